Source: an optimization exercise on an open RTL-to-GDS flow (aim: a short achievable clock period and few clock cycles per item). Production flows keep margins and buffers that such runs may drop. The RTL was checked by simulation tests, not by an equivalence proof against the original design. Runs are listed by start time; runs that overlapped did not see each other's results, and the first one shown may already differ from the original design. Some runs may be left out. An edit can pass the tests and still lose a function that they never use. Power figures rest on the tool's default switching activity, not on a simulated workload.

==> design.v <==
package pn_pkg;
    localparam int TOK_DEPTH = 12;               
    localparam int VAL_W     = 18;               
    localparam int FRM_DEPTH = 6;                
    typedef logic [2:0]            tok_field_t;  
    typedef logic signed [31:0]    result_t;     
    typedef logic signed [VAL_W-1:0] val_t;      
    typedef logic [3:0]            tok_idx_t;    
    typedef logic [1:0]            mode_t;
    localparam mode_t MODE_PREFIX  = 2'd2;
    localparam mode_t MODE_POSTFIX = 2'd3;
    localparam tok_field_t OP_ADD     = 3'd0;
    localparam tok_field_t OP_SUB     = 3'd1;
    localparam tok_field_t OP_MUL     = 3'd2;
    localparam tok_field_t OP_ABS_SUM = 3'd3;
    typedef enum logic [2:0] {
        IDLE,        
        RECEIVE,     
        DRAIN,       
        REPLAY,      
        REPLAY_END,  
        REJECT       
    } seq_state_t;
    function automatic val_t alu(input tok_field_t op, input val_t l, input val_t r);
        val_t s;
        s = l + r;
        case (op)
            OP_ADD:     alu = s;
            OP_SUB:     alu = l - r;
            OP_MUL:     alu = l * r;
            OP_ABS_SUM: alu = s[VAL_W-1] ? -s : s;
            default:    alu = '0;
        endcase
    endfunction
endpackage
`timescale 1ns/10ps
module pn_token_buffer (
    input  logic               clk,
    input  logic               wr_en,
    input  pn_pkg::tok_idx_t   wr_idx,
    input  logic               wr_op,
    input  pn_pkg::tok_field_t wr_val,
    input  pn_pkg::tok_idx_t   rd_a,
    output logic               a_op,
    output pn_pkg::tok_field_t a_val,
    input  pn_pkg::tok_idx_t   rd_b,
    output logic               b_op,
    output pn_pkg::tok_field_t b_val
);
    pn_pkg::tok_field_t store_val [pn_pkg::TOK_DEPTH];
    logic               store_op  [pn_pkg::TOK_DEPTH];
    always_ff @(posedge clk) begin
        if (wr_en && wr_idx < pn_pkg::TOK_DEPTH) begin
            store_val[wr_idx] <= wr_val;
            store_op[wr_idx]  <= wr_op;
        end
    end
    always_comb begin
        a_op  = 1'b0;
        a_val = '0;
        b_op  = 1'b0;
        b_val = '0;
        if (rd_a < pn_pkg::TOK_DEPTH) begin
            a_op  = store_op[rd_a];
            a_val = store_val[rd_a];
        end
        if (rd_b < pn_pkg::TOK_DEPTH) begin
            b_op  = store_op[rd_b];
            b_val = store_val[rd_b];
        end
    end
endmodule
`timescale 1ns/10ps
module pn_stack_eval (
    input  logic               clk,
    input  logic               rst_n,
    input  logic               clear,       
    input  logic               tok_valid,
    input  logic               tok_op,
    input  pn_pkg::tok_field_t tok_val,
    input  logic               swap,        
    output pn_pkg::val_t       result       
);
    localparam int SD = pn_pkg::TOK_DEPTH - 1;
    pn_pkg::val_t     acc;                  
    pn_pkg::val_t     stk [SD];             
    pn_pkg::val_t     bottom;
    pn_pkg::tok_idx_t depth;
    pn_pkg::val_t     operand;
    pn_pkg::val_t     r_add, r_sub, r_mul, r_abs, op_res;
    logic             do_push, do_pop;
    assign operand = pn_pkg::val_t'(tok_val);
    assign do_push = tok_valid && !tok_op && (depth < pn_pkg::TOK_DEPTH);
    assign do_pop  = tok_valid &&  tok_op && (depth >= 2);
    always_comb begin
        pn_pkg::val_t s;
        s     = stk[0] + acc;
        r_add = s;
        r_sub = swap ? (acc - stk[0]) : (stk[0] - acc);
        r_mul = stk[0] * acc;
        r_abs = s[pn_pkg::VAL_W-1] ? -s : s;
        case (tok_val)
            pn_pkg::OP_ADD:     op_res = r_add;
            pn_pkg::OP_SUB:     op_res = r_sub;
            pn_pkg::OP_MUL:     op_res = r_mul;
            pn_pkg::OP_ABS_SUM: op_res = r_abs;
            default:            op_res = '0;
        endcase
    end
    always_ff @(posedge clk) begin
        if (do_push) begin
            acc    <= operand;
            stk[0] <= acc;
            for (int i = 1; i < SD; i++)
                stk[i] <= stk[i-1];
        end else if (do_pop) begin
            acc <= op_res;
            for (int i = 0; i < SD - 1; i++)
                stk[i] <= stk[i+1];
        end
        if (do_push && depth == '0)
            bottom <= operand;
        else if (do_pop && depth == pn_pkg::tok_idx_t'(2))
            bottom <= op_res;
    end
    always_ff @(posedge clk or negedge rst_n) begin
        if (!rst_n)
            depth <= '0;
        else if (clear)
            depth <= '0;
        else if (do_push)
            depth <= depth + 1'b1;
        else if (do_pop)
            depth <= depth - 1'b1;
    end
    assign result = (depth == '0) ? '0 : bottom;
endmodule
module pn_prefix_eval (
    input  logic               clk,
    input  logic               rst_n,
    input  logic               clear,       
    input  logic               tok_valid,   
    input  logic               tok_op,
    input  pn_pkg::tok_field_t tok_val,
    output logic               consume,     
    output logic               root_now,    
    output pn_pkg::val_t       root_val,
    output logic               done,        
    output pn_pkg::val_t       res,
    output logic               malformed,
    output logic               busy         
);
    localparam int FD = pn_pkg::FRM_DEPTH;
    pn_pkg::tok_field_t f_op  [FD];         
    logic               f_has [FD];         
    pn_pkg::val_t       f_l   [FD];
    logic [2:0]         fcnt;
    pn_pkg::val_t       cval;               
    pn_pkg::val_t       operand;
    pn_pkg::val_t       r_chain;
    pn_pkg::val_t       r_small [8];
    pn_pkg::val_t       r_tok;
    pn_pkg::val_t       r;
    logic               tok_operand;
    logic               reduce;
    logic               fill;
    logic               push;
    logic               bad;
    assign operand = pn_pkg::val_t'(tok_val);
    assign consume = tok_valid && !busy;
    assign tok_operand = consume && !tok_op && !done;
    assign r_chain = pn_pkg::alu(f_op[0], f_l[0], cval);
    always_comb begin
        for (int k = 0; k < 8; k++)
            r_small[k] = pn_pkg::alu(f_op[0], f_l[0], pn_pkg::val_t'(k));
        r_tok = r_small[tok_val];
    end
    assign reduce = busy || (tok_operand && fcnt != '0 && f_has[0]);
    assign fill   = tok_operand && fcnt != '0 && !f_has[0];
    assign push   = consume && tok_op && !done && fcnt != 3'(FD);
    assign bad    = consume && (done || (tok_op && fcnt == 3'(FD)));
    assign r      = busy ? r_chain : r_tok;
    assign root_now = (reduce && fcnt == 3'd1) || (tok_operand && fcnt == '0);
    assign root_val = (reduce) ? r : operand;
    always_ff @(posedge clk) begin
        if (reduce) begin
            for (int i = 0; i < FD - 1; i++) begin
                f_op[i]  <= f_op[i+1];
                f_has[i] <= f_has[i+1];
                f_l[i]   <= f_l[i+1];
            end
            if (!f_has[1]) begin
                f_has[0] <= 1'b1;
                f_l[0]   <= r;
            end
            cval <= r;
        end else if (push) begin
            f_op[0]  <= tok_val;
            f_has[0] <= 1'b0;
            for (int i = 1; i < FD; i++) begin
                f_op[i]  <= f_op[i-1];
                f_has[i] <= f_has[i-1];
                f_l[i]   <= f_l[i-1];
            end
        end else if (fill) begin
            f_has[0] <= 1'b1;
            f_l[0]   <= operand;
        end
        if (root_now)
            res <= root_val;
    end
    always_ff @(posedge clk or negedge rst_n) begin
        if (!rst_n) begin
            fcnt      <= '0;
            busy      <= 1'b0;
            done      <= 1'b0;
            malformed <= 1'b0;
        end else if (clear) begin
            fcnt      <= '0;
            busy      <= 1'b0;
            done      <= 1'b0;
            malformed <= 1'b0;
        end else begin
            if (reduce) begin
                fcnt <= fcnt - 1'b1;
                busy <= (fcnt != 3'd1) && f_has[1];
            end else if (push) begin
                fcnt <= fcnt + 1'b1;
            end
            if (root_now)
                done <= 1'b1;
            if (bad)
                malformed <= 1'b1;
        end
    end
endmodule
`timescale 1ns/10ps
module pn_top (
    input  logic               clk,
    input  logic               rst_n,
    input  logic               in_valid,
    input  pn_pkg::mode_t      mode,
    input  logic               operator,
    input  pn_pkg::tok_field_t in,
    output logic               out_valid,
    output pn_pkg::result_t    out
);
    pn_pkg::seq_state_t state;
    pn_pkg::seq_state_t state_d;
    logic       pre_q;               
    pn_pkg::tok_idx_t   wr;                  
    pn_pkg::tok_idx_t   rp;                  
    pn_pkg::tok_idx_t   ridx;                
    logic       capture;
    logic       live_pre;
    logic       live_post;
    logic       clear;
    logic       a_op, b_op;
    pn_pkg::tok_field_t a_val, b_val;
    logic       q_empty;
    logic       p_valid, p_op;
    pn_pkg::tok_field_t p_val;
    logic       p_consume, p_root_now, p_done, p_malformed, p_busy;
    pn_pkg::val_t       p_root_val, p_res;
    logic       s_valid, s_op, s_swap;
    pn_pkg::tok_field_t s_val;
    pn_pkg::val_t       s_result;
    logic       ended;
    logic       q_empty_after;
    logic       fire_post, fire_pre, fire_rep, fire;
    logic       fallback;
    pn_pkg::val_t       fire_val;
    assign capture   = in_valid && ((state == pn_pkg::IDLE && mode[1]) || state == pn_pkg::RECEIVE);
    assign live_pre  = in_valid && ((state == pn_pkg::IDLE && mode == pn_pkg::MODE_PREFIX)  || (state == pn_pkg::RECEIVE &&  pre_q));
    assign live_post = in_valid && ((state == pn_pkg::IDLE && mode == pn_pkg::MODE_POSTFIX) || (state == pn_pkg::RECEIVE && !pre_q));
    assign clear     = out_valid;    
    pn_token_buffer i_token_buffer (
        .clk    (clk),
        .wr_en  (capture),
        .wr_idx (wr),
        .wr_op  (operator),
        .wr_val (in),
        .rd_a   (rp),
        .a_op   (a_op),
        .a_val  (a_val),
        .rd_b   (ridx),
        .b_op   (b_op),
        .b_val  (b_val)
    );
    assign q_empty = (rp == wr);
    assign p_valid = q_empty ? live_pre : (pre_q && (state == pn_pkg::RECEIVE || state == pn_pkg::DRAIN));
    assign p_op    = q_empty ? operator : a_op;
    assign p_val   = q_empty ? in       : a_val;
    pn_prefix_eval i_prefix_eval (
        .clk       (clk),
        .rst_n     (rst_n),
        .clear     (clear),
        .tok_valid (p_valid),
        .tok_op    (p_op),
        .tok_val   (p_val),
        .consume   (p_consume),
        .root_now  (p_root_now),
        .root_val  (p_root_val),
        .done      (p_done),
        .res       (p_res),
        .malformed (p_malformed),
        .busy      (p_busy)
    );
    assign s_swap  = (state == pn_pkg::REPLAY);
    assign s_valid = s_swap ? 1'b1  : live_post;
    assign s_op    = s_swap ? b_op  : operator;
    assign s_val   = s_swap ? b_val : in;
    pn_stack_eval i_stack_eval (
        .clk       (clk),
        .rst_n     (rst_n),
        .clear     (clear),
        .tok_valid (s_valid),
        .tok_op    (s_op),
        .tok_val   (s_val),
        .swap      (s_swap),
        .result    (s_result)
    );
    assign ended         = (state == pn_pkg::RECEIVE && pre_q && !in_valid) || state == pn_pkg::DRAIN;
    assign q_empty_after = (rp + pn_pkg::tok_idx_t'(p_consume)) == wr;
    assign fire_pre  = ended && !p_malformed && q_empty_after && (p_root_now || (p_done && !p_consume));
    assign fallback  = ended && !fire_pre && (p_malformed || (q_empty && !p_busy && !p_done));
    assign fire_post = state == pn_pkg::RECEIVE && !pre_q && !in_valid;
    assign fire_rep  = state == pn_pkg::REPLAY_END;
    assign fire      = fire_post || fire_pre || fire_rep;
    assign fire_val  = fire_pre ? (p_root_now ? p_root_val : p_res) : s_result;
    always_comb begin
        state_d = state;
        case (state)
            pn_pkg::IDLE:       if (in_valid) state_d = mode[1] ? pn_pkg::RECEIVE : pn_pkg::REJECT;
            pn_pkg::REJECT:     if (!in_valid) state_d = pn_pkg::IDLE;
            pn_pkg::RECEIVE, pn_pkg::DRAIN: begin
                if (state == pn_pkg::RECEIVE && in_valid)
                    state_d = pn_pkg::RECEIVE;
                else if (fire_post || fire_pre)
                    state_d = pn_pkg::IDLE;
                else if (fallback)
                    state_d = pn_pkg::REPLAY;
                else
                    state_d = pn_pkg::DRAIN;
            end
            pn_pkg::REPLAY:     if (ridx == '0) state_d = pn_pkg::REPLAY_END;
            pn_pkg::REPLAY_END: state_d = pn_pkg::IDLE;
            default:    state_d = pn_pkg::IDLE;
        endcase
    end
    always_ff @(posedge clk or negedge rst_n) begin
        if (!rst_n) begin
            state     <= pn_pkg::IDLE;
            pre_q     <= 1'b0;
            wr        <= '0;
            rp        <= '0;
            ridx      <= '0;
            out_valid <= 1'b0;
            out       <= '0;
        end else begin
            state <= state_d;
            if (state == pn_pkg::IDLE && in_valid)
                pre_q <= (mode == pn_pkg::MODE_PREFIX);
            if (clear)
                wr <= '0;
            else if (capture && wr < pn_pkg::TOK_DEPTH)
                wr <= wr + 1'b1;
            if (clear)
                rp <= '0;
            else if (p_consume)
                rp <= rp + 1'b1;
            if (fallback)
                ridx <= wr - 1'b1;
            else if (state == pn_pkg::REPLAY)
                ridx <= ridx - 1'b1;
            out_valid <= fire;
            out       <= fire ? pn_pkg::result_t'(fire_val) : '0;
        end
    end
endmodule
==> run.sh <==
#!/bin/bash
# synth_recipe.tcl (not shown) runs the flow's synth.tcl, then flattens the netlist and writes it again
# the make line also repeats each setting of config.mk as NAME=value (left out here)
make -C /OpenROAD-flow-scripts/flow DESIGN_CONFIG=/design/flow/config.mk WORK_HOME=/design/flow/orfs CLKGATE_MAP_FILE= SYNTH_SCRIPT=/design/flow/synth_recipe.tcl finish
==> config.mk <==
export PLATFORM = sky130hd
export DESIGN_NAME = pn_top
export DESIGN_NICKNAME = pn_top
export VERILOG_FILES = /design/flow/design.v
export SDC_FILE = /design/flow/constraint.sdc
export NUM_CORES = 4
export LEC_CHECK = 0
export CAP_MARGIN = 20
export CORE_MARGIN = 2
export CORE_UTILIZATION = 40
export SLEW_MARGIN = 20
==> constraint.sdc <==
create_clock -name core_clock -period 11.0 [get_ports {clk}]
set_input_delay 2.2000 -clock core_clock [delete_from_list [all_inputs] [get_ports {clk}]]
set_output_delay 2.2000 -clock core_clock [all_outputs]
set_load 0.01 [all_outputs]
==> metrics.cfg, run 1 <==
[layout]
nets=6418
area_growth_syn_to_layout_pct=7.923
multi_input_area_mm2=0.03254
seq_area_mm2=0.01415
drive_gt1_share_pct=5.329
fillers=12380

[die]
fp.dieH_um=357.2
coreArea_mm2=0.1238
die-area_mm2=0.1276
io_pins=42
start_util_pct=40.31
rows=129
die_width_um=357.2

[place]
portBuffers=41
dp_hpwl_um=143500
gp_congestion=1.069

[global_route]
grt.overflow.total=0
grt_max_degree=148
antenna_found_initial=5
grt_first_pass_wirelength_um=289500
grt_util_all_layers_pct=30.21
grt_pass1_vias=44070

[setup_path]
crit_path_end_kind=register
cpMostUsedCell=fa_1
worst-path-max-fanout=14
slowest_stage=a222oi_1
cp.depth=23
reg2reg_depth=23
cp.arrival_ns=8.48
max_stage_delay_ns=0.92
crit_start=i_prefix_eval.f_l[0][0]
path_class=reg -> reg
path_delay_family=compound AO/OA/AOI/OAI gates
reg2reg_from=i_prefix_eval.f_l[0][0]
start_kind=register
required_ns=11.51
path_cells=inv_1 -> buf_4 -> nor2_1 -> fa_1 -> fa_1 -> ha_1 -> ha_1 -> ha_1 -> inv_1 -> fa_1 -> inv_1 -> fa_1 -> a211oi_1 -> o21ai_0 -> a21oi_1 -> nor2b_1 -> o21ai_0 -> a21oi_1 -> xnor2_1 -> a222oi_1 -> o22ai_1 -> a22o_1 -> a22o_1
r2r_setup_slack_ns=3.03
crit_buf_inv=4

[cts]
cts_buffers=53
cts.path.max_buffers=3
cts-resized-gates=0
postCtsSetupBuffers=0
clock_sinks=495
cts_tree=built
cts.clk_slew.worst_paths_ns=0.07
worstSkewPairLatency_ns=0.64
cts_root_buf=clkbuf_16
cts-htree-levels=2
hold_buffers=0

[logic_synthesis]
syn_inst=5982
synth_edf_count=401
ys_types=94
yosys_register_bits=495
synth.net_count=6571
ys_warn_count=9
synth_ff_type=edfxtp_1
syn-cell-area_mm2=0.04990
ys_seq_area_share_pct=28.35
synth-async-reset-ratio_pct=9.091
syn_area_per_cell_um2=8.342

[outcome]
outcome=no timing/DRC/antenna violations

[routing]
drc=0
vias_per_cell=6.142
wl_per_cell_um=26.18
drt_iter0_drc=6451
finalWirelength_um=196900
num_vias=46180
ant_nets=0
dr.pass1.iters=8

[timing]
setup_viol=0
hold_ws_ns=0.4489
post-route-min-period_ns=7.967
tightest_slew_ns=1.334
max_slew_margin_pct=10.27
final.setup_skew_ns=0.02733
hold_viol=0
fin_setup_tns_ns=0
post-route-period-util_pct=72.43
timing.fmax_mhz=125.5
finalMaxSlewViolations=0
rsz0062_at_grt=no

[power_and_ir_drop]
clockPowerShare_pct=14.0
sw_frac_of_total_pct=50.84
seqPwrFrac_pct=23.4
ir_worst_vdd_mv=0.2962
power.internal_w=0.006501
p_sw_w=0.006723
p_leak_nw=22.09
power_density_mw_per_mm2=245.5
comb_power_share_pct=62.6

[hold_path]
hold_depth=0
min_from=i_stack_eval.stk[9][14]
min_path_type=reg -> reg

[run]
maxCapViolations=0

==> per-layer routing <==
metal  track usage, %  part of all wire [%]
met1            42.34                    41
met2            43.09                    41
met3            9.551                    14
met4            11.50                   4.4
met5            1.222                  0.11
==> path summary, 6_finish.rpt <==
kind | end
max | out[30]
min | i_stack_eval.stk[10][14]
min reg2reg | i_stack_eval.stk[10][14]
min in group asynchronous | out[7]
max in group asynchronous | out[16]
max reg2reg | out[30]
==> per-stage QoR <==
stage,cells,area [µm²],utilization (%),total power [W],setup WS [ns]
floorplan,5982,49900,-,0.008262,3.379
global placement,7410,52010,42.01,0.01097,3.623
detailed placement,7411,52020,42.02,0.01104,3.546
CTS,7511,53810,43.47,0.01296,3.495
global route,7511,53840,43.49,0.01398,2.947
finish,7519,53860,43.50,0.01322,3.033
==> synth_stat cells (27+ instances only) <==
master	number	area, µm²
nand2_1	1147	4305
inv_1	481	1805
nor2_1	444	1667
xnor2_1	422	3696
edfxtp_1	401	12040
ha_1	343	4292
o21ai_0	319	1597
clkbuf_1	291	1092
a21oi_1	283	1416
fa_1	237	4745
nand3_1	127	635.6
nor3_1	124	620.6
xor2_1	100	875.8
a31oi_1	67	419.2
o22ai_1	62	387.9
a211oi_1	59	442.9
mux2i_1	59	590.6
dfxtp_1	49	980.9
buf_1	46	172.7
nor2b_1	46	287.8
dfrtp_1	45	1126
o31ai_1	43	322.8
a221oi_1	39	341.6
nand4_1	39	244.0
a21o_1	38	285.3
and2_1	37	231.5
nand2b_1	37	231.5
o211ai_1	35	262.8
and3_1	33	206.5
a22o_1	32	280.3
a22oi_1	31	232.7
or3_1	30	187.7
buf_2	29	145.1
nor4_1	28	175.2
o221ai_1	27	236.5
==> cell type report <==
cell class              instances  area share (%)
diodes                          8         0.03717
clock buffers                  74           2.827
clock inverters                26          0.5018
inverters                     501           3.506
multi-input cells            4604           60.43
flip-flops and latches        495           26.27
well taps                    1637           3.803
repair buffers                174           2.630
==> power by group through the flow <==
stage                     registers, W  logic, W  clock network [W]
after floorplan                0.00293   0.00533                  0
after global placement         0.00311   0.00786                  0
after detailed placement       0.00312   0.00792                  0
after CTS                      0.00309   0.00798            0.00189
after global routing           0.00315   0.00887            0.00196
final                          0.00309   0.00827            0.00186
==> cells by family after synthesis <==
family                     share of synthesized area [%]
and+or+nand+nor                                    18.88
muxes                                              2.475
AOI/OAI and AO/OA                                  16.17
DFF                                                28.35
adders and majority gates                          18.11
xor gates and xnor gates                           9.161
buffers and inverters                              6.857
==> registers in the layout (all words and copies together) (netlist names) <==
name / count
i_prefix_eval.f_has: 6
ridx: 4
i_prefix_eval.malformed: 1
i_prefix_eval.res: 18
i_prefix_eval.cval: 18
i_prefix_eval.f_op: 18
pre_q: 1
wr: 4
i_stack_eval.stk: 198
i_stack_eval.depth: 4
i_prefix_eval.done: 1
i_prefix_eval.busy: 1
i_prefix_eval.f_l: 108
i_stack_eval.acc: 18
rp: 4
i_token_buffer.store_op: 12
i_token_buffer.store_val: 36
out: 18
state: 3
i_stack_eval.bottom: 18
out_valid: 1
i_prefix_eval.fcnt: 3
==> cells in the final DEF, fill, tap and decap left out, types with 35 or more instances in the layout <==
cell	n
nand2_1	1142
inv_1	480
nor2_1	439
xnor2_1	422
edfxtp_1	401
ha_1	342
o21ai_0	317
a21oi_1	281
fa_1	237
buf_4	132
nand3_1	125
nor3_1	123
xor2_1	99
a31oi_1	67
o22ai_1	62
mux2i_1	59
a211oi_1	58
clkbuf_16	57
dfxtp_1	49
nor2b_1	46
dfrtp_1	45
o31ai_1	42
clkdlybuf4s50_1	40
nand4_1	39
a221oi_1	39
a21o_1	38
nand2b_1	37
and2_1	37
o211ai_1	35
==> worst register-to-register path: cells and delay by family (launching register included) <==
family,cells,cell delay (ns)
AOI/OAI and AO/OA,9,3.04
xor gates and xnor gates,1,0.14
buffers and inverters,4,1.05
DFF,1,0.52
adders and majority gates,7,2.89
and+or+nand+nor,2,0.20
Testbench counts, summed over its fixed seeds: cycles 34,907, exprs 3,200.
==> run 2, diff against run 1 <==
--- a/design.v
+++ b/design.v
@@ -21,13 +21,25 @@
         REPLAY_END,  
         REJECT       
     } seq_state_t;
+    localparam int SML_W = 10;                  
+    function automatic val_t vmul(input val_t l, input val_t r);
+        logic                    l_small;
+        logic signed [SML_W-1:0] ls, rs;
+        val_t                    pl, pr;
+        l_small = (l[VAL_W-1:SML_W-1] == '0) || (l[VAL_W-1:SML_W-1] == '1);
+        ls = l[SML_W-1:0];
+        rs = r[SML_W-1:0];
+        pl = ls * r;
+        pr = l * rs;
+        vmul = l_small ? pl : pr;
+    endfunction
     function automatic val_t alu(input tok_field_t op, input val_t l, input val_t r);
         val_t s;
         s = l + r;
         case (op)
             OP_ADD:     alu = s;
             OP_SUB:     alu = l - r;
-            OP_MUL:     alu = l * r;
+            OP_MUL:     alu = vmul(l, r);
             OP_ABS_SUM: alu = s[VAL_W-1] ? -s : s;
             default:    alu = '0;
         endcase
@@ -97,7 +109,7 @@
         s     = stk[0] + acc;
         r_add = s;
         r_sub = swap ? (acc - stk[0]) : (stk[0] - acc);
-        r_mul = stk[0] * acc;
+        r_mul = pn_pkg::vmul(stk[0], acc);
         r_abs = s[pn_pkg::VAL_W-1] ? -s : s;
         case (tok_val)
             pn_pkg::OP_ADD:     op_res = r_add;
--- a/config.mk
+++ b/config.mk
@@ -8,4 +8,5 @@
 export CAP_MARGIN = 20
 export CORE_MARGIN = 2
 export CORE_UTILIZATION = 40
+export SETUP_SLACK_MARGIN = 5
 export SLEW_MARGIN = 20
==> metrics.cfg, run 2 <==
[global_route]
globalRouteMet2Util_pct=45.42
grt.overflow.total=0
grt_first_pass_wirelength_um=332000
met3_usage_pct=8.735
grtUsageMet1_pct=42.14
antenna_found_initial=13
grt_max_degree=123
grt_util_all_layers_pct=31.39
grt_pass1_vias=49850
busiest_layer=met2

[routing]
wl_per_cell_um=26.94
finalWirelength_um=228800
ant_nets=0
num_vias=52390
vias_per_cell=6.171
dr.pass1.iters=7
drc=0
drt_iter0_drc=7154

[cts]
cts.clk_slew.worst_paths_ns=0.07
cts_tree=built
hold_buffers=0
worstSkewPairLatency_ns=0.65
clock_sinks=495
cts_buffers=54
cts_root_buf=clkbuf_16
cts.path.max_buffers=3
cts-htree-levels=2

[logic_synthesis]
yosysMostFrequentCell=nand2_1
synth.net_count=7395
syn-cell-area_mm2=0.05548
ys_warn_count=9
yosys_register_bits=495
yosys-top-cells-area=edfxtp_1 22%, fa_1 13%, ha_1 8.7%
syn_area_per_cell_um2=8.362
ys_seq_area_share_pct=25.50
synth-async-reset-ratio_pct=9.091
ys_types=111
yosys-top-cells-count=1216 x nand2_1, 644 x inv_1, 492 x nor2_1
synth_edf_count=401
synth_area_leader_cell=edfxtp_1
synth_top_area_share_pct=21.70
syn_inst=6635
synth_ff_type=edfxtp_1

[timing]
post-route-min-period_ns=6.511
hold_viol=0
finalMaxSlewViolations=0
rsz0062_at_grt=yes
final.setup_skew_ns=0.03966
fin_setup_tns_ns=0
post-route-period-util_pct=59.19
setup_viol=0
timing.fmax_mhz=153.6
max_slew_margin_pct=13.96
tightest_slew_ns=1.281

[outcome]
outcome=no timing/DRC/antenna violations

[layout]
fillers=13500
largestRegisters=i_stack_eval.stk (198), i_prefix_eval.f_l (108), i_token_buffer.store_val (36)
nets=7406
drive_gt1_share_pct=10.94
largest_reg_flops=198
area_growth_syn_to_layout_pct=13.09
regMostFlops=i_stack_eval.stk
final_common_cell=nand2_1
final_cell_mix=1198 x nand2_1, 600 x inv_1, 472 x nor2_1

[place]
dp_hpwl_um=163000
portBuffers=41
gp_congestion=1.048

[die]
io_pins=42
fp.dieH_um=376.4
start_util_pct=40.35
rows=136
die_width_um=376.4
coreArea_mm2=0.1375
die-area_mm2=0.1417

[setup_path]
start_kind=register
crit_path_end_kind=register
required_ns=11.54
worst-path-max-fanout=27
path_class=reg -> reg
cp.arrival_ns=7.05

[hold_path]
min_path_type=reg -> reg

[run]
maxCapViolations=0

run 2: cell types whose count changed in the layout (fill, tap and decap cells not counted), moves of 20 or more:
| cell | change |
|---|---|
| buf_6 | +27 |
| inv_1 | +120 |
| o21ai_0 | +28 |
| nand2_1 | +56 |
| a21oi_2 | +20 |
| inv_2 | +21 |
| buf_4 | +118 |
| o21ai_1 | +20 |
| a21oi_1 | +32 |
| fa_1 | +119 |
| nor2_1 | +33 |
| ha_4 | +25 |
run 2: critical path, stage by stage, from the launching register on:
cell and delay (ns):
edfxtp_1 0.38, buf_12 0.14, buf_4 0.14, buf_4 0.37
ha_1 0.36, buf_4 0.38, and4_1 0.80, nand3_1 0.66
nor2_1 0.54, xnor2_1 0.26, nand4_1 0.15, a21oi_1 0.14
a2111oi_0 0.41, nand3_1 0.20, nor4_4 0.76, o32ai_4 0.24
a22o_1 0.24, a22o_1 0.18
run 2: area by class of cell:
cell class                      instances  area (µm²)  area share (%)
Timing Repair inverter                  1       8.758         0.01396
Sequential cell                       495       14150           22.56
Clock buffer                           73        1568           2.499
Antenna cell                            8       20.02         0.03191
Clock inverter                         26       439.2          0.6999
Timing Repair Buffer                  345        3137           4.999
Inverter                              676        2704           4.309
Multi-Input combinational cell       5073       38470           61.31
Tap cell                             1794        2245           3.577
run 2: cell families after synthesis:
logic type               count (synthesis)  share of synthesized area [%]
AO/OA/AOI/OAI                         1347                          15.57
XOR/XNOR                               545                          8.603
adder cells (fa/ha/maj)                751                          21.85
buffers and inverters                 1067                          7.643
flip-flops                             495                          25.50
multiplexers                            95                          2.377
AND/OR/NAND/NOR                       2335                          18.46
run 2: repair_timing:
action,CTS,global route
pin swaps,81,89
gates cloned,4,1
gates resized for setup,224,155
setup buffers,101,58
endpoints found under the setup margin,188,221
run 2: through the flow:
step	setup WS [ns]	std cells	hold slack, ns	cell area, µm²	utilization [%]
2_1_floorplan	4.941	6635	0.4238	55810	-
3_3_place_gp	3.746	8220	0.4290	57770	42.02
3_5_place_dp	3.658	8220	0.4334	57770	42.02
4_1_cts	4.815	8424	0.4385	61610	44.81
5_1_grt	4.565	8486	0.4561	62730	45.63
6_report	4.489	8491	0.4392	62750	45.64
run 2: metal layers:
layer  part of all wire, %  up-vias
met3                    12      913
met1                    40    25480
li1                      -    22620
met2                    41     3371
met5                 0.024        -
met4                   7.1        8
run 2: path summary, 6_finish.rpt:
path,endpoint,start,cells past startpoint,slack [ns]
setup / recovery,out[30],i_prefix_eval.f_l[0][5],17,4.49
hold / removal,i_stack_eval.stk[10][12],i_stack_eval.stk[9][12],0,0.44
setup reg to reg,out[30],i_prefix_eval.f_l[0][5],17,4.49
hold reg to reg,i_stack_eval.stk[10][12],i_stack_eval.stk[9][12],0,0.44
max in group asynchronous,out[15],rst_n,2,8.84
min in group asynchronous,ridx[1],rst_n,2,1.69
Testbench counts for the RTL of run 2, summed over its fixed seeds: cycles 34,907, exprs 3,200.
Power of run 2 is not shown: the default activity estimate is doubtful for this run.
==> run 3, diff against run 2 <==
==> design.v (replaced) <==
package pn_pkg;
    localparam int TOK_DEPTH = 12;               
    localparam int VAL_W     = 18;               
    localparam int SML_W     = 10;               
    localparam int FRM_DEPTH = 6;                
    typedef logic [2:0]              tok_field_t;  
    typedef logic signed [31:0]      result_t;     
    typedef logic signed [VAL_W-1:0] val_t;        
    typedef logic [3:0]              tok_idx_t;    
    typedef logic [1:0]              mode_t;
    localparam mode_t MODE_PREFIX  = 2'd2;
    localparam mode_t MODE_POSTFIX = 2'd3;
    localparam tok_field_t OP_ADD     = 3'd0;
    localparam tok_field_t OP_SUB     = 3'd1;
    localparam tok_field_t OP_MUL     = 3'd2;
    localparam tok_field_t OP_ABS_SUM = 3'd3;
    typedef enum logic [2:0] {
        IDLE,        
        RECEIVE,     
        DRAIN,       
        REPLAY,      
        REPLAY_END,  
        REJECT       
    } seq_state_t;
    function automatic val_t mul_op(input val_t b, input tok_field_t k);
        mul_op = (k[0] ? b : '0) + (k[1] ? (b << 1) : '0) + (k[2] ? (b << 2) : '0);
    endfunction
    function automatic val_t fast_alu(input tok_field_t op, input val_t l, input val_t r,
                                      input logic l_raw);
        val_t s, ns;
        s  = l + r;
        ns = (~l) + (~r) + val_t'(2);            
        case (op)
            OP_ADD:     fast_alu = s;
            OP_SUB:     fast_alu = l - r;
            OP_MUL:     fast_alu = l_raw ? mul_op(r, l[2:0]) : mul_op(l, r[2:0]);
            OP_ABS_SUM: fast_alu = s[VAL_W-1] ? ns : s;
            default:    fast_alu = '0;
        endcase
    endfunction
    function automatic logic fits_small(input val_t x);
        fits_small = (x[VAL_W-1:SML_W-1] == '0) || (x[VAL_W-1:SML_W-1] == '1);
    endfunction
endpackage
`timescale 1ns/10ps
module pn_token_buffer (
    input  logic               clk,
    input  logic               wr_en,
    input  pn_pkg::tok_idx_t   wr_idx,
    input  logic               wr_op,
    input  pn_pkg::tok_field_t wr_val,
    input  pn_pkg::tok_idx_t   rd_a,
    output logic               a_op,
    output pn_pkg::tok_field_t a_val,
    input  pn_pkg::tok_idx_t   rd_b,
    output logic               b_op,
    output pn_pkg::tok_field_t b_val
);
    pn_pkg::tok_field_t store_val [pn_pkg::TOK_DEPTH];
    logic               store_op  [pn_pkg::TOK_DEPTH];
    always_ff @(posedge clk) begin
        if (wr_en && wr_idx < pn_pkg::TOK_DEPTH) begin
            store_val[wr_idx] <= wr_val;
            store_op[wr_idx]  <= wr_op;
        end
    end
    always_comb begin
        a_op  = 1'b0;
        a_val = '0;
        b_op  = 1'b0;
        b_val = '0;
        if (rd_a < pn_pkg::TOK_DEPTH) begin
            a_op  = store_op[rd_a];
            a_val = store_val[rd_a];
        end
        if (rd_b < pn_pkg::TOK_DEPTH) begin
            b_op  = store_op[rd_b];
            b_val = store_val[rd_b];
        end
    end
endmodule
`timescale 1ns/10ps
module pn_booth_cs (
    input  logic [pn_pkg::SML_W-1:0] s,
    input  pn_pkg::val_t             b,
    output pn_pkg::val_t             sum,
    output pn_pkg::val_t             carry
);
    localparam int NR = pn_pkg::SML_W / 2;
    pn_pkg::val_t rows [NR+1];
    pn_pkg::val_t s1, c1, s2, c2, s3, c3;
    always_comb begin
        pn_pkg::val_t m;
        logic lo, one, two, neg;
        rows[NR] = '0;
        for (int j = 0; j < NR; j++) begin
            lo  = (j == 0) ? 1'b0 : s[2*j-1];
            one = s[2*j] ^ lo;
            two = (s[2*j+1] & ~s[2*j] & ~lo) | (~s[2*j+1] & s[2*j] & lo);
            neg = s[2*j+1] & ~(s[2*j] & lo);
            m   = one ? b : (two ? (b << 1) : '0);
            m   = neg ? ~m : m;
            rows[j] = m << (2*j);
            rows[NR][2*j] = neg;
        end
        s1    = rows[0] ^ rows[1] ^ rows[2];
        c1    = ((rows[0] & rows[1]) | (rows[0] & rows[2]) | (rows[1] & rows[2])) << 1;
        s2    = rows[3] ^ rows[4] ^ rows[5];
        c2    = ((rows[3] & rows[4]) | (rows[3] & rows[5]) | (rows[4] & rows[5])) << 1;
        s3    = s1 ^ c1 ^ s2;
        c3    = ((s1 & c1) | (s1 & s2) | (c1 & s2)) << 1;
        sum   = s3 ^ c3 ^ c2;
        carry = ((s3 & c3) | (s3 & c2) | (c3 & c2)) << 1;
    end
endmodule
module pn_mul_stage (
    input  logic         clk,
    input  pn_pkg::val_t x,
    input  pn_pkg::val_t y,
    output pn_pkg::val_t prod        
);
    pn_pkg::val_t sa, ca, sb, cb;
    pn_pkg::val_t sa_q, ca_q, sb_q, cb_q;
    logic         x_small_q;
    pn_booth_cs i_bx (.s(x[pn_pkg::SML_W-1:0]), .b(y), .sum(sa), .carry(ca));
    pn_booth_cs i_by (.s(y[pn_pkg::SML_W-1:0]), .b(x), .sum(sb), .carry(cb));
    always_ff @(posedge clk) begin
        x_small_q <= pn_pkg::fits_small(x);
        sa_q      <= sa;
        ca_q      <= ca;
        sb_q      <= sb;
        cb_q      <= cb;
    end
    assign prod = x_small_q ? (sa_q + ca_q) : (sb_q + cb_q);
endmodule
module pn_stack_eval (
    input  logic               clk,
    input  logic               rst_n,
    input  logic               clear,       
    input  logic               tok_valid,
    input  logic               tok_op,
    input  pn_pkg::tok_field_t tok_val,
    input  logic               swap,        
    output logic               consume,     
    output pn_pkg::val_t       result       
);
    localparam int SD = pn_pkg::TOK_DEPTH - 1;
    pn_pkg::val_t     acc;                  
    logic             acc_raw;              
    pn_pkg::val_t     stk     [SD];         
    logic             stk_raw [SD];
    pn_pkg::val_t     bottom;
    pn_pkg::tok_idx_t depth;
    logic             mp;                   
    pn_pkg::val_t     operand;
    pn_pkg::val_t     lhs, rhs;
    pn_pkg::val_t     full_p;
    pn_pkg::val_t     op_res;
    logic             is_pop, stall, do_push, do_pop;
    pn_mul_stage i_mul (.clk(clk), .x(stk[0]), .y(acc), .prod(full_p));
    assign operand = pn_pkg::val_t'(tok_val);
    assign lhs     = swap ? acc : stk[0];
    assign rhs     = swap ? stk[0] : acc;
    assign is_pop  = tok_valid && tok_op && (depth >= 2);
    assign stall   = is_pop && !mp && tok_val == pn_pkg::OP_MUL && !acc_raw && !stk_raw[0];
    assign consume = tok_valid && !stall;
    assign do_push = consume && !tok_op && (depth < pn_pkg::TOK_DEPTH);
    assign do_pop  = consume && is_pop;
    assign op_res  = mp ? full_p : pn_pkg::fast_alu(tok_val, lhs, rhs, swap ? acc_raw : stk_raw[0]);
    always_ff @(posedge clk) begin
        if (do_push) begin
            acc        <= operand;
            acc_raw    <= 1'b1;
            stk[0]     <= acc;
            stk_raw[0] <= acc_raw;
            for (int i = 1; i < SD; i++) begin
                stk[i]     <= stk[i-1];
                stk_raw[i] <= stk_raw[i-1];
            end
        end else if (do_pop) begin
            acc     <= op_res;
            acc_raw <= 1'b0;
            for (int i = 0; i < SD - 1; i++) begin
                stk[i]     <= stk[i+1];
                stk_raw[i] <= stk_raw[i+1];
            end
        end
        if (do_push && depth == '0)
            bottom <= operand;
        else if (do_pop && depth == pn_pkg::tok_idx_t'(2))
            bottom <= op_res;
    end
    always_ff @(posedge clk or negedge rst_n) begin
        if (!rst_n) begin
            depth <= '0;
            mp    <= 1'b0;
        end else if (clear) begin
            depth <= '0;
            mp    <= 1'b0;
        end else begin
            mp <= stall;
            if (do_push)
                depth <= depth + 1'b1;
            else if (do_pop)
                depth <= depth - 1'b1;
        end
    end
    assign result = (depth == '0) ? '0 : bottom;
endmodule
module pn_prefix_eval (
    input  logic               clk,
    input  logic               rst_n,
    input  logic               clear,       
    input  logic               tok_valid,   
    input  logic               tok_op,
    input  pn_pkg::tok_field_t tok_val,
    output logic               consume,     
    output logic               root_now,    
    output pn_pkg::val_t       root_val,
    output logic               done,        
    output pn_pkg::val_t       res,
    output logic               malformed,
    output logic               busy         
);
    localparam int FD = pn_pkg::FRM_DEPTH;
    pn_pkg::tok_field_t f_op  [FD];         
    logic               f_has [FD];         
    logic               f_raw [FD];         
    pn_pkg::val_t       f_l   [FD];
    logic [2:0]         fcnt;
    pn_pkg::val_t       cval;               
    logic               mp;                 
    pn_pkg::val_t       operand;
    pn_pkg::val_t       full_p;
    pn_pkg::val_t       r_chain;
    pn_pkg::val_t       r_small [8];
    pn_pkg::val_t       r_tok;
    pn_pkg::val_t       r;
    logic               tok_operand;
    logic               stall;
    logic               reduce;
    logic               fill;
    logic               push;
    logic               bad;
    pn_mul_stage i_mul (.clk(clk), .x(f_l[0]), .y(cval), .prod(full_p));
    assign operand     = pn_pkg::val_t'(tok_val);
    assign consume     = tok_valid && !busy;
    assign tok_operand = consume && !tok_op && !done;
    assign stall   = busy && !mp && f_op[0] == pn_pkg::OP_MUL && !f_raw[0];
    assign r_chain = mp ? full_p : pn_pkg::fast_alu(f_op[0], f_l[0], cval, f_raw[0]);
    always_comb begin
        for (int k = 0; k < 8; k++)
            r_small[k] = pn_pkg::fast_alu(f_op[0], f_l[0], pn_pkg::val_t'(k), 1'b0);
        r_tok = r_small[tok_val];
    end
    assign reduce = (busy && !stall) || (tok_operand && fcnt != '0 && f_has[0]);
    assign fill   = tok_operand && fcnt != '0 && !f_has[0];
    assign push   = consume && tok_op && !done && fcnt != 3'(FD);
    assign bad    = consume && (done || (tok_op && fcnt == 3'(FD)));
    assign r      = busy ? r_chain : r_tok;
    assign root_now = (reduce && fcnt == 3'd1) || (tok_operand && fcnt == '0);
    assign root_val = reduce ? r : operand;
    always_ff @(posedge clk) begin
        if (reduce) begin
            for (int i = 0; i < FD - 1; i++) begin
                f_op[i]  <= f_op[i+1];
                f_has[i] <= f_has[i+1];
                f_raw[i] <= f_raw[i+1];
                f_l[i]   <= f_l[i+1];
            end
            if (!f_has[1]) begin
                f_has[0] <= 1'b1;
                f_raw[0] <= 1'b0;
                f_l[0]   <= r;
            end
            cval <= r;
        end else if (push) begin
            f_op[0]  <= tok_val;
            f_has[0] <= 1'b0;
            for (int i = 1; i < FD; i++) begin
                f_op[i]  <= f_op[i-1];
                f_has[i] <= f_has[i-1];
                f_raw[i] <= f_raw[i-1];
                f_l[i]   <= f_l[i-1];
            end
        end else if (fill) begin
            f_has[0] <= 1'b1;
            f_raw[0] <= 1'b1;
            f_l[0]   <= operand;
        end
        if (root_now)
            res <= root_val;
    end
    always_ff @(posedge clk or negedge rst_n) begin
        if (!rst_n) begin
            fcnt      <= '0;
            busy      <= 1'b0;
            done      <= 1'b0;
            malformed <= 1'b0;
            mp        <= 1'b0;
        end else if (clear) begin
            fcnt      <= '0;
            busy      <= 1'b0;
            done      <= 1'b0;
            malformed <= 1'b0;
            mp        <= 1'b0;
        end else begin
            mp <= stall;
            if (reduce) begin
                fcnt <= fcnt - 1'b1;
                busy <= (fcnt != 3'd1) && f_has[1];
            end else if (push) begin
                fcnt <= fcnt + 1'b1;
            end
            if (root_now)
                done <= 1'b1;
            if (bad)
                malformed <= 1'b1;
        end
    end
endmodule
`timescale 1ns/10ps
module pn_top (
    input  logic               clk,
    input  logic               rst_n,
    input  logic               in_valid,
    input  pn_pkg::mode_t      mode,
    input  logic               operator,
    input  pn_pkg::tok_field_t in,
    output logic               out_valid,
    output pn_pkg::result_t    out
);
    pn_pkg::seq_state_t state;
    pn_pkg::seq_state_t state_d;
    logic               pre_q;           
    pn_pkg::tok_idx_t   wr;              
    pn_pkg::tok_idx_t   rp;              
    pn_pkg::tok_idx_t   ridx;            
    logic               live;            
    logic               clear;
    logic               cur_pre;
    logic               a_op, b_op;
    pn_pkg::tok_field_t a_val, b_val;
    logic               q_empty;
    logic               h_valid, h_op;
    pn_pkg::tok_field_t h_val;
    logic               consume;
    logic               p_consume, p_root_now, p_done, p_malformed, p_busy;
    pn_pkg::val_t       p_root_val, p_res;
    logic               replay;
    logic               s_valid, s_op, s_consume;
    pn_pkg::tok_field_t s_val;
    pn_pkg::val_t       s_result;
    logic               ended;
    logic               q_empty_after;
    logic               fire_post, fire_pre, fire_rep, fire;
    logic               fallback;
    pn_pkg::val_t       fire_val;
    assign live    = in_valid && ((state == pn_pkg::IDLE && mode[1]) || state == pn_pkg::RECEIVE);
    assign cur_pre = (state == pn_pkg::IDLE) ? (mode == pn_pkg::MODE_PREFIX) : pre_q;
    assign clear   = out_valid;      
    assign replay  = (state == pn_pkg::REPLAY);
    pn_token_buffer i_token_buffer (
        .clk    (clk),
        .wr_en  (live),
        .wr_idx (wr),
        .wr_op  (operator),
        .wr_val (in),
        .rd_a   (rp),
        .a_op   (a_op),
        .a_val  (a_val),
        .rd_b   (ridx),
        .b_op   (b_op),
        .b_val  (b_val)
    );
    assign q_empty = (rp == wr);
    assign h_valid = q_empty ? live : (state == pn_pkg::RECEIVE || state == pn_pkg::DRAIN);
    assign h_op    = q_empty ? operator : a_op;
    assign h_val   = q_empty ? in       : a_val;
    pn_prefix_eval i_prefix_eval (
        .clk       (clk),
        .rst_n     (rst_n),
        .clear     (clear),
        .tok_valid (h_valid && cur_pre),
        .tok_op    (h_op),
        .tok_val   (h_val),
        .consume   (p_consume),
        .root_now  (p_root_now),
        .root_val  (p_root_val),
        .done      (p_done),
        .res       (p_res),
        .malformed (p_malformed),
        .busy      (p_busy)
    );
    assign s_valid = replay ? 1'b1  : (h_valid && !cur_pre);
    assign s_op    = replay ? b_op  : h_op;
    assign s_val   = replay ? b_val : h_val;
    pn_stack_eval i_stack_eval (
        .clk       (clk),
        .rst_n     (rst_n),
        .clear     (clear),
        .tok_valid (s_valid),
        .tok_op    (s_op),
        .tok_val   (s_val),
        .swap      (replay),
        .consume   (s_consume),
        .result    (s_result)
    );
    assign consume = h_valid && (cur_pre ? p_consume : s_consume) && !replay;
    assign ended         = (state == pn_pkg::RECEIVE && !in_valid) || state == pn_pkg::DRAIN;
    assign q_empty_after = (rp + pn_pkg::tok_idx_t'(p_consume)) == wr;
    assign fire_pre  = ended && pre_q && !p_malformed && q_empty_after &&
                       (p_root_now || (p_done && !p_consume));
    assign fallback  = ended && pre_q && !fire_pre &&
                       (p_malformed || (q_empty && !p_busy && !p_done));
    assign fire_post = ended && !pre_q && q_empty;
    assign fire_rep  = state == pn_pkg::REPLAY_END;
    assign fire      = fire_post || fire_pre || fire_rep;
    assign fire_val  = fire_pre ? (p_root_now ? p_root_val : p_res) : s_result;
    always_comb begin
        state_d = state;
        case (state)
            pn_pkg::IDLE:       if (in_valid) state_d = mode[1] ? pn_pkg::RECEIVE : pn_pkg::REJECT;
            pn_pkg::REJECT:     if (!in_valid) state_d = pn_pkg::IDLE;
            pn_pkg::RECEIVE, pn_pkg::DRAIN: begin
                if (state == pn_pkg::RECEIVE && in_valid)
                    state_d = pn_pkg::RECEIVE;
                else if (fire)
                    state_d = pn_pkg::IDLE;
                else if (fallback)
                    state_d = pn_pkg::REPLAY;
                else
                    state_d = pn_pkg::DRAIN;
            end
            pn_pkg::REPLAY:     if (ridx == '0 && s_consume) state_d = pn_pkg::REPLAY_END;
            pn_pkg::REPLAY_END: state_d = pn_pkg::IDLE;
            default:            state_d = pn_pkg::IDLE;
        endcase
    end
    always_ff @(posedge clk or negedge rst_n) begin
        if (!rst_n) begin
            state     <= pn_pkg::IDLE;
            pre_q     <= 1'b0;
            wr        <= '0;
            rp        <= '0;
            ridx      <= '0;
            out_valid <= 1'b0;
            out       <= '0;
        end else begin
            state <= state_d;
            if (state == pn_pkg::IDLE && in_valid)
                pre_q <= (mode == pn_pkg::MODE_PREFIX);
            if (clear)
                wr <= '0;
            else if (live && wr < pn_pkg::TOK_DEPTH)
                wr <= wr + 1'b1;
            if (clear)
                rp <= '0;
            else if (consume)
                rp <= rp + 1'b1;
            if (fallback)
                ridx <= wr - 1'b1;
            else if (replay && s_consume)
                ridx <= ridx - 1'b1;
            out_valid <= fire;
            out       <= fire ? pn_pkg::result_t'(fire_val) : '0;
        end
    end
endmodule
==> flow/run.sh (new file) <==
#!/bin/bash
set -euo pipefail
bash standard.sh SETUP_SLACK_MARGIN=8 finish > standard_flow.log 2>&1
==> standard.sh (new file) <==
#!/bin/bash
# synth_recipe.tcl (not shown) runs the flow's synth.tcl, then flattens the netlist and writes it again
# the make line also repeats each setting of config.mk as NAME=value (left out here)
make -C /OpenROAD-flow-scripts/flow DESIGN_CONFIG=/design/flow/config.mk WORK_HOME=/design/flow/orfs CLKGATE_MAP_FILE= SYNTH_SCRIPT=/design/flow/synth_recipe.tcl "${@:-finish}"
--- a/config.mk
+++ b/config.mk
@@ -8,5 +8,4 @@
 export CAP_MARGIN = 20
 export CORE_MARGIN = 2
 export CORE_UTILIZATION = 40
-export SETUP_SLACK_MARGIN = 5
 export SLEW_MARGIN = 20
removed: run.sh
==> metrics.cfg, run 3 <==
[outcome]
outcome=no timing/DRC/antenna violations

[cts]
cts_root_buf=clkbuf_16
cts_tree=built
cts-htree-levels=3
cts.clk_slew.worst_paths_ns=0.06
cts.path.max_buffers=3
hold_buffers=0
worstSkewPairLatency_ns=0.75
clock_sinks=649
cts_buffers=77

[logic_synthesis]
synth_edf_count=418
synth-async-reset-ratio_pct=7.242
synth_comb_area_leader=compound AO/OA/AOI/OAI gates
yosys_register_bits=649
synthXorXnorAreaFrac_pct=8.757
ys_warn_count=21
ys_types=111
ys_seq_area_share_pct=27.77
synth_top_area_share_pct=20.02
synth-simple-area-share_pct=17.42
muxShareOfSynthArea_pct=3.323
syn_area_per_cell_um2=8.404
syn-cell-area_mm2=0.06269
synth_area_leader_cell=edfxtp_1
synth_ff_type=edfxtp_1
synthAdderAreaFrac_pct=15.23
yosysMostFrequentCell=nand2_1
yosys-top-cells-area=edfxtp_1 20%, ha_1 8.6%, nand2_1 7.4%
synth_compound_area_share_pct=21.75
synth.net_count=8108
yosys-top-cells-count=1229 x nand2_1, 442 x xnor2_1, 438 x nor2_1
syn_inst=7460

[global_route]
grt_max_degree=64
grt.overflow.total=0
grt_pass1_vias=65020
grt_first_pass_wirelength_um=482900
antenna_found_initial=21
grt_util_all_layers_pct=41.94

[place]
place_area_mm2=0.06661
dp_hpwl_um=211000
gp_congestion=1.110
portBuffers=41

[layout]
nets=8860
final_cell_mix=836 x nand2_1, 595 x buf_4, 418 x edfxtp_1
largest_reg_flops=198
final_common_cell=nand2_1
area_growth_syn_to_layout_pct=44.39
final_cell_area_mm2=0.09052
largestRegisters=i_stack_eval.stk (198), i_prefix_eval.f_l (108), i_token_buffer.store_val (36)
drive_gt1_share_pct=35.90
regMostFlops=i_stack_eval.stk

[routing]
wl_per_cell_um=34.36
vias_per_cell=6.802
dr.pass1.iters=14
drc=0
finalWirelength_um=355700
ant_nets=0
drt_iter0_drc=11390
num_vias=70410

[run]
maxCapViolations=0

[timing]
hold_viol=0
post-route-min-period_ns=4.864
max_slew_margin_pct=17.66
rsz0062_at_grt=yes
post-route-period-util_pct=44.22
tightest_slew_ns=1.222
setup_viol=0
timing.fmax_mhz=205.6
finalMaxSlewViolations=0
fin_setup_tns_ns=0
final.setup_skew_ns=0.06160

[die]
die_width_um=399.9
fp.dieH_um=399.9
io_pins=42
start_util_pct=40.23
rows=145
die-area_mm2=0.1599
coreArea_mm2=0.1558

[setup_path]
required_ns=11.64
path_class=reg -> reg
crit_path_end_kind=register
worst-path-max-fanout=8
cp.arrival_ns=5.50
start_kind=register

[hold_path]
min_path_type=reg -> reg

-- run 3: cell count changes after synthesis, sizes merged, moves of 40 or more --
cell	before	now
inv	654	337
a22oi	21	230
clkbuf	246	415
fa	363	207
dfxtp	49	184
mux2i	59	138
xor2	116	184
a21oi	341	407
or2	10	68
nor2	494	438
ha	388	432
a31oi	68	108
-- run 3: path summary, 6_finish.rpt --
check                                       startpoint  cells past startpoint                 endpoint  slack [ns]
max in group asynchronous                        rst_n                      2                    rp[2]        8.70
worst max register to register                state[0]                     21  i_stack_eval.bottom[16]        6.14
min in group asynchronous                        rst_n                      2    i_stack_eval.depth[0]        1.63
worst max-delay path                          state[0]                     21  i_stack_eval.bottom[16]        6.14
worst min-delay path            i_prefix_eval.f_raw[4]                      0   i_prefix_eval.f_raw[5]        0.45
worst min register to register  i_prefix_eval.f_raw[4]                      0   i_prefix_eval.f_raw[5]        0.45
-- run 3: metal layers --
| layer | GRT usage [%] | share of wire [%] |
|---|---|---|
| met4 | 23.85 | 7.6 |
| met5 | 1.453 | 0.12 |
| met2 | 56.35 | 39 |
| met3 | 19.19 | 16 |
| met1 | 54.69 | 38 |
-- run 3: cells by family after synthesis --
kind of cell | after synthesis
fa+ha+maj | 639
compound gates | 2008
flops | 649
xor+xnor | 626
buf+inv | 919
simple gates | 2439
mux | 180
-- run 3: final cells by class --
type / instances / area (µm²)
fillers: 12830 / 65320
diodes: 18 / 45.04
clock buffers: 94 / 2021
repair inverters: 16 / 235.2
well taps: 2058 / 2575
inverters: 348 / 1521
repair buffers: 1184 / 14890
clock inverters: 48 / 680.7
multi-input cells: 5936 / 51100
flip-flops and latches: 649 / 17460
-- run 3: timing repair --
item / CTS / global route
pin swaps: 462 / 317
setup buffers: 643 / 191
cloned: 155 / 17
gates resized for setup: 1732 / 875
endpoints found under the setup margin: 991 / 945
-- run 3: worst max-delay path: stages (launching register included) --
cell	delay (ns)
dfrtp_2	0.45
nand3b_1	0.21
buf_6	0.15
buf_12	0.14
nand2_1	0.10
and2_4	0.19
or2_4	0.23
fa_1	0.56
inv_2	0.07
ha_4	0.17
fa_2	0.37
a211oi_4	0.29
o21ai_2	0.10
a221oi_2	0.25
buf_4	0.17
o211ai_1	0.12
o41a_1	0.38
a31oi_4	0.23
a21oi_2	0.07
o211a_4	0.21
mux2i_1	0.15
a221o_1	0.17
-- run 3: metrics by stage --
| step | cells | hold WS (ns) | setup WS [ns] | utilization (%) |
|---|---|---|---|---|
| detailed placement | 9182 | 0.4326 | 2.882 | 42.74 |
| global placement | 9182 | 0.4302 | 2.958 | 42.74 |
| CTS | 10120 | 0.4472 | 6.294 | 54.38 |
| global route | 10340 | 0.4610 | 6.090 | 58.06 |
| finish | 10350 | 0.4509 | 6.136 | 58.09 |
| floorplan | 7460 | 0.4174 | 4.184 | - |
Testbench counts for the RTL of run 3, summed over its fixed seeds: cycles 35,588, exprs 3,200.
Power of run 3 is not shown: the default activity estimate is doubtful for this run.
==> run 4, diff against run 3 <==
--- a/design.v
+++ b/design.v
@@ -23,17 +23,21 @@
         REJECT       
     } seq_state_t;
     function automatic val_t mul_op(input val_t b, input tok_field_t k);
-        mul_op = (k[0] ? b : '0) + (k[1] ? (b << 1) : '0) + (k[2] ? (b << 2) : '0);
+        val_t hi, lo;
+        hi = (k[2] ^ k[1]) ? (b << 2) : ((k[2] & k[1]) ? (b << 3) : '0);
+        lo = k[0] ? b : (k[1] ? (b << 1) : '0);
+        lo = k[1] ? ~lo : lo;
+        mul_op = hi + lo + val_t'(k[1]);
     endfunction
-    function automatic val_t fast_alu(input tok_field_t op, input val_t l, input val_t r,
-                                      input logic l_raw);
+    function automatic val_t fast_alu(input tok_field_t op, input val_t x, input val_t y,
+                                      input logic x_raw, input logic sub_rev);
         val_t s, ns;
-        s  = l + r;
-        ns = (~l) + (~r) + val_t'(2);            
+        s  = x + y;
+        ns = (~x) + (~y) + val_t'(2);            
         case (op)
             OP_ADD:     fast_alu = s;
-            OP_SUB:     fast_alu = l - r;
-            OP_MUL:     fast_alu = l_raw ? mul_op(r, l[2:0]) : mul_op(l, r[2:0]);
+            OP_SUB:     fast_alu = sub_rev ? (y - x) : (x - y);
+            OP_MUL:     fast_alu = x_raw ? mul_op(y, x[2:0]) : mul_op(x, y[2:0]);
             OP_ABS_SUM: fast_alu = s[VAL_W-1] ? ns : s;
             default:    fast_alu = '0;
         endcase
@@ -153,20 +157,17 @@
     pn_pkg::tok_idx_t depth;
     logic             mp;                   
     pn_pkg::val_t     operand;
-    pn_pkg::val_t     lhs, rhs;
     pn_pkg::val_t     full_p;
     pn_pkg::val_t     op_res;
     logic             is_pop, stall, do_push, do_pop;
     pn_mul_stage i_mul (.clk(clk), .x(stk[0]), .y(acc), .prod(full_p));
     assign operand = pn_pkg::val_t'(tok_val);
-    assign lhs     = swap ? acc : stk[0];
-    assign rhs     = swap ? stk[0] : acc;
     assign is_pop  = tok_valid && tok_op && (depth >= 2);
     assign stall   = is_pop && !mp && tok_val == pn_pkg::OP_MUL && !acc_raw && !stk_raw[0];
     assign consume = tok_valid && !stall;
     assign do_push = consume && !tok_op && (depth < pn_pkg::TOK_DEPTH);
     assign do_pop  = consume && is_pop;
-    assign op_res  = mp ? full_p : pn_pkg::fast_alu(tok_val, lhs, rhs, swap ? acc_raw : stk_raw[0]);
+    assign op_res  = mp ? full_p : pn_pkg::fast_alu(tok_val, stk[0], acc, stk_raw[0], swap);
     always_ff @(posedge clk) begin
         if (do_push) begin
             acc        <= operand;
@@ -247,10 +248,10 @@
     assign consume     = tok_valid && !busy;
     assign tok_operand = consume && !tok_op && !done;
     assign stall   = busy && !mp && f_op[0] == pn_pkg::OP_MUL && !f_raw[0];
-    assign r_chain = mp ? full_p : pn_pkg::fast_alu(f_op[0], f_l[0], cval, f_raw[0]);
+    assign r_chain = mp ? full_p : pn_pkg::fast_alu(f_op[0], f_l[0], cval, f_raw[0], 1'b0);
     always_comb begin
         for (int k = 0; k < 8; k++)
-            r_small[k] = pn_pkg::fast_alu(f_op[0], f_l[0], pn_pkg::val_t'(k), 1'b0);
+            r_small[k] = pn_pkg::fast_alu(f_op[0], f_l[0], pn_pkg::val_t'(k), 1'b0, 1'b0);
         r_tok = r_small[tok_val];
     end
     assign reduce = (busy && !stall) || (tok_operand && fcnt != '0 && f_has[0]);
@@ -408,7 +409,7 @@
     );
     assign consume = h_valid && (cur_pre ? p_consume : s_consume) && !replay;
     assign ended         = (state == pn_pkg::RECEIVE && !in_valid) || state == pn_pkg::DRAIN;
-    assign q_empty_after = (rp + pn_pkg::tok_idx_t'(p_consume)) == wr;
+    assign q_empty_after = p_consume ? ((rp + 1'b1) == wr) : q_empty;
     assign fire_pre  = ended && pre_q && !p_malformed && q_empty_after &&
                        (p_root_now || (p_done && !p_consume));
     assign fallback  = ended && pre_q && !fire_pre &&
@@ -416,7 +417,9 @@
     assign fire_post = ended && !pre_q && q_empty;
     assign fire_rep  = state == pn_pkg::REPLAY_END;
     assign fire      = fire_post || fire_pre || fire_rep;
-    assign fire_val  = fire_pre ? (p_root_now ? p_root_val : p_res) : s_result;
+    assign fire_val  = ({pn_pkg::VAL_W{fire_pre &&  p_root_now}} & p_root_val) |
+                       ({pn_pkg::VAL_W{fire_pre && !p_root_now}} & p_res) |
+                       ({pn_pkg::VAL_W{fire_post || fire_rep}}   & s_result);
     always_comb begin
         state_d = state;
         case (state)
@@ -458,12 +461,12 @@
                 rp <= '0;
             else if (consume)
                 rp <= rp + 1'b1;
-            if (fallback)
-                ridx <= wr - 1'b1;
-            else if (replay && s_consume)
+            if (!replay)
+                ridx <= wr - 1'b1;       
+            else if (s_consume)
                 ridx <= ridx - 1'b1;
             out_valid <= fire;
-            out       <= fire ? pn_pkg::result_t'(fire_val) : '0;
+            out       <= pn_pkg::result_t'(fire_val);
         end
     end
 endmodule
==> metrics.cfg, run 4 <==
[logic_synthesis]
syn_area_per_cell_um2=8.836
synth_area_leader_cell=edfxtp_1
yosys-top-cells-count=686 x nand2_1, 497 x ha_1, 460 x a21oi_1
synth_edf_count=436
ys_seq_area_share_pct=28.16
synth_ff_type=edfxtp_1
yosys-top-cells-area=edfxtp_1 21%, ha_1 10%, xnor2_1 6.2%
ys_warn_count=21
synth-async-reset-ratio_pct=7.242
ys_types=101
synth_top_area_share_pct=20.96
yosysMostFrequentCell=nand2_1
yosys_register_bits=649
synth.net_count=7722
syn-cell-area_mm2=0.06248
syn_inst=7071

[place]
place_area_mm2=0.06587
gp_congestion=1.069
portBuffers=41
dp_hpwl_um=187800

[setup_path]
crit_path_end_kind=register
path_class=reg -> reg
required_ns=11.46
reg2reg_from=i_prefix_eval.f_l[0][1]
crit_start=i_prefix_eval.f_l[0][1]
start_kind=register
cp.arrival_ns=4.94
worst-path-max-fanout=11

[global_route]
globalRouteMet2Util_pct=55.98
grt_first_pass_wirelength_um=441700
grt_util_all_layers_pct=37.74
grt_max_degree=56
grt.overflow.total=0
antenna_found_initial=16
busiest_layer=met2
met3_usage_pct=12.66
grt_pass1_vias=62330
grtUsageMet1_pct=45.33

[cts]
cts_buffers=75
cts_root_buf=clkbuf_16
worstSkewPairLatency_ns=0.79
clock_sinks=649
cts.clk_slew.worst_paths_ns=0.07
cts_tree=built
cts.path.max_buffers=3
hold_buffers=0
cts-htree-levels=3

[routing]
dr.pass1.iters=12
ant_nets=0
drc=0
num_vias=66630
vias_per_cell=6.785
wl_per_cell_um=32.72
drt_iter0_drc=9430
finalWirelength_um=321300

[layout]
area_growth_syn_to_layout_pct=41.12
regMostFlops=i_stack_eval.stk
seq_area_mm2=0.01765
largestRegisters=i_stack_eval.stk (198), i_prefix_eval.f_l (108), i_token_buffer.store_val (36)
final_util_pct=56.64
final_cell_mix=506 x buf_4, 490 x nand2_1, 436 x edfxtp_1
largest_reg_flops=198
drive_gt1_share_pct=33.98
final_cell_area_mm2=0.08816
nets=8345
multi_input_area_mm2=0.04929
fillers=12960
final_common_cell=buf_4

[run]
maxCapViolations=0

[timing]
hold_viol=0
timing.fmax_mhz=223.3
rsz0062_at_grt=yes
setup_viol=0
post-route-min-period_ns=4.478
fin_setup_tns_ns=0
finalMaxSlewViolations=0
max_slew_margin_pct=9.733
post-route-period-util_pct=40.71
tightest_slew_ns=1.348
final.setup_skew_ns=0.08528

[outcome]
outcome=no timing/DRC/antenna violations

[die]
rows=145
io_pins=42
die_width_um=399.2
die-area_mm2=0.1594
fp.dieH_um=399.2
start_util_pct=40.14
coreArea_mm2=0.1557

[hold_path]
min_from=i_stack_eval.stk[9][12]
min_path_type=reg -> reg

run 4: cell count changes after synthesis, sizes merged, moves of 26 or more:
cell   before  now
a21oi     407  462
a22o       37   99
a31oi     108   74
fa        207  145
ha        432  497
inv       337  263
mux2       22  205
mux2i     138  112
nand2    1229  686
nand3     173  143
nor2      438  404
o21ai     396  459
or2        68   26
run 4: metal layers:
metal  wire length, µm  part of all wire, %
met5                68                0.021
met4             31480                  9.8
met3             42700                   13
met2            134400                   42
met1            112600                   35
run 4: critical path, cell delays in order, from the launching register on:
cell	delay (ns)
edfxtp_1	0.44
buf_12	0.18
buf_16	0.16
clkinv_16	0.08
buf_4	0.11
ha_1	0.28
a21o_4	0.27
nand4_1	0.26
and2_4	0.31
a21oi_1	0.14
buf_4	0.23
o32ai_1	0.12
o22ai_2	0.30
nand4_1	0.26
nand4_1	0.19
a311o_1	0.33
o211ai_1	0.14
buf_4	0.20
o21ba_1	0.17
run 4: final cells by class:
| cell class | count | share of cell area (%) |
|---|---|---|
| clock buffer | 93 | 2.286 |
| sequential | 649 | 20.01 |
| clock inverter | 44 | 0.7167 |
| antenna | 7 | 0.01987 |
| timing repair buffer | 1059 | 16.15 |
| timing repair inverter | 24 | 0.4953 |
| multi-input combinational | 5614 | 55.91 |
| tap | 2058 | 2.921 |
| inverter | 271 | 1.483 |
run 4: cells by family (layout without fill, tap and decap cells):
kind of cell,count (synthesis),count (layout),synth area share [%]
adders and majority gates,642,642,14.60
other,0,7,0
AOI/OAI and AO/OA,2172,2174,23.36
buffers and inverters,818,1491,5.147
DFF,649,649,28.16
xor gates and xnor gates,638,638,8.956
and+or+nand+nor,1813,1821,13.50
muxes,339,339,6.282
run 4: final timing paths:
check | slack [ns] | endpoint | cells past startpoint
max in group asynchronous | 8.79 | rp[3] | 2
max | 6.52 | i_prefix_eval.f_l[0][11] | 18
min | 0.45 | i_stack_eval.stk[10][12] | 0
max reg2reg | 6.52 | i_prefix_eval.f_l[0][11] | 18
min in group asynchronous | 1.63 | state[0] | 2
min reg2reg | 0.45 | i_stack_eval.stk[10][12] | 0
run 4: what timing repair did:
item	4_1_cts	5_1_grt
gates resized for setup	1651	732
setup buffers	474	239
pin swaps	415	338
setup endpoints to repair	1008	948
gates cloned	155	18
run 4: metrics by stage:
stage	hold slack [ns]	cells	worst slack [ns]
floorplan	0.4222	7071	4.435
global placement	0.4266	8787	4.688
detailed placement	0.4300	8787	4.562
CTS	0.4455	9553	6.823
global route	0.4635	9814	6.566
finish	0.4496	9819	6.522
Testbench counts for the RTL of run 4, summed over its fixed seeds: cycles 35,588, exprs 3,200.
Power of run 4 is not shown: the default activity estimate is doubtful for this run.
==> run 5, diff against run 4 <==
--- a/design.v
+++ b/design.v
@@ -338,7 +338,9 @@
     pn_pkg::tok_idx_t   rp;              
     pn_pkg::tok_idx_t   ridx;            
     logic               live;            
-    logic               clear;
+    logic               clear;           
+    logic               p_clear;
+    logic               s_clear;
     logic               cur_pre;
     logic               a_op, b_op;
     pn_pkg::tok_field_t a_val, b_val;
@@ -357,9 +359,11 @@
     logic               fire_post, fire_pre, fire_rep, fire;
     logic               fallback;
     pn_pkg::val_t       fire_val;
-    assign live    = in_valid && ((state == pn_pkg::IDLE && mode[1]) || state == pn_pkg::RECEIVE);
-    assign cur_pre = (state == pn_pkg::IDLE) ? (mode == pn_pkg::MODE_PREFIX) : pre_q;
-    assign clear   = out_valid;      
+    assign live    = in_valid && (state == pn_pkg::IDLE || state == pn_pkg::RECEIVE);
+    assign cur_pre = (state == pn_pkg::IDLE) || pre_q;
+    assign clear   = out_valid || state == pn_pkg::REJECT;    
+    assign p_clear = clear || (state == pn_pkg::RECEIVE && !pre_q);
+    assign s_clear = clear || (state == pn_pkg::RECEIVE &&  pre_q);
     assign replay  = (state == pn_pkg::REPLAY);
     pn_token_buffer i_token_buffer (
         .clk    (clk),
@@ -381,7 +385,7 @@
     pn_prefix_eval i_prefix_eval (
         .clk       (clk),
         .rst_n     (rst_n),
-        .clear     (clear),
+        .clear     (p_clear),
         .tok_valid (h_valid && cur_pre),
         .tok_op    (h_op),
         .tok_val   (h_val),
@@ -393,13 +397,13 @@
         .malformed (p_malformed),
         .busy      (p_busy)
     );
-    assign s_valid = replay ? 1'b1  : (h_valid && !cur_pre);
+    assign s_valid = replay ? 1'b1  : (h_valid && (state == pn_pkg::IDLE || !pre_q));
     assign s_op    = replay ? b_op  : h_op;
     assign s_val   = replay ? b_val : h_val;
     pn_stack_eval i_stack_eval (
         .clk       (clk),
         .rst_n     (rst_n),
-        .clear     (clear),
+        .clear     (s_clear),
         .tok_valid (s_valid),
         .tok_op    (s_op),
         .tok_val   (s_val),
@@ -407,7 +411,7 @@
         .consume   (s_consume),
         .result    (s_result)
     );
-    assign consume = h_valid && (cur_pre ? p_consume : s_consume) && !replay;
+    assign consume = h_valid && (pre_q ? p_consume : s_consume) && !replay;
     assign ended         = (state == pn_pkg::RECEIVE && !in_valid) || state == pn_pkg::DRAIN;
     assign q_empty_after = p_consume ? ((rp + 1'b1) == wr) : q_empty;
     assign fire_pre  = ended && pre_q && !p_malformed && q_empty_after &&
==> flow/run.sh (replaced) <==
#!/bin/bash
set -euo pipefail
bash standard.sh SETUP_SLACK_MARGIN=7.5 finish > standard_flow.log 2>&1
==> metrics.cfg, run 5 <==
[place]
dp_hpwl_um=185200
gp_congestion=1.055
dp_slack_ns=4.170
portBuffers=41
place_area_mm2=0.06525

[layout]
final_common_cell=nand2_1
largest_reg_flops=198
final_cell_mix=1035 x nand2_1, 513 x buf_4, 436 x edfxtp_1
regMostFlops=i_stack_eval.stk
largestRegisters=i_stack_eval.stk (198), i_prefix_eval.f_l (108), i_token_buffer.store_val (36)
final_cell_area_mm2=0.08393
drive_gt1_share_pct=28.04
nets=8601
area_growth_syn_to_layout_pct=34.58

[logic_synthesis]
yosys-top-cells-count=1185 x nand2_1, 501 x o21ai_0, 498 x nor2_1
syn_area_per_cell_um2=8.358
yosysMostFrequentCell=nand2_1
ys_seq_area_share_pct=28.21
yosys-top-cells-area=edfxtp_1 21%, ha_1 10%, nand2_1 7.1%
ys_types=99
syn-cell-area_mm2=0.06236
synth_edf_count=436
synth_ff_type=edfxtp_1
synth-async-reset-ratio_pct=7.242
syn_inst=7461
ys_warn_count=21
synth_top_area_share_pct=20.99
yosys_register_bits=649
synth_area_leader_cell=edfxtp_1
synth.net_count=8112

[routing]
finalWirelength_um=305700
ant_nets=0
vias_per_cell=6.638
num_vias=66780
wl_per_cell_um=30.39
drc=0
drt_iter0_drc=10580
dr.pass1.iters=15

[global_route]
grt.overflow.total=0
antenna_found_initial=18
grt_max_degree=94
grt_pass1_vias=60650
grt_first_pass_wirelength_um=421200
grt_util_all_layers_pct=35.71

[timing]
hold_ws_ns=0.4463
final.setup_skew_ns=0.06954
post-route-period-util_pct=40.77
tightest_slew_ns=1.162
finalMaxSlewViolations=0
max_slew_margin_pct=21.96
post-route-min-period_ns=4.485
setup_viol=0
rsz0062_at_grt=yes
hold_viol=0
timing.fmax_mhz=223.0
fin_setup_tns_ns=0
setup_slack_ns=6.515

[outcome]
outcome=no timing/DRC/antenna violations

[setup_path]
crit_path_end_kind=register
crit_start=i_prefix_eval.f_l[0][11]
crit_buf_inv=3
cp.arrival_ns=4.88
worst-path-max-fanout=15
reg2reg_from=i_prefix_eval.f_l[0][11]
start_kind=register
path_delay_family=compound AO/OA/AOI/OAI gates
path_class=reg -> reg
max_stage_delay_ns=0.48
slowest_stage=edfxtp_1
path_cells=buf_12 -> inv_4 -> buf_12 -> ha_2 -> nand4_1 -> o21a_1 -> a22o_1 -> o21ai_0 -> o221ai_2 -> a31oi_1 -> nand4_1 -> a211oi_2 -> and2_4 -> a21oi_1
required_ns=11.39

[cts]
worstSkewPairLatency_ns=0.72
cts_root_buf=clkbuf_16
cts.path.max_buffers=3
cts_buffers=72
cts.clk_slew.worst_paths_ns=0.06
cts-htree-levels=3
hold_buffers=0
cts_tree=built
clock_sinks=649

[die]
fp.dieH_um=398.8
die-area_mm2=0.1591
coreArea_mm2=0.1544
io_pins=42
die_width_um=398.8
rows=144
start_util_pct=40.39

[run]
maxCapViolations=0

[hold_path]
min_from=i_stack_eval.stk[9][11]
min_path_type=reg -> reg

==> run 5: worst paths after layout <==
path                       depth (start not counted)  slack [ns]                        to
max                                               14        6.52  i_prefix_eval.f_l[0][14]
min                                                0        0.45  i_stack_eval.stk[10][11]
max reg2reg                                       14        6.52  i_prefix_eval.f_l[0][14]
min reg2reg                                        0        0.45  i_stack_eval.stk[10][11]
max in group asynchronous                          2        8.74                   out[17]
min in group asynchronous                          2        1.64                  state[0]
==> run 5: worst register-to-register path, cell delays in order, from the launching register on <==
cell      delay [ns]
edfxtp_1        0.48
buf_12          0.20
inv_4           0.14
buf_12          0.26
ha_2            0.39
nand4_1         0.44
o21a_1          0.38
a22o_1          0.19
o21ai_0         0.26
o221ai_2        0.17
a31oi_1         0.23
nand4_1         0.33
a211oi_2        0.40
and2_4          0.26
a21oi_1         0.08
==> run 5: logic make-up after synthesis <==
family	share of synthesized area, %
flops	28.21
mux	2.881
fa+ha+maj	14.63
buf+inv	5.299
xor+xnor	8.834
simple gates	16.18
compound gates	23.97
==> run 5: layer usage <==
layer | wire (µm) | vias to the layer above | track usage, % | share of wire [%]
met5 | 282 | - | 0.3329 | 0.092
met4 | 21560 | 24 | 20.21 | 7.1
met3 | 45840 | 1356 | 14.41 | 15
met2 | 120800 | 5017 | 48.87 | 40
met1 | 117300 | 32310 | 47.11 | 38
li1 | - | 28070 | - | -
==> run 5: cell type report <==
class,count,area [µm²]
timing repair inverter,6,61.31
clock buffer,94,1978
clock inverter,35,464.2
multi-input combinational,6004,48860
inverter,299,1430
sequential,649,17630
antenna,12,30.03
fill,13490,70480
timing repair buffer,918,10910
tap,2044,2557
==> run 5: what timing repair did <==
action                                   CTS  global route
gates cloned                              76            51
endpoints found under the setup margin   971           858
setup buffers                            475           170
gates resized for setup                 1291           695
pin swaps                                323           389
==> run 5: stage by stage <==
stage          instances  util [%]
3_5_place_dp        9148     42.26
3_3_place_gp        9148     42.26
2_1_floorplan       7461         -
4_1_cts             9828     50.83
6_report           10060     54.35
5_1_grt            10050     54.34
Testbench counts for the RTL of run 5, summed over its fixed seeds: cycles 35,588, exprs 3,200.
Power of run 5 is left out: the tool's default activity adds up to more than one toggle a clock period on the data nets, which glitch-free logic cannot reach.
==> run 6, diff against run 5 <==
--- a/design.v
+++ b/design.v
@@ -22,22 +22,26 @@
         REPLAY_END,  
         REJECT       
     } seq_state_t;
-    function automatic val_t mul_op(input val_t b, input tok_field_t k);
+    function automatic val_t mul_op(input val_t b, input logic [1:0] k, input logic kx,
+                                    input logic ka);
         val_t hi, lo;
-        hi = (k[2] ^ k[1]) ? (b << 2) : ((k[2] & k[1]) ? (b << 3) : '0);
+        hi = kx ? (b << 2) : (ka ? (b << 3) : '0);
         lo = k[0] ? b : (k[1] ? (b << 1) : '0);
         lo = k[1] ? ~lo : lo;
         mul_op = hi + lo + val_t'(k[1]);
     endfunction
     function automatic val_t fast_alu(input tok_field_t op, input val_t x, input val_t y,
-                                      input logic x_raw, input logic sub_rev);
+                                      input logic x_raw, input logic sub_rev,
+                                      input logic x_kx, input logic x_ka,
+                                      input logic y_kx, input logic y_ka);
         val_t s, ns;
         s  = x + y;
         ns = (~x) + (~y) + val_t'(2);            
         case (op)
             OP_ADD:     fast_alu = s;
             OP_SUB:     fast_alu = sub_rev ? (y - x) : (x - y);
-            OP_MUL:     fast_alu = x_raw ? mul_op(y, x[2:0]) : mul_op(x, y[2:0]);
+            OP_MUL:     fast_alu = x_raw ? mul_op(y, x[1:0], x_kx, x_ka)
+                                         : mul_op(x, y[1:0], y_kx, y_ka);
             OP_ABS_SUM: fast_alu = s[VAL_W-1] ? ns : s;
             default:    fast_alu = '0;
         endcase
@@ -146,6 +150,7 @@
     input  pn_pkg::tok_field_t tok_val,
     input  logic               swap,        
     output logic               consume,     
+    output logic               busy,        
     output pn_pkg::val_t       result       
 );
     localparam int SD = pn_pkg::TOK_DEPTH - 1;
@@ -153,30 +158,41 @@
     logic             acc_raw;              
     pn_pkg::val_t     stk     [SD];         
     logic             stk_raw [SD];
+    logic             acc_kx, acc_ka;       
+    logic             stk_kx [SD], stk_ka [SD];
     pn_pkg::val_t     bottom;
     pn_pkg::tok_idx_t depth;
     logic             mp;                   
+    logic             mp_bottom;            
     pn_pkg::val_t     operand;
     pn_pkg::val_t     full_p;
     pn_pkg::val_t     op_res;
-    logic             is_pop, stall, do_push, do_pop;
+    logic             is_pop, mul_full, do_push, do_pop;
     pn_mul_stage i_mul (.clk(clk), .x(stk[0]), .y(acc), .prod(full_p));
     assign operand = pn_pkg::val_t'(tok_val);
     assign is_pop  = tok_valid && tok_op && (depth >= 2);
-    assign stall   = is_pop && !mp && tok_val == pn_pkg::OP_MUL && !acc_raw && !stk_raw[0];
-    assign consume = tok_valid && !stall;
+    assign mul_full = tok_val == pn_pkg::OP_MUL && !acc_raw && !stk_raw[0];
+    assign consume  = tok_valid && !mp;
+    assign busy     = mp;
     assign do_push = consume && !tok_op && (depth < pn_pkg::TOK_DEPTH);
     assign do_pop  = consume && is_pop;
-    assign op_res  = mp ? full_p : pn_pkg::fast_alu(tok_val, stk[0], acc, stk_raw[0], swap);
+    assign op_res  = pn_pkg::fast_alu(tok_val, stk[0], acc, stk_raw[0], swap,
+                                                       stk_kx[0], stk_ka[0], acc_kx, acc_ka);
     always_ff @(posedge clk) begin
         if (do_push) begin
             acc        <= operand;
             acc_raw    <= 1'b1;
+            acc_kx     <= tok_val[2] ^ tok_val[1];
+            acc_ka     <= tok_val[2] & tok_val[1];
             stk[0]     <= acc;
             stk_raw[0] <= acc_raw;
+            stk_kx[0]  <= acc_kx;
+            stk_ka[0]  <= acc_ka;
             for (int i = 1; i < SD; i++) begin
                 stk[i]     <= stk[i-1];
                 stk_raw[i] <= stk_raw[i-1];
+                stk_kx[i]  <= stk_kx[i-1];
+                stk_ka[i]  <= stk_ka[i-1];
             end
         end else if (do_pop) begin
             acc     <= op_res;
@@ -184,12 +200,20 @@
             for (int i = 0; i < SD - 1; i++) begin
                 stk[i]     <= stk[i+1];
                 stk_raw[i] <= stk_raw[i+1];
+                stk_kx[i]  <= stk_kx[i+1];
+                stk_ka[i]  <= stk_ka[i+1];
             end
+        end else if (mp) begin
+            acc <= full_p;
         end
         if (do_push && depth == '0)
             bottom <= operand;
         else if (do_pop && depth == pn_pkg::tok_idx_t'(2))
             bottom <= op_res;
+        else if (mp && mp_bottom)
+            bottom <= full_p;
+        if (do_pop)
+            mp_bottom <= (depth == pn_pkg::tok_idx_t'(2));
     end
     always_ff @(posedge clk or negedge rst_n) begin
         if (!rst_n) begin
@@ -199,7 +223,7 @@
             depth <= '0;
             mp    <= 1'b0;
         end else begin
-            mp <= stall;
+            mp <= do_pop && mul_full;
             if (do_push)
                 depth <= depth + 1'b1;
             else if (do_pop)
@@ -227,7 +251,10 @@
     pn_pkg::tok_field_t f_op  [FD];         
     logic               f_has [FD];         
     logic               f_raw [FD];         
+    logic               f_kx  [FD];         
+    logic               f_ka  [FD];
     pn_pkg::val_t       f_l   [FD];
+    pn_pkg::val_t       f_lt;               
     logic [2:0]         fcnt;
     pn_pkg::val_t       cval;               
     logic               mp;                 
@@ -248,10 +275,12 @@
     assign consume     = tok_valid && !busy;
     assign tok_operand = consume && !tok_op && !done;
     assign stall   = busy && !mp && f_op[0] == pn_pkg::OP_MUL && !f_raw[0];
-    assign r_chain = mp ? full_p : pn_pkg::fast_alu(f_op[0], f_l[0], cval, f_raw[0], 1'b0);
+    assign r_chain = mp ? full_p : pn_pkg::fast_alu(f_op[0], f_l[0], cval, f_raw[0], 1'b0,
+                                                         f_kx[0], f_ka[0], 1'b0, 1'b0);
     always_comb begin
         for (int k = 0; k < 8; k++)
-            r_small[k] = pn_pkg::fast_alu(f_op[0], f_l[0], pn_pkg::val_t'(k), 1'b0, 1'b0);
+            r_small[k] = pn_pkg::fast_alu(f_op[0], f_lt, pn_pkg::val_t'(k), 1'b0, 1'b0, 1'b0, 1'b0,
+                                          k[2] ^ k[1], k[2] & k[1]);
         r_tok = r_small[tok_val];
     end
     assign reduce = (busy && !stall) || (tok_operand && fcnt != '0 && f_has[0]);
@@ -267,27 +296,37 @@
                 f_op[i]  <= f_op[i+1];
                 f_has[i] <= f_has[i+1];
                 f_raw[i] <= f_raw[i+1];
+                f_kx[i]  <= f_kx[i+1];
+                f_ka[i]  <= f_ka[i+1];
                 f_l[i]   <= f_l[i+1];
             end
+            f_lt <= f_l[1];
             if (!f_has[1]) begin
                 f_has[0] <= 1'b1;
                 f_raw[0] <= 1'b0;
                 f_l[0]   <= r;
+                f_lt     <= r;
             end
             cval <= r;
         end else if (push) begin
             f_op[0]  <= tok_val;
             f_has[0] <= 1'b0;
+            f_lt     <= '0;                 
             for (int i = 1; i < FD; i++) begin
                 f_op[i]  <= f_op[i-1];
                 f_has[i] <= f_has[i-1];
                 f_raw[i] <= f_raw[i-1];
+                f_kx[i]  <= f_kx[i-1];
+                f_ka[i]  <= f_ka[i-1];
                 f_l[i]   <= f_l[i-1];
             end
         end else if (fill) begin
             f_has[0] <= 1'b1;
             f_raw[0] <= 1'b1;
+            f_kx[0]  <= tok_val[2] ^ tok_val[1];
+            f_ka[0]  <= tok_val[2] & tok_val[1];
             f_l[0]   <= operand;
+            f_lt     <= operand;
         end
         if (root_now)
             res <= root_val;
@@ -351,7 +390,7 @@
     logic               p_consume, p_root_now, p_done, p_malformed, p_busy;
     pn_pkg::val_t       p_root_val, p_res;
     logic               replay;
-    logic               s_valid, s_op, s_consume;
+    logic               s_valid, s_op, s_consume, s_busy;
     pn_pkg::tok_field_t s_val;
     pn_pkg::val_t       s_result;
     logic               ended;
@@ -409,6 +448,7 @@
         .tok_val   (s_val),
         .swap      (replay),
         .consume   (s_consume),
+        .busy      (s_busy),
         .result    (s_result)
     );
     assign consume = h_valid && (pre_q ? p_consume : s_consume) && !replay;
@@ -418,8 +458,8 @@
                        (p_root_now || (p_done && !p_consume));
     assign fallback  = ended && pre_q && !fire_pre &&
                        (p_malformed || (q_empty && !p_busy && !p_done));
-    assign fire_post = ended && !pre_q && q_empty;
-    assign fire_rep  = state == pn_pkg::REPLAY_END;
+    assign fire_post = ended && !pre_q && q_empty && !s_busy;
+    assign fire_rep  = state == pn_pkg::REPLAY_END && !s_busy;
     assign fire      = fire_post || fire_pre || fire_rep;
     assign fire_val  = ({pn_pkg::VAL_W{fire_pre &&  p_root_now}} & p_root_val) |
                        ({pn_pkg::VAL_W{fire_pre && !p_root_now}} & p_res) |
@@ -440,7 +480,7 @@
                     state_d = pn_pkg::DRAIN;
             end
             pn_pkg::REPLAY:     if (ridx == '0 && s_consume) state_d = pn_pkg::REPLAY_END;
-            pn_pkg::REPLAY_END: state_d = pn_pkg::IDLE;
+            pn_pkg::REPLAY_END: if (!s_busy) state_d = pn_pkg::IDLE;
             default:            state_d = pn_pkg::IDLE;
         endcase
     end
==> flow/run.sh (replaced) <==
#!/bin/bash
set -euo pipefail
bash standard.sh SETUP_SLACK_MARGIN=8 finish > standard_flow.log 2>&1
==> metrics.cfg, run 6 <==
[outcome]
outcome=no timing/DRC/antenna violations

[timing]
max_slew_margin_pct=13.06
post-route-min-period_ns=4.616
tightest_slew_ns=1.296
final.setup_skew_ns=0.08587
setup_viol=0
timing.fmax_mhz=216.7
setup_slack_ns=6.384
finalMaxSlewViolations=0
fin_setup_tns_ns=0
hold_viol=0
rsz0062_at_grt=yes
post-route-period-util_pct=41.96

[logic_synthesis]
ys_seq_area_share_pct=29.65
yosys-top-cells-count=1291 x nand2_1, 491 x edfxtp_1, 481 x ha_1
yosysMostFrequentCell=nand2_1
ys_warn_count=29
ys_types=122
yosys-top-cells-area=edfxtp_1 23%, ha_1 9.3%, nand2_1 7.5%
yosys_register_bits=704
synth_edf_count=491
synth_top_area_share_pct=22.72
synth_ff_type=edfxtp_1
synth-async-reset-ratio_pct=6.676
syn_inst=7633
syn_area_per_cell_um2=8.502
synth.net_count=8268
synth_area_leader_cell=edfxtp_1
syn-cell-area_mm2=0.06489

[routing]
vias_per_cell=6.790
ant_nets=0
finalWirelength_um=352100
wl_per_cell_um=32.95
drt_iter0_drc=11340
drc=0
num_vias=72550
dr.pass1.iters=9

[cts]
cts.clk_slew.worst_paths_ns=0.06
cts-htree-levels=3
cts_tree=built
cts_root_buf=clkbuf_16
cts.path.max_buffers=3
hold_buffers=0
cts_buffers=81
clock_sinks=704
worstSkewPairLatency_ns=0.75

[setup_path]
required_ns=11.55
cp.arrival_ns=5.17
start_kind=register
worst-path-max-fanout=4
r2r_setup_slack_ns=6.38
path_class=reg -> reg
crit_path_end_kind=register

[layout]
nets=9090
multi_input_area_mm2=0.05177
drive_gt1_share_pct=36.42
final_cells=10690
fillers=13120
largestRegisters=i_stack_eval.stk (198), i_prefix_eval.f_l (108), i_token_buffer.store_val (36)
final_common_cell=nand2_1
seq_area_mm2=0.01928
largest_reg_flops=198
final_util_pct=58.73
regMostFlops=i_stack_eval.stk
area_growth_syn_to_layout_pct=45.48
final_cell_mix=851 x nand2_1, 608 x buf_4, 491 x edfxtp_1

[global_route]
antenna_found_initial=12
grt_max_degree=54
grt_first_pass_wirelength_um=486800
grt_util_all_layers_pct=40.24
grt_pass1_vias=68040
grt.overflow.total=0

[place]
gp_congestion=1.070
dpl.cell_count=9433
dp_hpwl_um=203500
portBuffers=41
dp_slack_ns=3.657

[die]
coreArea_mm2=0.1608
start_util_pct=40.37
rows=147
die-area_mm2=0.1655
io_pins=42
fp.dieH_um=406.8
die_width_um=406.8

[run]
maxCapViolations=0

[hold_path]
min_path_type=reg -> reg

run 6: changes by cell type after synthesis, moves of 55 or more:
| cell | previous run | this run |
|---|---|---|
| nand2_1 | 1185 | 1291 |
| nor2_1 | 498 | 435 |
| o21ai_0 | 501 | 438 |
| buf_2 | 37 | 98 |
| edfxtp_1 | 436 | 491 |
run 6: final cells by class:
type                    instances  share of cell area, %
repair buffers               1247                  17.04
multi-input cells            6106                  54.84
well taps                    2160                  2.863
diodes                          5                0.01325
inverters                     293                  1.506
flip-flops and latches        704                  20.43
clock inverters                43                 0.6030
clock buffers                 105                  2.274
repair inverters               22                 0.4360
run 6: what timing repair did:
| item | in CTS | in global routing |
|---|---|---|
| endpoints found under the hold margin | 0 | 0 |
| setup buffers | 736 | 174 |
| gates cloned | 179 | 10 |
| endpoints found under the setup margin | 1102 | 1043 |
| gates resized for setup | 2096 | 872 |
| pin swaps | 602 | 381 |
run 6: worst paths after layout:
path,to,cells past startpoint,from
min in group asynchronous,out[5],2,rst_n
hold reg to reg,i_stack_eval.stk[10][7],0,i_stack_eval.stk[9][7]
max in group asynchronous,out[17],2,rst_n
hold / removal,i_stack_eval.stk[10][7],0,i_stack_eval.stk[9][7]
setup / recovery,out[16],19,i_prefix_eval.f_lt[2]
setup reg to reg,out[16],19,i_prefix_eval.f_lt[2]
run 6: routing by layer:
metal  vias up  wire, µm  GRT usage, %  share of wire [%]
met2      5914    142200         57.63                 40
met4        16     31120         25.39                8.8
met5         -       375             0               0.11
li1      29580         -             -                  -
met3      1745     52920         15.84                 15
met1     35290    125500         50.28                 36
run 6: cell families (layout without fill, tap and decap cells):
family	count (synthesis)	in the layout	synth area share [%]
fa+ha+maj	626	626	13.75
other cells	0	5	0
mux	160	160	2.886
xor+xnor	572	572	7.720
compound gates	2241	2241	23.57
buf+inv	857	1710	5.327
flops	704	704	29.65
simple gates	2473	2507	17.10
run 6: critical path: stages, from the launching register on:
cell	delay (ns)
edfxtp_1	0.44
buf_12	0.17
buf_16	0.14
ha_4	0.14
inv_2	0.04
fa_2	0.38
or2_4	0.25
a221oi_4	0.24
buf_4	0.16
buf_6	0.09
o211ai_1	0.14
a2111oi_4	0.50
mux2i_4	0.42
a311oi_2	0.15
a311oi_2	0.46
nand4_1	0.21
a22oi_2	0.20
buf_6	0.18
buf_6	0.11
o21ai_1	0.05
run 6: through the flow:
stage | hold WS [ns] | area [µm²]
6_report | 0.4641 | 94410
5_1_grt | 0.4840 | 94410
4_1_cts | 0.4140 | 89240
3_5_place_dp | 0.4334 | 68080
3_3_place_gp | 0.4330 | 68080
2_1_floorplan | 0.4146 | 66920
Testbench counts for the RTL of run 6, summed over its fixed seeds: cycles 35,588, exprs 3,200.
Power of run 6 is left out for the same reason.
==> run 7, diff against run 6 <==
--- a/design.v
+++ b/design.v
@@ -275,12 +275,61 @@
     assign consume     = tok_valid && !busy;
     assign tok_operand = consume && !tok_op && !done;
     assign stall   = busy && !mp && f_op[0] == pn_pkg::OP_MUL && !f_raw[0];
-    assign r_chain = mp ? full_p : pn_pkg::fast_alu(f_op[0], f_l[0], cval, f_raw[0], 1'b0,
-                                                         f_kx[0], f_ka[0], 1'b0, 1'b0);
     always_comb begin
-        for (int k = 0; k < 8; k++)
-            r_small[k] = pn_pkg::fast_alu(f_op[0], f_lt, pn_pkg::val_t'(k), 1'b0, 1'b0, 1'b0, 1'b0,
-                                          k[2] ^ k[1], k[2] & k[1]);
+        pn_pkg::val_t s, ns, fast;
+        s  = f_l[0] + cval;
+        ns = (~f_l[0]) + (~cval) + pn_pkg::val_t'(2);
+        case (f_op[0])
+            pn_pkg::OP_ADD:     fast = s;
+            pn_pkg::OP_SUB:     fast = f_l[0] - cval;
+            pn_pkg::OP_MUL:     fast = pn_pkg::mul_op(cval, f_l[0][1:0], f_kx[0], f_ka[0]);
+            pn_pkg::OP_ABS_SUM: fast = s[pn_pkg::VAL_W-1] ? ns : s;
+            default:            fast = '0;
+        endcase
+        r_chain = mp ? full_p : fast;
+    end
+    logic [pn_pkg::VAL_W-4:0] lh, lh_inc, lh_dec;
+    pn_pkg::val_t             m3, m5, m7;
+    pn_pkg::val_t             r_add [8];         
+    pn_pkg::val_t             r_sub [8];         
+    pn_pkg::val_t             r_mul [8];         
+    pn_pkg::val_t             r_abs [8];         
+    assign lh     = f_lt[pn_pkg::VAL_W-1:3];
+    assign lh_inc = lh + 1'b1;
+    assign lh_dec = lh - 1'b1;
+    assign m3     = f_lt + (f_lt << 1);
+    assign m5     = f_lt + (f_lt << 2);
+    assign m7     = (f_lt << 3) - f_lt;
+    assign r_mul[0] = '0;
+    assign r_mul[1] = f_lt;
+    assign r_mul[2] = f_lt << 1;
+    assign r_mul[3] = m3;
+    assign r_mul[4] = f_lt << 2;
+    assign r_mul[5] = m5;
+    assign r_mul[6] = m3 << 1;
+    assign r_mul[7] = m7;
+    for (genvar k = 0; k < 8; k++) begin : g_small
+        logic [3:0] lo_add, lo_sub;
+        assign lo_add   = {1'b0, f_lt[2:0]} + 4'(k);
+        assign lo_sub   = {1'b0, f_lt[2:0]} - 4'(k);
+        assign r_add[k] = {lo_add[3] ? lh_inc : lh, lo_add[2:0]};
+        assign r_sub[k] = {lo_sub[3] ? lh_dec : lh, lo_sub[2:0]};
+        if (k == 0) begin : g_k0
+            assign r_abs[k] = r_add[0][pn_pkg::VAL_W-1] ? ~r_sub[1] : r_add[0];
+        end else begin : g_kn
+            assign r_abs[k] = r_add[k][pn_pkg::VAL_W-1] ? ~r_add[k-1] : r_add[k];
+        end
+    end
+    always_comb begin
+        for (int k = 0; k < 8; k++) begin
+            case (f_op[0])
+                pn_pkg::OP_ADD:     r_small[k] = r_add[k];
+                pn_pkg::OP_SUB:     r_small[k] = r_sub[k];
+                pn_pkg::OP_MUL:     r_small[k] = r_mul[k];
+                pn_pkg::OP_ABS_SUM: r_small[k] = r_abs[k];
+                default:            r_small[k] = '0;
+            endcase
+        end
         r_tok = r_small[tok_val];
     end
     assign reduce = (busy && !stall) || (tok_operand && fcnt != '0 && f_has[0]);
--- a/config.mk
+++ b/config.mk
@@ -7,5 +7,5 @@
 export LEC_CHECK = 0
 export CAP_MARGIN = 20
 export CORE_MARGIN = 2
-export CORE_UTILIZATION = 40
+export CORE_UTILIZATION = 60
 export SLEW_MARGIN = 20
==> metrics.cfg, run 7 <==
[global_route]
grt_pass1_vias=85260
grt_max_degree=55
grt_util_all_layers_pct=81.52
grt.overflow.total=537
grt_first_pass_wirelength_um=647900

[cts]
clock_sinks=704
cts_root_buf=clkbuf_16
cts_buffers=78
cts-htree-levels=3
cts.path.max_buffers=3
hold_buffers=0

[logic_synthesis]
synth-async-reset-ratio_pct=6.676
synth_top_area_share_pct=23.52
ys_warn_count=37
synth_edf_count=491
syn_area_per_cell_um2=8.529
syn-cell-area_mm2=0.06270
yosys-top-cells-area=edfxtp_1 24%, ha_1 8.8%, nand2_1 7.5%
ys_types=121
ys_seq_area_share_pct=30.69
synth_area_leader_cell=edfxtp_1
syn_inst=7351
yosysMostFrequentCell=nand2_1
synth.net_count=7945
yosys-top-cells-count=1245 x nand2_1, 491 x edfxtp_1, 439 x ha_1
synth_ff_type=edfxtp_1
yosys_register_bits=704

[outcome]
error=[ERROR GRT-0116] Global routing finished with congestion. Check the congestion regions in the DRC Viewer.
outcome=aborted with a tool error
stop_stage=5_1_grt

[die]
rows=118
fp.dieH_um=327.3
die_width_um=327.3
io_pins=42
start_util_pct=60.49

[place]
gp_congestion=1.092
dp_hpwl_um=174600
place_area_mm2=0.06470
portBuffers=41
dp_slack_ns=4.363

## run 7: cell types whose count changed after synthesis, moves of 26 or more
cell      before   now
a221o_1       39    13
a21oi_1      449   381
clkbuf_1     372   400
nand2_1     1291  1245
o211ai_1      90   134
ha_1         481   439
o221ai_1      59    28
buf_2         98    70
## run 7: kinds of logic after synthesis
| kind of cell | Yosys count | synth area share [%] |
|---|---|---|
| flops | 704 | 30.69 |
| mux | 168 | 3.121 |
| xor+xnor | 561 | 7.873 |
| buf+inv | 864 | 5.506 |
| fa+ha+maj | 585 | 13.42 |
| compound gates | 2086 | 22.56 |
| simple gates | 2383 | 16.82 |
## run 7: how the worst max path moves through the flow
stage                                  from                  endpoint
CTS                 i_prefix_eval.f_l[0][0]    i_prefix_eval.f_lt[14]
detailed placement                 operator   i_stack_eval.stk[6][16]
global placement                   operator  i_stack_eval.stk[10][15]
floorplan                          operator       i_stack_eval.acc[0]
## run 7: stage by stage
step,utilization [%],cells
after floorplan,-,7351
after global placement,62.41,8365
after detailed placement,62.42,8366
after CTS,83.91,9444
## run 7: repair_timing
action	4_1_cts
setup buffers	695
resized for setup	2227
endpoints found under the setup margin	1104
pin swaps	726
cloned	237
## run 7: layer usage
layer / overflow / track usage, %
met1: 43 / 81.78
met2: 243 / 94.45
met3: 57 / 71.47
met4: 189 / 76.31
met5: 5 / 51.06
Testbench counts for the RTL of run 7, summed over its fixed seeds: cycles 35,588, exprs 3,200.
==> run 8, diff against run 7 <==
--- a/config.mk
+++ b/config.mk
@@ -7,5 +7,5 @@
 export LEC_CHECK = 0
 export CAP_MARGIN = 20
 export CORE_MARGIN = 2
-export CORE_UTILIZATION = 60
+export CORE_UTILIZATION = 40
 export SLEW_MARGIN = 20
==> metrics.cfg, run 8 <==
[outcome]
outcome=no timing/DRC/antenna violations

[die]
io_pins=42
die-area_mm2=0.1599
start_util_pct=40.18
fp.dieH_um=399.9
rows=145
coreArea_mm2=0.1560
die_width_um=399.9

[layout]
largestRegisters=i_stack_eval.stk (198), i_prefix_eval.f_l (108), i_token_buffer.store_val (36)
largest_reg_flops=198
final_cell_mix=661 x nand2_1, 654 x buf_4, 491 x edfxtp_1
nets=8958
regMostFlops=i_stack_eval.stk
fillers=11870
final_common_cell=nand2_1
final_cell_area_mm2=0.09629
drive_gt1_share_pct=40.88
area_growth_syn_to_layout_pct=53.58

[logic_synthesis]
syn_inst=7351
yosys-top-cells-count=1245 x nand2_1, 491 x edfxtp_1, 439 x ha_1
synth-async-reset-ratio_pct=6.676
synthXorXnorAreaFrac_pct=7.873
syn-cell-area_mm2=0.06270
yosys-top-cells-area=edfxtp_1 24%, ha_1 8.8%, nand2_1 7.5%
synth_comb_area_leader=compound AO/OA/AOI/OAI gates
ys_warn_count=37
ys_seq_area_share_pct=30.69
synth_area_leader_cell=edfxtp_1
synth_edf_count=491
ys_types=121
synth_ff_type=edfxtp_1
yosys_register_bits=704
syn_area_per_cell_um2=8.529
synth.net_count=7945
synth-simple-area-share_pct=16.82
muxShareOfSynthArea_pct=3.121
synthAdderAreaFrac_pct=13.42
synth_top_area_share_pct=23.52
yosysMostFrequentCell=nand2_1
synth_compound_area_share_pct=22.56

[cts]
cts_root_buf=clkbuf_16
clock_sinks=704
cts-htree-levels=3
hold_buffers=0
cts.clk_slew.worst_paths_ns=0.07
cts_tree=built
cts.path.max_buffers=3
cts_buffers=82
worstSkewPairLatency_ns=0.75

[setup_path]
worst-path-max-fanout=37
start_kind=register
reg2reg_depth=12
required_ns=11.49
r2r_setup_slack_ns=6.81
crit_path_end_kind=register
r2r_end=i_prefix_eval.f_l[0][7]
cp.arrival_ns=4.68
reg2reg_from=i_prefix_eval.f_op[0][1]
path_class=reg -> reg

[run]
maxCapViolations=0

[routing]
wl_per_cell_um=34.08
finalWirelength_um=357700
dr.pass1.iters=7
vias_per_cell=6.822
drt_iter0_drc=11000
ant_nets=0
num_vias=71620
drc=0

[global_route]
antenna_found_initial=16
grt_util_all_layers_pct=41.04
grtUsageMet1_pct=49.64
globalRouteMet2Util_pct=60.04
busiest_layer=met2
grt_pass1_vias=66320
grt_first_pass_wirelength_um=477300
met3_usage_pct=14.99
grt_max_degree=49
grt.overflow.total=0

[timing]
final.setup_skew_ns=0.03690
hold_ws_ns=0.4576
rsz0062_at_grt=yes
post-route-period-util_pct=38.13
hold_viol=0
fin_setup_tns_ns=0
timing.fmax_mhz=238.4
post-route-min-period_ns=4.194
max_slew_margin_pct=15.06
setup_viol=0
finalMaxSlewViolations=0
tightest_slew_ns=1.261

[hold_path]
min_from=i_prefix_eval.f_l[4][5]
hold_depth=0
min_path_type=reg -> reg
worstHoldEndpoint=i_prefix_eval.f_l[5][5]

[place]
place_area_mm2=0.06573
dp_hpwl_um=192500
gp_congestion=1.058
portBuffers=41

## run 8: cell counts after synthesis
No cell type changed its count.
## run 8: cell type report
cell class | count | area [µm²] | area share, %
multi-input cells | 5821 | 50750 | 52.70
flip-flops and latches | 704 | 19300 | 20.05
repair buffers | 1420 | 18930 | 19.66
well taps | 2058 | 2575 | 2.674
clock buffers | 109 | 2287 | 2.375
inverters | 307 | 1506 | 1.564
clock inverters | 44 | 485.5 | 0.5042
repair inverters | 28 | 441.7 | 0.4587
diodes | 7 | 17.52 | 0.01819
## run 8: worst max path at each step
stage                                   from                 endpoint  cells after the start
floorplan                           operator      i_stack_eval.acc[0]                      7
global placement                    operator  i_stack_eval.stk[10][6]                      7
detailed placement                  operator  i_stack_eval.stk[10][6]                      7
CTS                  i_prefix_eval.f_l[0][0]    i_prefix_eval.res[14]                     17
global route         i_prefix_eval.f_l[0][0]   i_prefix_eval.f_lt[17]                     18
finish              i_prefix_eval.f_op[0][1]  i_prefix_eval.f_l[0][7]                     12
## run 8: what timing repair did
item,CTS,global route
cloned,217,21
pin swaps,593,589
setup buffers,755,276
setup endpoints to repair,1103,1047
gates resized for setup,2185,1206
## run 8: routing by layer
metal | vias to the layer above | share of wire, %
met4 | 18 | 10
met5 | - | 0.048
met3 | 2150 | 14
met1 | 34580 | 35
li1 | 28890 | -
met2 | 5988 | 41
## run 8: worst max-delay path, cell delays in order, from the launching register on
cell	delay [ns]
edfxtp_1	0.37
buf_8	0.33
or3_4	0.31
buf_12	0.29
a21oi_1	0.13
nor3_4	0.68
o22ai_4	0.29
a21oi_2	0.20
o21ai_1	0.09
and3_4	0.20
o311ai_4	0.36
o221ai_4	0.27
o21ba_4	0.28
## run 8: cell families (layout without fill, tap and decap cells)
| kind of cell | after synthesis | in the layout |
|---|---|---|
| multiplexers | 168 | 168 |
| buffers and inverters | 864 | 1908 |
| flip-flops | 704 | 704 |
| XOR/XNOR | 561 | 561 |
| AO/OA/AOI/OAI | 2086 | 2092 |
| other | 0 | 7 |
| adder cells (fa/ha/maj) | 585 | 585 |
| AND/OR/NAND/NOR | 2383 | 2415 |
## run 8: through the flow
step | utilization [%] | instances | setup slack [ns]
global route | 61.70 | 10490 | 6.786
CTS | 56.63 | 10190 | 6.956
detailed placement | 42.13 | 9068 | 4.209
finish | 61.72 | 10500 | 6.806
floorplan | - | 7351 | 6.568
global placement | 42.12 | 9068 | 4.243
Power of run 8 is left out for the same reason.
==> run 9, diff against run 8 <==
--- a/design.v
+++ b/design.v
@@ -248,7 +248,7 @@
     output logic               busy         
 );
     localparam int FD = pn_pkg::FRM_DEPTH;
-    pn_pkg::tok_field_t f_op  [FD];         
+    logic [3:0]         f_op  [FD];         
     logic               f_has [FD];         
     logic               f_raw [FD];         
     logic               f_kx  [FD];         
@@ -274,18 +274,15 @@
     assign operand     = pn_pkg::val_t'(tok_val);
     assign consume     = tok_valid && !busy;
     assign tok_operand = consume && !tok_op && !done;
-    assign stall   = busy && !mp && f_op[0] == pn_pkg::OP_MUL && !f_raw[0];
+    assign stall   = busy && !mp && f_op[0][2] && !f_raw[0];
     always_comb begin
         pn_pkg::val_t s, ns, fast;
         s  = f_l[0] + cval;
         ns = (~f_l[0]) + (~cval) + pn_pkg::val_t'(2);
-        case (f_op[0])
-            pn_pkg::OP_ADD:     fast = s;
-            pn_pkg::OP_SUB:     fast = f_l[0] - cval;
-            pn_pkg::OP_MUL:     fast = pn_pkg::mul_op(cval, f_l[0][1:0], f_kx[0], f_ka[0]);
-            pn_pkg::OP_ABS_SUM: fast = s[pn_pkg::VAL_W-1] ? ns : s;
-            default:            fast = '0;
-        endcase
+        fast = ({pn_pkg::VAL_W{f_op[0][0]}} & s) |
+               ({pn_pkg::VAL_W{f_op[0][1]}} & (f_l[0] - cval)) |
+               ({pn_pkg::VAL_W{f_op[0][2]}} & pn_pkg::mul_op(cval, f_l[0][1:0], f_kx[0], f_ka[0])) |
+               ({pn_pkg::VAL_W{f_op[0][3]}} & (s[pn_pkg::VAL_W-1] ? ns : s));
         r_chain = mp ? full_p : fast;
     end
     logic [pn_pkg::VAL_W-4:0] lh, lh_inc, lh_dec;
@@ -322,13 +319,10 @@
     end
     always_comb begin
         for (int k = 0; k < 8; k++) begin
-            case (f_op[0])
-                pn_pkg::OP_ADD:     r_small[k] = r_add[k];
-                pn_pkg::OP_SUB:     r_small[k] = r_sub[k];
-                pn_pkg::OP_MUL:     r_small[k] = r_mul[k];
-                pn_pkg::OP_ABS_SUM: r_small[k] = r_abs[k];
-                default:            r_small[k] = '0;
-            endcase
+            r_small[k] = ({pn_pkg::VAL_W{f_op[0][0]}} & r_add[k]) |
+                         ({pn_pkg::VAL_W{f_op[0][1]}} & r_sub[k]) |
+                         ({pn_pkg::VAL_W{f_op[0][2]}} & r_mul[k]) |
+                         ({pn_pkg::VAL_W{f_op[0][3]}} & r_abs[k]);
         end
         r_tok = r_small[tok_val];
     end
@@ -358,7 +352,8 @@
             end
             cval <= r;
         end else if (push) begin
-            f_op[0]  <= tok_val;
+            f_op[0]  <= {tok_val == pn_pkg::OP_ABS_SUM, tok_val == pn_pkg::OP_MUL,
+                         tok_val == pn_pkg::OP_SUB,     tok_val == pn_pkg::OP_ADD};
             f_has[0] <= 1'b0;
             f_lt     <= '0;                 
             for (int i = 1; i < FD; i++) begin
==> metrics.cfg, run 9 <==
[timing]
post-route-period-util_pct=41.27
max_slew_margin_pct=18.12
finalMaxSlewViolations=0
final.setup_skew_ns=0.03868
setup_slack_ns=6.460
hold_viol=0
setup_viol=0
tightest_slew_ns=1.228
rsz0062_at_grt=yes
fin_setup_tns_ns=0
timing.fmax_mhz=220.3
post-route-min-period_ns=4.540

[die]
die_width_um=398.0
die-area_mm2=0.1584
rows=144
start_util_pct=40.31
io_pins=42
fp.dieH_um=398.0
coreArea_mm2=0.1540

[routing]
finalWirelength_um=297800
drc=0
ant_nets=0
dr.pass1.iters=16
wl_met2_um=124200
highest_layer=met5
wl_per_cell_um=30.85
num_vias=63880
wl_met1_um=104300
drt_iter0_drc=9132
met3WireLength_um=39160
vias_per_cell=6.618

[global_route]
antenna_found_initial=10
grt.overflow.total=0
grt_util_all_layers_pct=34.82
grt_first_pass_wirelength_um=410800
grt_max_degree=103
grt_pass1_vias=60500

[setup_path]
path_delay_family=compound AO/OA/AOI/OAI gates
max_stage_delay_ns=0.94
slowest_stage=a222oi_1
cp.arrival_ns=4.98
crit_buf_inv=8
crit_path_end_kind=register
worst-path-max-fanout=6
reg2reg_depth=19
path_cells=buf_12 -> ha_4 -> buf_12 -> buf_6 -> buf_8 -> buf_6 -> nand2_4 -> nor4_4 -> buf_6 -> nor2_4 -> buf_8 -> mux2_4 -> a222oi_1 -> a21o_1 -> o31ai_2 -> a21oi_2 -> o2bb2ai_4 -> buf_12 -> nor2_4
required_ns=11.44
start_kind=register
cp.depth=19
path_class=reg -> reg

[logic_synthesis]
yosysMostFrequentCell=nand2_1
syn-cell-area_mm2=0.06209
synth-async-reset-ratio_pct=6.620
ys_warn_count=37
synth_ff_type=edfxtp_1
ys_types=117
yosys_register_bits=710
yosys-top-cells-area=edfxtp_1 24%, ha_1 8.8%, xnor2_1 6.7%
syn_inst=6833
synth_area_leader_cell=edfxtp_1
synth_top_area_share_pct=24.04
synth_edf_count=497
yosys-top-cells-count=733 x nand2_1, 497 x edfxtp_1, 478 x xnor2_1
syn_area_per_cell_um2=9.087
ys_seq_area_share_pct=31.28
synth.net_count=7427

[layout]
largestRegisters=i_stack_eval.stk (198), i_prefix_eval.f_l (108), i_token_buffer.store_val (36)
multi_input_area_mm2=0.04696
regMostFlops=i_stack_eval.stk
area_growth_syn_to_layout_pct=41.47
drive_gt1_share_pct=36.76
largest_reg_flops=198
final_common_cell=buf_4
final_util_pct=57.02
seq_area_mm2=0.01947
final_cell_mix=515 x buf_4, 497 x edfxtp_1, 472 x nand2_1
fillers=12540
final_cell_area_mm2=0.08784
nets=8130

[place]
portBuffers=41
place_area_mm2=0.06474
dp_hpwl_um=166800
dp_slack_ns=4.545
gp_congestion=1.016

[hold_path]
hold_depth=0
min_path_type=reg -> reg

[cts]
clock_sinks=710
worstSkewPairLatency_ns=0.71
cts_buffers=81
cts_tree=built
hold_buffers=0
cts_root_buf=clkbuf_16
cts.path.max_buffers=3
cts-htree-levels=3
cts.clk_slew.worst_paths_ns=0.07

[run]
maxCapViolations=0

[outcome]
outcome=no timing/DRC/antenna violations

## run 9: changes by cell type after synthesis, sizes merged, moves of 23 or more
cell    change
clkbuf     -53
mux2      +177
nand3      -70
nand2     -511
xnor2      +83
mux2i      -27
o211ai     -36
a221oi     -23
## run 9: stage by stage
stage	instances	hold slack, ns
5_1_grt	9649	0.4572
4_1_cts	9444	0.4329
3_5_place_dp	8528	0.4300
6_report	9653	0.4463
2_1_floorplan	6833	0.4204
3_3_place_gp	8528	0.4208
## run 9: repair_timing
item                                   in CTS  in global routing
setup endpoints to repair                1118               1057
endpoints found under the hold margin       0                  0
resized for setup                        1677                828
pin swaps                                 392                351
cloned                                    173                 10
setup buffers                             593                192
## run 9: final cells by class
cell class	instances	share of cell area (%)
multi-input cells	5331	53.46
flip-flops and latches	710	22.16
repair buffers	1066	15.76
well taps	2044	2.912
clock buffers	107	2.561
inverters	296	1.584
repair inverters	50	1.000
clock inverters	43	0.5413
diodes	6	0.01709
## run 9: path summary, 6_finish.rpt
check	start	slack [ns]	endpoint
min in group asynchronous	rst_n	1.69	ridx[0]
worst max-delay path	i_prefix_eval.f_lt[4]	6.46	i_prefix_eval.res[7]
worst min register to register	i_stack_eval.stk[9][5]	0.45	i_stack_eval.stk[10][5]
worst max register to register	i_prefix_eval.f_lt[4]	6.46	i_prefix_eval.res[7]
max in group asynchronous	rst_n	8.68	out[6]
worst min-delay path	i_stack_eval.stk[9][5]	0.45	i_stack_eval.stk[10][5]
## run 9: kinds of logic after synthesis
family | count (synthesis) | synth area share, %
buffers and inverters | 816 | 5.288
and+or+nand+nor | 1789 | 13.27
adders and majority gates | 585 | 13.55
muxes | 323 | 6.049
xor gates and xnor gates | 633 | 8.953
DFF | 710 | 31.28
AOI/OAI and AO/OA | 1977 | 21.60
## run 9: per-layer routing
layer | global-route usage [%] | up-vias
met5 | 0 | -
met1 | 42.59 | 30720
met2 | 51.90 | 4821
met4 | 25.28 | 16
met3 | 10.48 | 1707
li1 | - | 26620
## run 9: worst register-to-register path, delay by kind of cell (launching register included)
family | cells | cell delay (ns)
DFF | 1 | 0.44
muxes | 1 | 0.32
and+or+nand+nor | 4 | 0.32
buffers and inverters | 8 | 1.21
adders and majority gates | 1 | 0.19
AOI/OAI and AO/OA | 5 | 1.80
Testbench counts for the RTL of run 9, summed over its fixed seeds: cycles 35,588, exprs 3,200.
Power of run 9 is left out for the same reason.

[what the ideal ports hide]
How much do the figures lean on ideal ports? The routed layouts below were timed once more, with nothing changed but the port constraints. Step 1 sets driving cells, clkbuf_16 on the clock port and buf_2 on the other inputs (assumed; they add their load-dependent delay and slew). Step 2 adds t to the input delays and takes it off the output delays; t is the mean of the earliest and latest rising clock arrival at the registers after step 1. Input paths then give back, and output paths get back, about the clock's delay inside the block. Slacks: ideal ports / drivers / drivers and shift; pairs: ideal ports / drivers.
| run | shift t [ns] | setup WS [ns] | worst data-port slew with drivers (ns) |
|---|---|---|---|
| run 1 | 0.694 | 3.033 / 3.033 / 3.033 | 0.07 |
| run 2 | 0.707 | 4.489 / 4.489 / 4.051 | 0.14 |
| run 3 | 0.797 | 6.136 / 6.136 / 5.661 | 0.18 |
| run 4 | 0.832 | 6.522 / 6.522 / 5.705 | 0.12 |
| run 5 | 0.763 | 6.515 / 6.515 / 6.086 | 0.10 |
| run 6 | 0.792 | 6.384 / 6.384 / 5.914 | 0.12 |
| run 8 | 0.818 | 6.806 / 6.806 / 6.112 | 0.25 |
| run 9 | 0.776 | 6.460 / 6.460 / 6.086 | 0.14 |
After both steps setup and hold are still met in every run listed. For run 4, which loses most, drivers alone change the setup slack by 0.000 ns; drivers and shift together by -0.817 ns.
